Source: an optimization exercise on an open RTL-to-GDS flow (aim: small area). Production flows keep margins and buffers that such runs may drop. Only simulation tests tie the RTL to the original design; equivalence was not proved. The runs stand in the order in which they began. Some may have run side by side, so a run need not build on the results above it, and the first need not be the original design. Some runs may be left out. An edit can pass the tests and still lose a function that they never use. No activity file was given, so power comes from the tool's default toggle rates.

[flow/config.mk]
export PLATFORM = sky130hd
export DESIGN_NAME = trace_reg_top
export DESIGN_NICKNAME = trace_reg_top
export VERILOG_FILES = /design/flow/design.v
export SDC_FILE = /design/flow/constraint.sdc
export NUM_CORES = 4
export LEC_CHECK = 0
export CAP_MARGIN = 20
export CORE_MARGIN = 2
export CORE_UTILIZATION = 40
export SLEW_MARGIN = 20
[flow/constraint.sdc]
create_clock -name core_clock -period 10.0 [get_ports {usb_clk}]
set_input_delay 2.0000 -clock core_clock [delete_from_list [all_inputs] [get_ports {usb_clk}]]
set_output_delay 2.0000 -clock core_clock [all_outputs]
set_load 0.01 [all_outputs]
[flow/design.v]
`default_nettype none
package trace_reg_pkg;
   typedef logic [7:0]  byte_t;        
   typedef logic [5:0]  reg_addr_t;    
   typedef logic [6:0]  byte_idx_t;    
   typedef logic [2:0]  lane_t;
   typedef logic [63:0] pattern_t;     
   localparam int MAX_RULES = 8;
   typedef logic [MAX_RULES-1:0] rule_vec_t;    
   typedef logic [2:0]           trace_width_t;
   typedef struct packed {
      reg_addr_t addr;
      lane_t     lane;
      byte_t     wdata;
      logic      write;
      logic      read;
   } reg_req_t;
   typedef struct packed {
      rule_vec_t    pattern_enable;
      rule_vec_t    pattern_trig_enable;
      trace_width_t trace_width;
      logic         capture_raw;
      logic         record_syncs;
   } trace_ctrl_t;
   localparam reg_addr_t REG_NAME                = 6'd0;
   localparam reg_addr_t REG_REV                 = 6'd1;
   localparam reg_addr_t REG_PATTERN_ENABLE      = 6'd2;
   localparam reg_addr_t REG_PATTERN_TRIG_ENABLE = 6'd3;
   localparam reg_addr_t REG_TRACE_WIDTH         = 6'd4;
   localparam reg_addr_t REG_CAPTURE_RAW         = 6'd5;
   localparam reg_addr_t REG_RECORD_SYNCS        = 6'd6;
   localparam reg_addr_t REG_TRACE_RESET_SYNC    = 6'd7;    
   localparam reg_addr_t REG_SYNCHRONIZED        = 6'd8;
   localparam reg_addr_t REG_TRACE_COUNT         = 6'd9;
   localparam reg_addr_t REG_TRACE_PATTERN_BASE  = 6'd16;   
   localparam reg_addr_t REG_TRACE_MASK_BASE     = 6'd24;   
   localparam pattern_t TRACE_NAME = 64'h6563_6172_546d_7241;
   localparam byte_t    TRACE_REV  = 8'h01;
   localparam trace_width_t TRACE_WIDTH_RESET  = 3'd4;    
   localparam logic         CAPTURE_RAW_RESET  = 1'b1;
   localparam logic         RECORD_SYNCS_RESET = 1'b0;
   localparam rule_vec_t    ENABLE_RESET       = '0;
   localparam pattern_t     PATTERN_RESET      = '0;
   localparam pattern_t     MASK_RESET         = '1;      
endpackage
`default_nettype wire
`default_nettype none
module trace_reg_decode #(
   parameter int         N_RULES      = 8,
   parameter logic [1:0] BLOCK_SELECT = 2'd2
)(
   input  wire trace_reg_pkg::byte_t     reg_address,
   input  wire trace_reg_pkg::byte_idx_t reg_bytecnt,
   input  wire trace_reg_pkg::byte_t     write_data,
   input  wire                           reg_read,
   input  wire                           reg_write,
   input  wire                           reg_addrvalid,
   output logic                          selected,
   output trace_reg_pkg::reg_req_t       req,
   output trace_reg_pkg::rule_vec_t      pattern_we,
   output trace_reg_pkg::rule_vec_t      mask_we
);
   trace_reg_pkg::reg_addr_t offset;
   logic [2:0]               rule;         
   logic                     rule_valid;
   logic                     pattern_hit;
   logic                     mask_hit;
   assign selected = reg_addrvalid && (reg_address[7:6] == BLOCK_SELECT);
   assign offset   = reg_address[5:0];
   always_comb begin
      req.addr  = offset;
      req.lane  = reg_bytecnt[2:0];    
      req.wdata = write_data;
      req.write = selected && reg_write;
      req.read  = selected && reg_read;
   end
   assign rule       = offset[2:0];
   assign rule_valid = (int'(rule) < N_RULES);
   assign pattern_hit = req.write && rule_valid &&
                        (offset[5:3] == trace_reg_pkg::REG_TRACE_PATTERN_BASE[5:3]);
   assign mask_hit    = req.write && rule_valid &&
                        (offset[5:3] == trace_reg_pkg::REG_TRACE_MASK_BASE[5:3]);
   always_comb begin
      pattern_we = '0;
      mask_we    = '0;
      if (pattern_hit) begin
         pattern_we[rule] = 1'b1;
      end
      if (mask_hit) begin
         mask_we[rule] = 1'b1;
      end
   end
endmodule
`default_nettype wire
`default_nettype none
module match_rule_regs (
   input  wire                         usb_clk,
   input  wire                         reset_i,
   input  wire                         pattern_we,
   input  wire                         mask_we,
   input  wire trace_reg_pkg::lane_t   lane,
   input  wire trace_reg_pkg::byte_t   wdata,
   output trace_reg_pkg::pattern_t     pattern,
   output trace_reg_pkg::pattern_t     mask
);
   logic [5:0] bit_base;    
   assign bit_base = {lane, 3'b000};
   always_ff @(posedge usb_clk) begin
      if (reset_i) begin
         pattern <= trace_reg_pkg::PATTERN_RESET;
         mask    <= trace_reg_pkg::MASK_RESET;    
      end
      else begin
         if (pattern_we) begin
            pattern[bit_base +: 8] <= wdata;
         end
         if (mask_we) begin
            mask[bit_base +: 8] <= wdata;
         end
      end
   end
endmodule
`default_nettype wire
`default_nettype none
module trace_ctrl_regs (
   input  wire                           usb_clk,
   input  wire                           reset_i,
   input  wire trace_reg_pkg::reg_req_t  req,
   output trace_reg_pkg::trace_ctrl_t    ctrl,
   output logic                          reset_sync
);
   logic resync_hit;
   logic resync_q;      
   logic resync_qq;
   always_ff @(posedge usb_clk) begin
      if (reset_i) begin
         ctrl.pattern_enable      <= trace_reg_pkg::ENABLE_RESET;
         ctrl.pattern_trig_enable <= trace_reg_pkg::ENABLE_RESET;
         ctrl.trace_width         <= trace_reg_pkg::TRACE_WIDTH_RESET;
         ctrl.capture_raw         <= trace_reg_pkg::CAPTURE_RAW_RESET;
         ctrl.record_syncs        <= trace_reg_pkg::RECORD_SYNCS_RESET;
      end
      else if (req.write) begin
         case (req.addr)
            trace_reg_pkg::REG_PATTERN_ENABLE: begin
               ctrl.pattern_enable <= req.wdata[trace_reg_pkg::MAX_RULES-1:0];
            end
            trace_reg_pkg::REG_PATTERN_TRIG_ENABLE: begin
               ctrl.pattern_trig_enable <= req.wdata[trace_reg_pkg::MAX_RULES-1:0];
            end
            trace_reg_pkg::REG_TRACE_WIDTH: begin
               ctrl.trace_width <= req.wdata[2:0];    
            end
            trace_reg_pkg::REG_CAPTURE_RAW: begin
               ctrl.capture_raw <= req.wdata[0];
            end
            trace_reg_pkg::REG_RECORD_SYNCS: begin
               ctrl.record_syncs <= req.wdata[0];
            end
            default: begin
            end
         endcase
      end
   end
   assign resync_hit = req.write && (req.addr == trace_reg_pkg::REG_TRACE_RESET_SYNC);
   always_ff @(posedge usb_clk) begin
      if (reset_i) begin
         resync_q  <= 1'b0;
         resync_qq <= 1'b0;
      end
      else begin
         resync_q  <= resync_hit;
         resync_qq <= resync_q;
      end
   end
   assign reset_sync = resync_q && !resync_qq;
endmodule
`default_nettype wire
`default_nettype none
module trace_read_mux #(
   parameter int N_RULES         = 8,
   parameter bit REGISTERED_READ = 1'b1
)(
   input  wire                              usb_clk,
   input  wire trace_reg_pkg::reg_req_t     req,
   input  wire trace_reg_pkg::trace_ctrl_t  ctrl,
   input  wire trace_reg_pkg::pattern_t [trace_reg_pkg::MAX_RULES-1:0]     patterns,
   input  wire trace_reg_pkg::pattern_t [trace_reg_pkg::MAX_RULES-1:0]     masks,
   input  wire trace_reg_pkg::byte_t [trace_reg_pkg::MAX_RULES-1:0]        trace_counts,
   input  wire                              synchronized,
   output trace_reg_pkg::byte_t             read_data
);
   logic [2:0]           rule;          
   logic [2:0]           count_rule;    
   logic [5:0]           bit_base;
   trace_reg_pkg::byte_t rd_comb;
   assign rule       = req.addr[2:0];
   assign count_rule = 3'd7 - req.lane;
   assign bit_base   = {req.lane, 3'b000};
   always_comb begin
      rd_comb = '0;
      if (req.read) begin
         case (req.addr)
            trace_reg_pkg::REG_NAME:
               rd_comb = trace_reg_pkg::TRACE_NAME[bit_base +: 8];
            trace_reg_pkg::REG_REV:
               rd_comb = trace_reg_pkg::TRACE_REV;
            trace_reg_pkg::REG_PATTERN_ENABLE:
               rd_comb = ctrl.pattern_enable;
            trace_reg_pkg::REG_PATTERN_TRIG_ENABLE:
               rd_comb = ctrl.pattern_trig_enable;
            trace_reg_pkg::REG_TRACE_WIDTH:
               rd_comb = {5'd0, ctrl.trace_width};
            trace_reg_pkg::REG_CAPTURE_RAW:
               rd_comb = {7'd0, ctrl.capture_raw};
            trace_reg_pkg::REG_RECORD_SYNCS:
               rd_comb = {7'd0, ctrl.record_syncs};
            trace_reg_pkg::REG_SYNCHRONIZED:
               rd_comb = {7'd0, synchronized};
            trace_reg_pkg::REG_TRACE_COUNT: begin
               if (int'(count_rule) < N_RULES) begin
                  rd_comb = trace_counts[count_rule];
               end
            end
            default: begin
               if (int'(rule) < N_RULES) begin
                  if (req.addr[5:3] == trace_reg_pkg::REG_TRACE_PATTERN_BASE[5:3]) begin
                     rd_comb = patterns[rule][bit_base +: 8];
                  end
                  else if (req.addr[5:3] == trace_reg_pkg::REG_TRACE_MASK_BASE[5:3]) begin
                     rd_comb = masks[rule][bit_base +: 8];
                  end
               end
            end
         endcase
      end
   end
   generate
      if (REGISTERED_READ) begin : g_read_reg
         trace_reg_pkg::byte_t read_data_r;
         always_ff @(posedge usb_clk) begin
            read_data_r <= rd_comb;    
         end
         assign read_data = read_data_r;
      end
      else begin : g_read_comb
         assign read_data = rd_comb;    
      end
   endgenerate
endmodule
`default_nettype wire
`default_nettype none
module trace_reg_block #(
   parameter int         N_RULES         = 8,
   parameter logic [1:0] BLOCK_SELECT    = 2'd2,
   parameter bit         REGISTERED_READ = 1'b1
)(
   input  wire                              usb_clk,
   input  wire                              reset_i,
   input  wire trace_reg_pkg::byte_t        reg_address,
   input  wire trace_reg_pkg::byte_idx_t    reg_bytecnt,
   input  wire trace_reg_pkg::byte_t        write_data,
   input  wire                              reg_read,
   input  wire                              reg_write,
   input  wire                              reg_addrvalid,
   output trace_reg_pkg::byte_t             read_data,
   output logic                             selected,
   output trace_reg_pkg::trace_ctrl_t       trace_ctrl,
   output trace_reg_pkg::pattern_t [trace_reg_pkg::MAX_RULES-1:0]          trace_patterns,
   output trace_reg_pkg::pattern_t [trace_reg_pkg::MAX_RULES-1:0]          trace_masks,
   output logic                             reset_sync,
   input  wire trace_reg_pkg::byte_t [trace_reg_pkg::MAX_RULES-1:0]        trace_counts,
   input  wire                              synchronized
);
   trace_reg_pkg::reg_req_t  req;
   trace_reg_pkg::rule_vec_t pattern_we;
   trace_reg_pkg::rule_vec_t mask_we;
   trace_reg_decode #(
      .N_RULES      (N_RULES),
      .BLOCK_SELECT (BLOCK_SELECT)
   ) i_decode (
      .reg_address   (reg_address),
      .reg_bytecnt   (reg_bytecnt),
      .write_data    (write_data),
      .reg_read      (reg_read),
      .reg_write     (reg_write),
      .reg_addrvalid (reg_addrvalid),
      .selected      (selected),
      .req           (req),
      .pattern_we    (pattern_we),
      .mask_we       (mask_we)
   );
   trace_ctrl_regs i_ctrl (
      .usb_clk    (usb_clk),
      .reset_i    (reset_i),
      .req        (req),
      .ctrl       (trace_ctrl),
      .reset_sync (reset_sync)
   );
   generate
      for (genvar r = 0; r < trace_reg_pkg::MAX_RULES; r++) begin : g_rule
         if (r < N_RULES) begin : g_slice
            match_rule_regs i_rule (
               .usb_clk    (usb_clk),
               .reset_i    (reset_i),
               .pattern_we (pattern_we[r]),
               .mask_we    (mask_we[r]),
               .lane       (req.lane),
               .wdata      (req.wdata),
               .pattern    (trace_patterns[r]),
               .mask       (trace_masks[r])
            );
         end
         else begin : g_absent
            assign trace_patterns[r] = trace_reg_pkg::PATTERN_RESET;
            assign trace_masks[r]    = trace_reg_pkg::MASK_RESET;
         end
      end
   endgenerate
   trace_read_mux #(
      .N_RULES         (N_RULES),
      .REGISTERED_READ (REGISTERED_READ)
   ) i_read_mux (
      .usb_clk      (usb_clk),
      .req          (req),
      .ctrl         (trace_ctrl),
      .patterns     (trace_patterns),
      .masks        (trace_masks),
      .trace_counts (trace_counts),
      .synchronized (synchronized),
      .read_data    (read_data)
   );
endmodule
`default_nettype wire
`default_nettype none
module trace_reg_top (
   input  wire         usb_clk,
   input  wire         reset_i,
   input  wire [7:0]   reg_address,
   input  wire [6:0]   reg_bytecnt,
   input  wire [7:0]   write_data,
   input  wire         reg_read,
   input  wire         reg_write,
   input  wire         reg_addrvalid,
   output wire [7:0]   read_data,
   output wire         selected,
   output wire [7:0]   pattern_enable,
   output wire [7:0]   pattern_trig_enable,
   output wire [2:0]   trace_width,
   output wire         capture_raw,
   output wire         record_syncs,
   output wire [511:0] trace_patterns,
   output wire [511:0] trace_masks,
   output wire         reset_sync,
   input  wire [63:0]  trace_counts,
   input  wire         synchronized
);
   trace_reg_pkg::trace_ctrl_t ctrl;
   trace_reg_pkg::pattern_t [trace_reg_pkg::MAX_RULES-1:0] patterns;
   trace_reg_pkg::pattern_t [trace_reg_pkg::MAX_RULES-1:0] masks;
   trace_reg_pkg::byte_t [trace_reg_pkg::MAX_RULES-1:0]    counts;
   trace_reg_block #(
      .N_RULES         (8),
      .BLOCK_SELECT    (2'd2),
      .REGISTERED_READ (1'b1)
   ) i_block (
      .usb_clk        (usb_clk),
      .reset_i        (reset_i),
      .reg_address    (reg_address),
      .reg_bytecnt    (reg_bytecnt),
      .write_data     (write_data),
      .reg_read       (reg_read),
      .reg_write      (reg_write),
      .reg_addrvalid  (reg_addrvalid),
      .read_data      (read_data),
      .selected       (selected),
      .trace_ctrl     (ctrl),
      .trace_patterns (patterns),
      .trace_masks    (masks),
      .reset_sync     (reset_sync),
      .trace_counts   (counts),
      .synchronized   (synchronized)
   );
   assign pattern_enable      = ctrl.pattern_enable;
   assign pattern_trig_enable = ctrl.pattern_trig_enable;
   assign trace_width         = ctrl.trace_width;
   assign capture_raw         = ctrl.capture_raw;
   assign record_syncs        = ctrl.record_syncs;
   generate
      for (genvar r = 0; r < trace_reg_pkg::MAX_RULES; r++) begin : g_flat
         assign trace_patterns[64*r +: 64] = patterns[r];
         assign trace_masks[64*r +: 64]    = masks[r];
         assign counts[r]                  = trace_counts[8*r +: 8];
      end
   endgenerate
endmodule
`default_nettype wire
[flow/run.sh]
#!/bin/bash
# synth_recipe.tcl (not shown) runs the flow's synth.tcl, then flattens the netlist and writes it again
# the make line also repeats each setting of config.mk as NAME=value (left out here)
make -C /OpenROAD-flow-scripts/flow DESIGN_CONFIG=/design/flow/config.mk WORK_HOME=/design/flow/orfs CLKGATE_MAP_FILE= SYNTH_SCRIPT=/design/flow/synth_recipe.tcl finish
==> results.sh, run 1 <==
export IMPL_status="timing/DRC/antenna clean"
export IMPL_synth_simple_area_share=0.103
export IMPL_hold_worst_slack_ns=0.470
export IMPL_rr_worst_depth=6
export IMPL_async_flop_share=0
export IMPL_fin_setup_tns_ns=0
export IMPL_cp_slowest_cell="nor2_4"
export IMPL_cap_violations=0
export IMPL_hold_class="register to register"
export IMPL_grt_pass1_vias=41400
export IMPL_grt_max_degree=203
export IMPL_vias=47400
export IMPL_hold_buffers=0
export IMPL_min_from="i_block.i_ctrl.resync_q$_SDFF_PP0_"
export IMPL_synth_fa_ha_area_frac=0.00332
export IMPL_slew_headroom=0.128
export IMPL_synth_seq_area_share=0.467
export IMPL_p_clk_frac=0.487
export IMPL_grt_pass1_wl_um=381000
export IMPL_power_leakage_uw=0.0212
export IMPL_cts_resized=0
export IMPL_routed_via_density=7.02
export IMPL_syn2layout_area_growth_pct=36.8
export IMPL_p_switching_uw=2380
export IMPL_ys_warn_count=4
export IMPL_power_density_mw_per_mm2=153
export IMPL_dieWidth_um=340
export IMPL_die_height_um=340
export IMPL_die_area_mm2=0.116
export IMPL_cts_htree_levels=3
export IMPL_cts_buffers=113
export IMPL_post_route_util=0.550
export IMPL_gp_congestion=0.994
export IMPL_nets=5250
export IMPL_path_class="primary input to register"
export IMPL_seq_power_share=0.445
export IMPL_synth_compound_area_frac=0.225
export IMPL_portBuffers=1143
export IMPL_synth_xor_area_frac=0.000554
export IMPL_regToRegEndpoint="i_block.i_read_mux.g_read_reg.read_data_r[2]$_SDFF_PN0_"
export IMPL_post_route_period_util=0.645
export IMPL_yosysUniqueCellTypes=73
export IMPL_drt_first_pass_iters=9
export IMPL_muxShareOfSynthArea=0.152
export IMPL_synthFlopType="dfxtp_1"
export IMPL_root_buffer="clkbuf_16"
export IMPL_core_mm2=0.112
export IMPL_io_pins=1148
export IMPL_skew_ns=0.0249
export IMPL_cts_tree="built"
export IMPL_intPower_uw=7060
export IMPL_swShare=0.252
export IMPL_drv_slew=0
export IMPL_wl_per_cell_um=42.9
export IMPL_grt_overflow_total=0
export IMPL_netlist_top_cells_area="dfxtp_1 47%, mux4_2 12%, a221o_1 10%, a22oi_1 7.7%, nor2_1 4.7%"
export IMPL_dp_hpwl_um=208000
export IMPL_start_util=0.402
export IMPL_hold_end="i_block.i_ctrl.resync_qq$_SDFF_PP0_"
export IMPL_final_cell_area_mm2=0.0618
export IMPL_crit_path_end_kind="register"
export IMPL_irDropWorstVdd_v=0.000137
export IMPL_netlist_area_mm2=0.0452
export IMPL_cp_common_cell="buf_4"
export IMPL_dr_first_iter_drc_count=8138
export IMPL_arrival_ns=7.03
export IMPL_drive_above_1_share=0.125
export IMPL_tightest_slew_ns=1.30
export IMPL_antenna_found_initial=37
export IMPL_p_comb_frac=0.068
export IMPL_synth_edff_count=0
export IMPL_clock_fmax_ghz=0.155
export IMPL_finalSetupViolCount=0
export IMPL_finalCriticalPeriod_ns=6.45
export IMPL_netlist_area_leader_share=0.467
export IMPL_synth_common_cells="1,055 x dfxtp_1, 570 x nor2_1, 463 x a22oi_1"
export IMPL_reg2reg_from="i_block.g_rule[3].g_slice.i_rule.pattern[18]$_SDFFE_PP0P_"
export IMPL_crit_fanout=38
export IMPL_critPathMaxStageDelay_ns=0.88
export IMPL_r2r_slack_ns=7.28
export IMPL_num_rows=123
export IMPL_placed_area_mm2=0.0578
export IMPL_finalHoldViolations=0
export IMPL_worst_endpoint_required_ns=10.58
export IMPL_syn_inst=4204
export IMPL_avgSynthCellArea_um2=10.8
export IMPL_synth_area_leader_cell="dfxtp_1"
export IMPL_crit_path_cell_trace="buf_4, clkinv_2, ha_1, xnor2_2, nand3_1, nor2_4, buf_4, nand2_1, a22oi_1, nor2_1"
export IMPL_synth_most_common_cell="dfxtp_1"
export IMPL_routed_wirelength_um=289000
export IMPL_clk_path_buf_depth=3
export IMPL_clock_latency_ns=0.74
export IMPL_clkTransAtPathRegs_ns=0.06
export IMPL_startpoint_type="primary input"
export IMPL_post_cts_buffers=0
export IMPL_ys_ff_latch=1055
export IMPL_grt_usage=0.476
export IMPL_rsz0062_at_grt="false"
export IMPL_min_path_cells=1
export IMPL_synth_comb_area_leader="compound AO/OA/AOI/OAI gates"
export IMPL_ant_nets=0
export IMPL_drc=0
export IMPL_clock_sinks=1055
power groups by stage:
stage	Sequential, uW	Combinational (uW)	Clock [uW]
finish	4200	637	4600
global route	4200	634	4740
CTS	4200	613	4570
detailed placement	4300	612	0
global placement	4300	611	0
floorplan	4300	323	0
state kept, by name (all words and copies together), names as in the netlist:
signal,cells
i_block.i_ctrl.resync_q,1
i_block.g_rule.g_slice.i_rule.mask,512
i_block.i_ctrl.ctrl,21
i_block.i_read_mux.g_read_reg.read_data_r,8
i_block.i_ctrl.resync_qq,1
i_block.g_rule.g_slice.i_rule.pattern,512
per-stage QoR:
step,total power [uW],cells,setup WS [ns]
after floorplan,4620,4204,4.82
after global placement,4910,6530,3.05
after detailed placement,4910,6530,2.99
after CTS,9390,6738,3.78
after global routing,9580,6742,3.43
final,9440,6752,3.55
logic make-up (layout without fill, tap and decap cells):
group,count (synthesis),in the layout
compound gates,1227,1227
simple gates,1085,1085
flops,1055,1055
buf+inv,450,1484
mux,373,373
fa+ha+maj,12,12
xor+xnor,2,2
other cells,0,14
worst max path at each step:
stage	start	to	slack [ns]	cells past startpoint
after global routing	reg_address[0]	i_block.g_rule[4].g_slice.i_rule.pattern[8]$_SDFFE_PP0P_	3.43	10
final	reg_address[0]	i_block.g_rule[4].g_slice.i_rule.pattern[8]$_SDFFE_PP0P_	3.55	10
after detailed placement	reg_address[0]	i_block.g_rule[4].g_slice.i_rule.pattern[8]$_SDFFE_PP0P_	2.99	10
after CTS	reg_address[0]	i_block.g_rule[4].g_slice.i_rule.pattern[8]$_SDFFE_PP0P_	3.78	10
after global placement	reg_address[0]	i_block.g_rule[4].g_slice.i_rule.pattern[8]$_SDFFE_PP0P_	3.05	10
after floorplan	reg_bytecnt[1]	i_block.g_rule[7].g_slice.i_rule.mask[56]$_SDFFE_PP1P_	4.82	15
area by class of cell:
class                   count  area (um^2)
inverters                   7         28.8
flip-flops and latches   1055        21100
diodes                     14         35.0
well taps                1500         1880
repair buffers           1269        12500
clock inverters            53          761
clock buffers             155         3240
multi-input cells        2699        22300
fillers                  9835        50500
placed cells by master, fill, tap and decap left out, types with 23 or more instances in the layout:
master and n:
a211o_1 65, a21oi_1 105, a221o_1 452, a22oi_1 463, buf_4 122, clkbuf_16 113
clkbuf_8 25, clkdlybuf4s50_1 1137, clkinv_2 23, dfxtp_1 1055, mux2i_1 122, mux4_2 232
nand2_1 312, nand3_1 41, nor2_1 552, nor3_4 41, o21ai_0 24, o221ai_1 29
per-layer routing:
metal	vias to the layer above	track usage	wire, um
met5	-	0	210
met2	4305	0.704	123000
met3	957	0.157	39700
li1	18300	-	-
met4	30	0.274	21900
met1	23800	0.609	104000
worst max-delay path: cells and delay by family:
kind / cells / cell delay, ns
AO/OA/AOI/OAI: 1 / 0.33
AND/OR/NAND/NOR: 4 / 1.68
buffers and inverters: 3 / 1.67
adder cells (fa/ha/maj): 1 / 0.71
XOR/XNOR: 1 / 0.50
==> inputs of run 2 (changes only) <==
==> flow/design.v (replaced) <==
`default_nettype none
module trace_hold_reg #(
   parameter int W = 8
)(
   input  wire          usb_clk,
   input  wire          ld,
   input  wire          nld,
   input  wire [W-1:0]  d,
   output logic [W-1:0] q
);
   always_ff @(posedge usb_clk) begin
      q <= (q & {W{nld}}) | (d & {W{ld}});
   end
endmodule
`default_nettype wire
`default_nettype none
module trace_rd_aoi3 (
   input  wire [2:0] a,
   input  wire [2:0] s,
   output wire       y_n
);
   assign y_n = ~((a[0] & s[0]) | (a[1] & s[1]) | (a[2] & s[2]));
endmodule
`default_nettype wire
`default_nettype none
module trace_reg_top (
   input  wire         usb_clk,
   input  wire         reset_i,
   input  wire [7:0]   reg_address,
   input  wire [6:0]   reg_bytecnt,
   input  wire [7:0]   write_data,
   input  wire         reg_read,
   input  wire         reg_write,
   input  wire         reg_addrvalid,
   output wire [7:0]   read_data,
   output wire         selected,
   output wire [7:0]   pattern_enable,
   output wire [7:0]   pattern_trig_enable,
   output wire [2:0]   trace_width,
   output wire         capture_raw,
   output wire         record_syncs,
   output wire [511:0] trace_patterns,
   output wire [511:0] trace_masks,
   output wire         reset_sync,
   input  wire [63:0]  trace_counts,
   input  wire         synchronized
);
   wire [5:0] off  = reg_address[5:0];
   wire [2:0] lane = reg_bytecnt[2:0];
   assign selected = reg_addrvalid && (reg_address[7:6] == 2'd2);
   wire wr = selected && reg_write;
   wire rd = selected && reg_read;
   wire [7:0]  lane_oh;
   wire [63:0] off_oh;
   genvar gi;
   generate
      for (gi = 0; gi < 8; gi++) begin : g_lane
         assign lane_oh[gi] = (lane == gi);
      end
      for (gi = 0; gi < 64; gi++) begin : g_off
         assign off_oh[gi] = (off == gi);
      end
   endgenerate
   wire [7:0] pat_d  = write_data & {8{~reset_i}};
   wire [7:0] mask_d = write_data | {8{reset_i}};
   wire [1023:0] rule_q;
   wire [127:0]  rule_sel;    
   generate
      for (gi = 0; gi < 128; gi++) begin : g_byte
         wire ld;
         assign rule_sel[gi] = off_oh[16 + gi/8] & lane_oh[gi%8];
         assign ld = reset_i | (wr & rule_sel[gi]);
         trace_hold_reg #(.W(8)) i_byte (
            .usb_clk (usb_clk),
            .ld      (ld),
            .nld     (~ld),
            .d       ((gi < 64) ? pat_d : mask_d),
            .q       (rule_q[8*gi +: 8])
         );
      end
   endgenerate
   assign trace_patterns = rule_q[511:0];
   assign trace_masks    = rule_q[1023:512];
   wire [7:0] pen_q, ptrig_q;
   wire [2:0] width_q;
   wire       raw_q, syncs_q;
   wire ld_pen   = reset_i | (wr & off_oh[2]);
   wire ld_ptrig = reset_i | (wr & off_oh[3]);
   wire ld_width = reset_i | (wr & off_oh[4]);
   wire ld_raw   = reset_i | (wr & off_oh[5]);
   wire ld_syncs = reset_i | (wr & off_oh[6]);
   trace_hold_reg #(.W(8)) i_pen (
      .usb_clk (usb_clk), .ld (ld_pen), .nld (~ld_pen), .d (pat_d), .q (pen_q));
   trace_hold_reg #(.W(8)) i_ptrig (
      .usb_clk (usb_clk), .ld (ld_ptrig), .nld (~ld_ptrig), .d (pat_d), .q (ptrig_q));
   trace_hold_reg #(.W(3)) i_width (
      .usb_clk (usb_clk), .ld (ld_width), .nld (~ld_width),
      .d ({mask_d[2], pat_d[1:0]}), .q (width_q));    
   trace_hold_reg #(.W(1)) i_raw (
      .usb_clk (usb_clk), .ld (ld_raw), .nld (~ld_raw), .d (mask_d[0]), .q (raw_q));
   trace_hold_reg #(.W(1)) i_syncs (
      .usb_clk (usb_clk), .ld (ld_syncs), .nld (~ld_syncs), .d (pat_d[0]), .q (syncs_q));
   assign pattern_enable      = pen_q;
   assign pattern_trig_enable = ptrig_q;
   assign trace_width         = width_q;
   assign capture_raw         = raw_q;
   assign record_syncs        = syncs_q;
   reg rs_q, rs_qq;
   always_ff @(posedge usb_clk) begin
      if (reset_i) begin
         rs_q  <= 1'b0;
         rs_qq <= 1'b0;
      end
      else begin
         rs_q  <= wr & off_oh[7];
         rs_qq <= rs_q;
      end
   end
   assign reset_sync = rs_q & ~rs_qq;
   localparam [63:0] NAME = 64'h6563_6172_546d_7241;
   wire [7:0] name_byte  = NAME[8*lane +: 8];
   wire [7:0] count_byte = trace_counts[8*(3'd7 - lane) +: 8];
   wire [7:0] misc_byte =
        ({8{off_oh[0]}} & name_byte)
      | {7'd0, off_oh[1]}
      | ({8{off_oh[2]}} & pen_q)
      | ({8{off_oh[3]}} & ptrig_q)
      | {5'd0, {3{off_oh[4]}} & width_q}
      | {7'd0, off_oh[5] & raw_q}
      | {7'd0, off_oh[6] & syncs_q}
      | {7'd0, off_oh[8] & synchronized}
      | ({8{off_oh[9]}} & count_byte);
   wire [7:0] rd_comb;
   generate
      for (gi = 0; gi < 8; gi++) begin : g_rbit
         wire [128:0] a;
         wire [128:0] s;
         wire [42:0]  y_n;
         for (genvar b = 0; b < 128; b++) begin : g_in
            assign a[b] = rule_q[8*b + gi];
            assign s[b] = rule_sel[b];
         end
         assign a[128] = misc_byte[gi];
         assign s[128] = 1'b1;
         for (genvar k = 0; k < 43; k++) begin : g_slice
            trace_rd_aoi3 i_aoi (.a (a[3*k +: 3]), .s (s[3*k +: 3]), .y_n (y_n[k]));
         end
         assign rd_comb[gi] = rd & ~(&y_n);
      end
   endgenerate
   reg [7:0] rdata_q;
   always_ff @(posedge usb_clk) rdata_q <= rd_comb;
   assign read_data = rdata_q;
endmodule
`default_nettype wire
--- a/flow/config.mk
+++ b/flow/config.mk
@@ -9,3 +9,5 @@
 export CORE_MARGIN = 2
 export CORE_UTILIZATION = 40
 export SLEW_MARGIN = 20
+export SYNTH_HIERARCHICAL = 1
+export SYNTH_MINIMUM_KEEP_SIZE = 0
==> results.sh, run 2 <==
export IMPL_skew_ns=0.0289
export IMPL_largest_register="g_byte.i_byte.q"
export IMPL_path_class="primary input to register"
export IMPL_antenna_found_initial=12
export IMPL_die_height_um=323
export IMPL_synth_seq_area_share=0.519
export IMPL_yosysUniqueCellTypes=54
export IMPL_grt_busiest_layer="met2"
export IMPL_grt_pass1_wl_um=310000
export IMPL_grt_pass1_vias=36100
export IMPL_finalHoldViolations=0
export IMPL_netlist_area_mm2=0.0407
export IMPL_fillers=8920
export IMPL_vias=40100
export IMPL_die_area_mm2=0.104
export IMPL_synth_area_leader_cell="dfxtp_1"
export IMPL_post_cts_buffers=0
export IMPL_drc=0
export IMPL_hold_worst_slack_ns=0.474
export IMPL_use_met3=0.137
export IMPL_finalCriticalPeriod_ns=6.25
export IMPL_nets=4542
export IMPL_cts_htree_levels=3
export IMPL_dr_first_iter_drc_count=7995
export IMPL_syn2layout_area_growth_pct=36.8
export IMPL_ys_ff_latch=1055
export IMPL_clock_fmax_ghz=0.160
export IMPL_drt_first_pass_iters=17
export IMPL_rsz0062_at_grt="false"
export IMPL_synth_most_common_cell="dfxtp_1"
export IMPL_slew_headroom=0.0988
export IMPL_final_cell_mix="1,142 x clkdlybuf4s50_1, 1,055 x dfxtp_1, 1,046 x a22o_1, 344 x a222oi_1"
export IMPL_irDropWorstVdd_v=0.000143
export IMPL_p_clk_frac=0.387
export IMPL_grt_usage=0.422
export IMPL_io_pins=1148
export IMPL_finalSetupViolCount=0
export IMPL_synth_edff_count=0
export IMPL_arrival_ns=6.79
export IMPL_seq_power_share=0.446
export IMPL_synth_common_cells="1,055 x dfxtp_1, 1,046 x a22o_1, 344 x a222oi_1"
export IMPL_grt_util_met1=0.518
export IMPL_dp_hpwl_um=173000
export IMPL_clock_latency_ns=0.73
export IMPL_ant_nets=0
export IMPL_crit_path_end_kind="register"
export IMPL_startpoint_type="primary input"
export IMPL_async_flop_share=0
export IMPL_grt_max_degree=91
export IMPL_ys_warn_count=10
export IMPL_hold_class="register to register"
export IMPL_start_util=0.402
export IMPL_fin_setup_tns_ns=0
export IMPL_drive_above_1_share=0.0701
export IMPL_wl_per_cell_um=39.3
export IMPL_cts_resized=0
export IMPL_num_rows=117
export IMPL_swShare=0.284
export IMPL_power_density_mw_per_mm2=204
export IMPL_dieWidth_um=323
export IMPL_routed_via_density=6.79
export IMPL_cts_buffers=110
export IMPL_netlist_top_cells_area="dfxtp_1 52%, a22o_1 23%, a222oi_1 8.5%, buf_6 3.7%, a21o_1 2.4%"
export IMPL_power_leakage_uw=0.0224
export IMPL_cap_violations=0
export IMPL_avgSynthCellArea_um2=11.6
export IMPL_clock_sinks=1055
export IMPL_clk_path_buf_depth=3
export IMPL_grt_overflow_total=0
export IMPL_portBuffers=1143
export IMPL_p_comb_frac=0.166
export IMPL_drv_slew=0
export IMPL_core_mm2=0.101
export IMPL_syn_inst=3495
export IMPL_grt_met2_usage=0.657
export IMPL_synthFlopType="dfxtp_1"
export IMPL_root_buffer="clkbuf_16"
export IMPL_cts_tree="built"
export IMPL_intPower_uw=8120
export IMPL_worst_endpoint_required_ns=10.54
export IMPL_tightest_slew_ns=1.34
export IMPL_clkTransAtPathRegs_ns=0.06
export IMPL_hold_buffers=0
export IMPL_netlist_area_leader_share=0.519
export IMPL_layout_commonest_cell="clkdlybuf4s50_1"
export IMPL_largest_register_ffs=1024
export IMPL_post_route_period_util=0.625
export IMPL_routed_wirelength_um=232000
export IMPL_p_switching_uw=3220
export IMPL_crit_fanout=19
export IMPL_status="timing/DRC/antenna clean"
export IMPL_gp_congestion=1.02
-- run 2: cell count changes in the layout (fill, tap and decap cells not counted), sizes merged, moves of 230 or more --
cell	change
a221o	-452
a22o	+1041
a222oi	+343
nor2	-415
nand2	-285
mux4	-230
a22oi	-458
-- run 2: cell families (layout without fill, tap and decap cells) --
family	count (synthesis)	in the layout	synth area share
muxes	27	27	0.0116
adders and majority gates	5	5	0.00154
DFF	1055	1055	0.519
other	1	17	0.0000921
and+or+nand+nor	355	355	0.0482
AOI/OAI and AO/OA	1689	1689	0.356
buffers and inverters	363	1398	0.0640
-- run 2: final cells by class --
type                    count  area, um^2  area share
flip-flops and latches   1055       21100       0.379
diodes                      9        22.5    0.000404
repair buffers           1187       11800       0.212
clock inverters            45         598      0.0107
well taps                1368        1710      0.0307
inverters                   6        22.5    0.000404
multi-input cells        2084       17100       0.308
clock buffers             160        3280      0.0589
-- run 2: per-layer routing --
layer	vias up	share of wire
met1	19800	0.37
met2	3219	0.44
met4	6	0.066
met3	643	0.13
li1	16400	-
met5	-	0.00015
-- run 2: final timing paths --
check	end	from	depth (start not counted)	slack (ns)
worst min register to register	rs_qq$_SDFF_PP0_	rs_q$_SDFF_PP0_	1	0.47
worst max register to register	rdata_q[2]$_DFF_P_	g_byte[41].i_byte.q[2]$_DFF_P_	4	7.07
worst min-delay path	rs_qq$_SDFF_PP0_	rs_q$_SDFF_PP0_	1	0.47
worst max-delay path	rdata_q[2]$_DFF_P_	reg_bytecnt[1]	10	3.75
-- run 2: worst max-delay path: stages --
cell             delay, ns
clkdlybuf4s50_1       0.47
buf_4                 0.29
inv_1                 0.14
ha_1                  0.22
nand2b_2              0.82
nor2_1                0.40
a222oi_1              0.70
nand4_1               0.38
nor4_1                1.16
a31oi_1               0.17
-- run 2: power groups by stage --
stage | clock (uW) | sequential, uW | combinational, uW
2_1_floorplan | 0 | 5100 | 626
3_3_place_gp | 0 | 5120 | 1840
3_5_place_dp | 0 | 5120 | 1850
4_1_cts | 4400 | 5030 | 1860
5_1_grt | 4580 | 5070 | 1950
6_report | 4390 | 5060 | 1880
-- run 2: Yosys stat by module (local to each module, per instance), a selection --
module	area [um^2]	cells inside	times used	flops+latches
trace_rd_aoi3	10.0	1	344	0
trace_reg_top	5080	801	1	10
-- run 2: per-stage QoR --
stage | cell area, um^2 | utilization | cells | setup slack [ns] | total power, uW
3_5_place_dp | 51800 | 0.511 | 5700 | 3.27 | 6970
6_report | 55700 | 0.550 | 5914 | 3.75 | 11300
3_3_place_gp | 51800 | 0.511 | 5700 | 3.31 | 6960
5_1_grt | 55700 | 0.550 | 5909 | 3.78 | 11600
4_1_cts | 55700 | 0.550 | 5905 | 4.03 | 11300
2_1_floorplan | 40700 | - | 3502 | 4.99 | 5720
==> inputs of run 3 (changes only) <==
--- a/flow/design.v
+++ b/flow/design.v
@@ -70,13 +70,15 @@
          wire ld;
          assign rule_sel[gi] = off_oh[16 + gi/8] & lane_oh[gi%8];
          assign ld = reset_i | (wr & rule_sel[gi]);
-         trace_hold_reg #(.W(8)) i_byte (
-            .usb_clk (usb_clk),
-            .ld      (ld),
-            .nld     (~ld),
-            .d       ((gi < 64) ? pat_d : mask_d),
-            .q       (rule_q[8*gi +: 8])
-         );
+         for (genvar k = 0; k < 8; k = k + 4) begin : g_part
+            trace_hold_reg #(.W(4)) i_part (
+               .usb_clk (usb_clk),
+               .ld      (ld),
+               .nld     (~ld),
+               .d       ((gi < 64) ? pat_d[k +: 4] : mask_d[k +: 4]),
+               .q       (rule_q[8*gi + k +: 4])
+            );
+         end
       end
    endgenerate
    assign trace_patterns = rule_q[511:0];
==> flow/flow/run.sh (new file) <==
#!/bin/bash
# Standard ORFS layout (standard synthesis unchanged), with the port buffers made of
# the smallest buffer cell and no dummy loads in the clock tree.
# Full tool output goes to flow.log here; ORFS's own per-step logs stay under orfs/logs.
set -euo pipefail
bash standard.sh \
  "BUFFER_PORTS_ARGS=-buffer_cell sky130_fd_sc_hd__buf_1" \
  "CTS_ARGS=-sink_clustering_enable -repair_clock_nets -dont_use_dummy_load" \
  finish > flow.log 2>&1
==> flow/standard.sh (new file) <==
#!/bin/bash
# synth_recipe.tcl (not shown) runs the flow's synth.tcl, then flattens the netlist and writes it again
# the make line also repeats each setting of config.mk as NAME=value (left out here)
make -C /OpenROAD-flow-scripts/flow DESIGN_CONFIG=/design/flow/config.mk WORK_HOME=/design/flow/orfs CLKGATE_MAP_FILE= SYNTH_SCRIPT=/design/flow/synth_recipe.tcl "${@:-finish}"
removed: flow/run.sh
==> results.sh, run 3 <==
export IMPL_synth_edff_count=0
export IMPL_netlist_area_mm2=0.0386
export IMPL_start_util=0.405
export IMPL_dieWidth_um=315
export IMPL_die_height_um=315
export IMPL_num_rows=113
export IMPL_toolErrorMsg="[ERROR PPL-0024] Number of IO pins (1148) exceeds maximum number of available positions (1136). Increase the die perimeter from 1259.04um to 1561.28um."
export IMPL_synth_seq_area_share=0.547
export IMPL_netlist_area_leader_share=0.547
export IMPL_avgSynthCellArea_um2=11.9
export IMPL_syn_inst=3239
export IMPL_synth_most_common_cell="dfxtp_1"
export IMPL_ys_warn_count=11
export IMPL_netlist_top_cells_area="dfxtp_1 55%, a22o_1 24%, a222oi_1 8.9%, a21o_1 2.5%, a21oi_1 1.7%"
export IMPL_synthFlopType="dfxtp_1"
export IMPL_synth_common_cells="1,055 x dfxtp_1, 1,046 x a22o_1, 344 x a222oi_1"
export IMPL_yosysUniqueCellTypes=54
export IMPL_status="aborted with a tool error"
export IMPL_ys_ff_latch=1055
export IMPL_synth_area_leader_cell="dfxtp_1"
export IMPL_async_flop_share=0
export IMPL_lastStage="I/O pin placement (3_2_place_iop)"
-- run 3: changes by cell type after synthesis, sizes merged --
cell  change
buf     -256
-- run 3: Yosys stat by module, one instance, submodules excluded, a selection --
| module | flops+latches | area (um^2) | copies in the design |
|---|---|---|---|
| trace_rd_aoi3 | 0 | 10.0 | 344 |
| trace_reg_top | 10 | 5080 | 1 |
-- run 3: kinds of logic after synthesis --
group                      after synthesis  synth area share
AOI/OAI and AO/OA                     1689             0.375
adders and majority gates                5           0.00162
buffers and inverters                  107            0.0136
DFF                                   1055             0.547
muxes                                   27            0.0122
other                                    1         0.0000971
and+or+nand+nor                        355            0.0508
==> inputs of run 4 (changes only) <==
--- a/flow/design.v
+++ b/flow/design.v
@@ -20,6 +20,14 @@
    output wire       y_n
 );
    assign y_n = ~((a[0] & s[0]) | (a[1] & s[1]) | (a[2] & s[2]));
+endmodule
+`default_nettype wire
+`default_nettype none
+module trace_inv (
+   input  wire a,
+   output wire y
+);
+   assign y = ~a;
 endmodule
 `default_nettype wire
 `default_nettype none
@@ -65,16 +73,22 @@
    wire [7:0] mask_d = write_data | {8{reset_i}};
    wire [1023:0] rule_q;
    wire [127:0]  rule_sel;    
+   wire [15:0]   reg_wr;      
    generate
       for (gi = 0; gi < 128; gi++) begin : g_byte
          wire ld;
+         wire nld;
+         if (gi % 8 == 0) begin : g_reg
+            assign reg_wr[gi/8] = wr & off_oh[16 + gi/8];
+         end
          assign rule_sel[gi] = off_oh[16 + gi/8] & lane_oh[gi%8];
-         assign ld = reset_i | (wr & rule_sel[gi]);
+         assign nld = ~(reset_i | (reg_wr[gi/8] & lane_oh[gi%8]));
+         trace_inv i_ld (.a (nld), .y (ld));
          for (genvar k = 0; k < 8; k = k + 4) begin : g_part
             trace_hold_reg #(.W(4)) i_part (
                .usb_clk (usb_clk),
                .ld      (ld),
-               .nld     (~ld),
+               .nld     (nld),
                .d       ((gi < 64) ? pat_d[k +: 4] : mask_d[k +: 4]),
                .q       (rule_q[8*gi + k +: 4])
             );
--- a/flow/config.mk
+++ b/flow/config.mk
@@ -6,8 +6,8 @@
 export NUM_CORES = 4
 export LEC_CHECK = 0
 export CAP_MARGIN = 20
-export CORE_MARGIN = 2
-export CORE_UTILIZATION = 40
+export CORE_AREA = 4 4 396 396
+export DIE_AREA = 0 0 400 400
 export SLEW_MARGIN = 20
 export SYNTH_HIERARCHICAL = 1
 export SYNTH_MINIMUM_KEEP_SIZE = 0
==> results.sh, run 4 <==
export IMPL_arrival_ns=6.91
export IMPL_crit_path_end_kind="register"
export IMPL_io_pins=1148
export IMPL_path_class="primary input to register"
export IMPL_grt_pass1_wl_um=307000
export IMPL_syn2layout_area_growth_pct=26.2
export IMPL_gp_congestion=1.03
export IMPL_synthFlopType="dfxtp_1"
export IMPL_largest_register="g_byte.g_part.i_part.q"
export IMPL_dp_hpwl_um=175000
export IMPL_ant_nets=0
export IMPL_tightest_slew_ns=1.33
export IMPL_antenna_found_initial=20
export IMPL_finalCriticalPeriod_ns=6.41
export IMPL_core_mm2=0.152
export IMPL_wl_per_cell_um=35.9
export IMPL_layout_commonest_cell="buf_1"
export IMPL_nets=4552
export IMPL_die_area_mm2=0.160
export IMPL_synth_area_leader_cell="dfxtp_1"
export IMPL_grt_max_degree=58
export IMPL_synth_seq_area_share=0.556
export IMPL_yosysUniqueCellTypes=55
export IMPL_power_density_mw_per_mm2=208
export IMPL_synth_common_cells="1,055 x dfxtp_1, 1,045 x a22o_1, 344 x a222oi_1"
export IMPL_drt_first_pass_iters=14
export IMPL_clock_sinks=1055
export IMPL_r2r_slack_ns=6.79
export IMPL_slew_headroom=0.113
export IMPL_grt_pass1_vias=35500
export IMPL_dieWidth_um=400
export IMPL_ys_warn_count=11
export IMPL_grt_usage=0.271
export IMPL_crit_path_cell_trace="clkbuf_2, inv_1, nand2_2, buf_4, nor2_1, a222oi_1, nand4_1, nor4_2, a31oi_1"
export IMPL_synth_edff_count=0
export IMPL_die_height_um=400
export IMPL_clock_fmax_ghz=0.156
export IMPL_power_leakage_uw=0.0188
export IMPL_drc=0
export IMPL_hold_buffers=0
export IMPL_final_cell_mix="1,140 x buf_1, 1,055 x dfxtp_1, 1,045 x a22o_1, 344 x a222oi_1, 137 x inv_1"
export IMPL_finalSetupViolCount=0
export IMPL_ys_ff_latch=1055
export IMPL_grt_overflow_total=0
export IMPL_clkTransAtPathRegs_ns=0.05
export IMPL_cap_violations=0
export IMPL_largest_register_ffs=1024
export IMPL_routed_wirelength_um=233000
export IMPL_avgSynthCellArea_um2=11.9
export IMPL_netlist_top_cells_area="dfxtp_1 56%, a22o_1 24%, a222oi_1 9.1%, a21oi_1 1.8%, inv_1 1.4%"
export IMPL_cts_htree_levels=3
export IMPL_crit_family="simple AND/OR/NAND/NOR gates"
export IMPL_skew_ns=0.0782
export IMPL_routed_via_density=6.08
export IMPL_startpoint_type="primary input"
export IMPL_fin_setup_tns_ns=0
export IMPL_vias=39500
export IMPL_status="timing/DRC/antenna clean"
export IMPL_crit_fanout=32
export IMPL_irDropWorstVdd_v=0.000137
export IMPL_hold_class="register to register"
export IMPL_synth_most_common_cell="dfxtp_1"
export IMPL_cts_buffers=111
export IMPL_dr_first_iter_drc_count=6929
export IMPL_clk_path_buf_depth=3
export IMPL_async_flop_share=0
export IMPL_path_buf_inv=3
export IMPL_num_rows=143
export IMPL_critPathMaxStageDelay_ns=1.02
export IMPL_start_util=0.250
export IMPL_netlist_area_mm2=0.0380
export IMPL_cts_resized=0
export IMPL_worst_endpoint_required_ns=10.50
export IMPL_syn_inst=3193
export IMPL_setup_ws_ns=3.59
export IMPL_drv_slew=0
export IMPL_clock_latency_ns=0.74
export IMPL_post_cts_buffers=0
export IMPL_netlist_area_leader_share=0.556
export IMPL_cp_slowest_cell="nor4_2"
export IMPL_finalHoldViolations=0
export IMPL_root_buffer="clkbuf_16"
export IMPL_drive_above_1_share=0.0609
export IMPL_pre_cts_ws_ns=3.29
export IMPL_rsz0062_at_grt="false"
export IMPL_portBuffers=1143
export IMPL_post_route_period_util=0.641
export IMPL_cts_tree="built"
-- run 4: report_power, final --
group,switching [uW],internal [uW]
Combinational,910,464
Sequential,456,4590
Clock,1610,1930
Total,2980,6980
-- run 4: routing by layer --
layer | global-route usage | up-vias | wire (um)
met5 | 0 | - | 34
met4 | 0.124 | 6 | 13900
met3 | 0.0898 | 631 | 28700
met2 | 0.426 | 3156 | 103000
met1 | 0.336 | 19600 | 87600
li1 | - | 16000 | -
-- run 4: cell families after synthesis --
group	Yosys count	share of synthesized area
other cells	1	0.0000987
buf+inv	202	0.0233
mux	25	0.0127
compound gates	1557	0.355
simple gates	348	0.0508
fa+ha+maj	5	0.00165
flops	1055	0.556
-- run 4: stage by stage --
| step | power, uW | hold WS (ns) | std cells | utilization | area [um^2] |
|---|---|---|---|---|---|
| detailed placement | 6460 | 0.448 | 6370 | 0.297 | 45200 |
| global placement | 6440 | 0.441 | 6370 | 0.297 | 45200 |
| finish | 9950 | 0.459 | 6487 | 0.315 | 48000 |
| global route | 10200 | 0.473 | 6482 | 0.315 | 47900 |
| floorplan | 5630 | 0.430 | 3200 | - | 38000 |
| CTS | 9940 | 0.457 | 6481 | 0.315 | 47900 |
-- run 4: cell type report --
type                    count  area, um^2
clock buffers             111        2780
well taps                2030        2540
fillers                 15800      104000
diodes                      5        12.5
multi-input cells        1943       16200
flip-flops and latches   1055       21100
repair buffers           1205        4760
inverters                 138         518
-- run 4: path summary, 6_finish.rpt --
kind	start	cells past startpoint	end
setup / recovery	reg_bytecnt[2]	9	rdata_q[1]$_DFF_P_
hold / removal	rs_q$_SDFF_PP0_	1	rs_qq$_SDFF_PP0_
setup reg to reg	g_byte[44].g_part[0].i_part.q[1]$_DFF_P_	4	rdata_q[1]$_DFF_P_
hold reg to reg	rs_q$_SDFF_PP0_	1	rs_qq$_SDFF_PP0_
-- run 4: Yosys stat by module (local to each module, per instance), a selection --
module,flops+latches,area (um^2),cells inside,times used
trace_inv,0,3.75,1,128
trace_rd_aoi3,0,10.0,1,344
trace_reg_top,10,3970,627,1
==> inputs of run 5 (changes only) <==
==> flow/flow/run.sh (replaced) <==
#!/bin/bash
# Standard ORFS layout (standard synthesis unchanged), with the port buffers made of
# the smallest buffer cell, and a clock tree with larger sink clusters and no dummy loads.
# Full tool output goes to flow.log here; ORFS's own per-step logs stay under orfs/logs.
set -euo pipefail
bash standard.sh \
  "BUFFER_PORTS_ARGS=-buffer_cell sky130_fd_sc_hd__buf_1" \
  "CTS_ARGS=-sink_clustering_enable -repair_clock_nets -dont_use_dummy_load -sink_clustering_size 25 -sink_clustering_max_diameter 80" \
  finish > flow.log 2>&1
==> results.sh, run 5 <==
export IMPL_status="timing/DRC/antenna clean"
export IMPL_drt_first_pass_iters=14
export IMPL_cts_tree="built"
export IMPL_synth_area_leader_cell="dfxtp_1"
export IMPL_grt_pass1_vias=35100
export IMPL_drive_above_1_share=0.0513
export IMPL_largest_register="g_byte.g_part.i_part.q"
export IMPL_irDropWorstVdd_v=0.000135
export IMPL_clock_sinks=1055
export IMPL_pre_cts_ws_ns=3.29
export IMPL_post_cts_buffers=0
export IMPL_worst_endpoint_required_ns=10.48
export IMPL_power_leakage_uw=0.0183
export IMPL_arrival_ns=6.69
export IMPL_finalCriticalPeriod_ns=6.21
export IMPL_post_route_period_util=0.621
export IMPL_post_route_util=0.308
export IMPL_grt_pass1_wl_um=305000
export IMPL_hold_class="register to register"
export IMPL_routed_via_density=6.11
export IMPL_avgSynthCellArea_um2=11.9
export IMPL_skew_ns=0.0861
export IMPL_cts_buffers=66
export IMPL_start_util=0.250
export IMPL_p_total_uw=9030
export IMPL_clock_fmax_ghz=0.161
export IMPL_startpoint_type="primary input"
export IMPL_crit_path_cell_trace="clkbuf_2, inv_1, nand2_2, buf_4, nor2_1, a222oi_1, nand4_1, nor4_2, a31oi_1"
export IMPL_setup_ws_ns=3.79
export IMPL_synth_xor_area_frac=0
export IMPL_netlist_area_leader_share=0.556
export IMPL_syn_inst=3193
export IMPL_portBuffers=1143
export IMPL_power_density_mw_per_mm2=193
export IMPL_vias=39400
export IMPL_dp_hpwl_um=175000
export IMPL_die_height_um=400
export IMPL_final_cell_mix="1,140 x buf_1, 1,055 x dfxtp_1, 1,045 x a22o_1, 344 x a222oi_1, 137 x inv_1"
export IMPL_syn2layout_area_growth_pct=23.3
export IMPL_hold_buffers=0
export IMPL_netlist_top_cells_area="dfxtp_1 56%, a22o_1 24%, a222oi_1 9.1%, a21oi_1 1.8%, inv_1 1.4%"
export IMPL_async_flop_share=0
export IMPL_synth_seq_area_share=0.556
export IMPL_cts_htree_levels=3
export IMPL_nets=4507
export IMPL_cap_violations=0
export IMPL_yosysUniqueCellTypes=55
export IMPL_synth_fa_ha_area_frac=0.00165
export IMPL_min_from="rs_q$_SDFF_PP0_"
export IMPL_fillers=15900
export IMPL_critPathMaxStageDelay_ns=0.99
export IMPL_cp_slowest_cell="a222oi_1"
export IMPL_core_mm2=0.152
export IMPL_drv_slew=0
export IMPL_root_buffer="clkbuf_16"
export IMPL_muxShareOfSynthArea=0.0127
export IMPL_wl_per_cell_um=36.0
export IMPL_num_rows=143
export IMPL_synth_edff_count=0
export IMPL_synth_common_cells="1,055 x dfxtp_1, 1,045 x a22o_1, 344 x a222oi_1"
export IMPL_tightest_slew_ns=1.26
export IMPL_synth_compound_area_frac=0.355
export IMPL_dr_first_iter_drc_count=6682
export IMPL_cts_resized=0
export IMPL_path_buf_inv=3
export IMPL_crit_path_end_kind="register"
export IMPL_gp_congestion=1.03
export IMPL_slew_headroom=0.158
export IMPL_synth_comb_area_leader="compound AO/OA/AOI/OAI gates"
export IMPL_crit_family="simple AND/OR/NAND/NOR gates"
export IMPL_finalHoldViolations=0
export IMPL_layout_commonest_cell="buf_1"
export IMPL_grt_max_degree=58
export IMPL_synth_simple_area_share=0.0508
export IMPL_ys_ff_latch=1055
export IMPL_dieWidth_um=400
export IMPL_grt_usage=0.270
export IMPL_netlist_area_mm2=0.0380
export IMPL_path_class="primary input to register"
export IMPL_antenna_found_initial=20
export IMPL_io_pins=1148
export IMPL_fin_setup_tns_ns=0
export IMPL_routed_wirelength_um=232000
export IMPL_clock_latency_ns=0.68
export IMPL_largest_register_ffs=1024
export IMPL_clk_path_buf_depth=3
export IMPL_drc=0
export IMPL_finalSetupViolCount=0
export IMPL_clkTransAtPathRegs_ns=0.10
export IMPL_ant_nets=0
export IMPL_rsz0062_at_grt="false"
export IMPL_cp_startpoint="reg_bytecnt[2]"
export IMPL_synthFlopType="dfxtp_1"
export IMPL_reg2reg_from="g_byte[30].g_part[0].i_part.q[1]$_DFF_P_"
export IMPL_die_area_mm2=0.160
export IMPL_ys_warn_count=11
export IMPL_synth_most_common_cell="dfxtp_1"
export IMPL_grt_overflow_total=0
export IMPL_crit_fanout=32
==> run 5: path summary, 6_finish.rpt <==
check	slack, ns	cells past startpoint	endpoint
worst min register to register	0.48	1	rs_qq$_SDFF_PP0_
worst min-delay path	0.48	1	rs_qq$_SDFF_PP0_
worst max-delay path	3.79	9	rdata_q[5]$_DFF_P_
worst max register to register	7.07	4	rdata_q[1]$_DFF_P_
==> run 5: worst register-to-register path, cell delays in order, from the launching register on <==
cell,delay [ns]
dfxtp_1,0.34
a222oi_1,0.95
nand4_1,0.34
nor4_2,0.99
a31oi_1,0.17
==> run 5: per-module statistics from Yosys, one instance, submodules excluded, excerpt <==
| module | area, um^2 | flops+latches | cells | copies in the design |
|---|---|---|---|---|
| trace_inv | 3.75 | 0 | 1 | 128 |
| trace_reg_top | 3970 | 10 | 627 | 1 |
| trace_rd_aoi3 | 10.0 | 0 | 1 | 344 |
==> run 5: stage by stage <==
step	hold WS, ns	instances	instance area [um^2]
after floorplan	0.430	3200	38000
after global placement	0.441	6370	45200
after detailed placement	0.448	6370	45200
after CTS	0.483	6436	46800
after global routing	0.502	6437	46800
final	0.484	6447	46800
==> run 5: cells by family after synthesis <==
group,Yosys count
flip-flops,1055
AO/OA/AOI/OAI,1557
other,1
buffers and inverters,202
adder cells (fa/ha/maj),5
AND/OR/NAND/NOR,348
multiplexers,25
==> run 5: layout make-up <==
| type | count | area, um^2 | share of cell area |
|---|---|---|---|
| Antenna cell | 10 | 25.0 | 0.000534 |
| Inverter | 138 | 518 | 0.0111 |
| Clock buffer | 66 | 1650 | 0.0353 |
| Tap cell | 2030 | 2540 | 0.0542 |
| Sequential cell | 1055 | 21100 | 0.451 |
| Multi-Input combinational cell | 1943 | 16200 | 0.346 |
| Timing Repair Buffer | 1205 | 4760 | 0.102 |
==> run 5: power breakdown <==
part,internal (uW),switching [uW],leakage [uW]
Sequential,4580,456,0.00883
Clock,1180,1440,0.000813
Combinational,464,909,0.00864
==> run 5: routing by layer <==
metal | vias to the layer above | global-route usage | wire, um
li1 | 15900 | - | -
met1 | 19600 | 0.331 | 85700
met2 | 3196 | 0.420 | 102000
met3 | 633 | 0.0923 | 29600
met4 | 6 | 0.135 | 14500
met5 | - | 0 | 38
==> inputs of run 6 (changes only) <==
--- a/flow/design.v
+++ b/flow/design.v
@@ -105,10 +105,14 @@
    wire ld_width = reset_i | (wr & off_oh[4]);
    wire ld_raw   = reset_i | (wr & off_oh[5]);
    wire ld_syncs = reset_i | (wr & off_oh[6]);
-   trace_hold_reg #(.W(8)) i_pen (
-      .usb_clk (usb_clk), .ld (ld_pen), .nld (~ld_pen), .d (pat_d), .q (pen_q));
-   trace_hold_reg #(.W(8)) i_ptrig (
-      .usb_clk (usb_clk), .ld (ld_ptrig), .nld (~ld_ptrig), .d (pat_d), .q (ptrig_q));
+   trace_hold_reg #(.W(4)) i_pen_lo (
+      .usb_clk (usb_clk), .ld (ld_pen), .nld (~ld_pen), .d (pat_d[3:0]), .q (pen_q[3:0]));
+   trace_hold_reg #(.W(4)) i_pen_hi (
+      .usb_clk (usb_clk), .ld (ld_pen), .nld (~ld_pen), .d (pat_d[7:4]), .q (pen_q[7:4]));
+   trace_hold_reg #(.W(4)) i_ptrig_lo (
+      .usb_clk (usb_clk), .ld (ld_ptrig), .nld (~ld_ptrig), .d (pat_d[3:0]), .q (ptrig_q[3:0]));
+   trace_hold_reg #(.W(4)) i_ptrig_hi (
+      .usb_clk (usb_clk), .ld (ld_ptrig), .nld (~ld_ptrig), .d (pat_d[7:4]), .q (ptrig_q[7:4]));
    trace_hold_reg #(.W(3)) i_width (
       .usb_clk (usb_clk), .ld (ld_width), .nld (~ld_width),
       .d ({mask_d[2], pat_d[1:0]}), .q (width_q));    
@@ -157,7 +161,7 @@
             assign s[b] = rule_sel[b];
          end
          assign a[128] = misc_byte[gi];
-         assign s[128] = 1'b1;
+         assign s[128] = rd;    
          for (genvar k = 0; k < 43; k++) begin : g_slice
             trace_rd_aoi3 i_aoi (.a (a[3*k +: 3]), .s (s[3*k +: 3]), .y_n (y_n[k]));
          end
==> flow/flow/run.sh (replaced) <==
#!/bin/bash
# Standard ORFS layout (standard synthesis unchanged), with:
#  - port buffers made of the smallest buffer cell (every port still gets one),
#  - combinational cells set to their smallest drive strength before placement
#    (flow/downsize.tcl; placement's repair_design sizes up what needs it),
#  - a clock tree with larger sink clusters and no dummy loads.
# Full tool output goes to flow.log here; ORFS's own per-step logs stay under orfs/logs.
set -euo pipefail
bash standard.sh \
  "BUFFER_PORTS_ARGS=-buffer_cell sky130_fd_sc_hd__buf_1" \
  "PRE_GLOBAL_PLACE_TCL=$PWD/flow/downsize.tcl" \
  "CTS_ARGS=-sink_clustering_enable -repair_clock_nets -dont_use_dummy_load -sink_clustering_size 25 -sink_clustering_max_diameter 100" \
  finish > flow.log 2>&1
==> flow/flow/downsize.tcl (new file) <==
# Before global placement: put every combinational cell in the smallest-area cell of its
# family (same function, other drive strength). Registers, buffers and tie cells are left
# alone. Placement's repair_design then sizes up whatever needs it.
set n_swapped 0
set area_before [rsz::design_area]
foreach inst [get_cells *] {
  set master [get_property $inst ref_name]
  if {![regexp {^(sky130_fd_sc_hd__[a-z0-9]+)_([0-9]+)$} $master -> family strength]} { continue }
  if {[regexp {__(df|edf|sdf|dl|buf|clkbuf|conb|tap|fill|decap|clkdly|dlygate|diode)} $master]} { continue }
  set best $master
  set best_area [get_property [get_lib_cells */$master] area]
  foreach lc [get_lib_cells */${family}_*] {
    set name [get_property $lc name]
    if {![regexp "^${family}_\[0-9\]+\$" $name]} { continue }
    if {[get_property $lc dont_use]} { continue }
    set a [get_property $lc area]
    if {$a < $best_area} { set best $name; set best_area $a }
  }
  if {$best ne $master} {
    replace_cell $inst [get_lib_cells */$best]
    incr n_swapped
  }
}
puts "downsize: swapped $n_swapped cells, area [expr $area_before*1e12] -> [expr [rsz::design_area]*1e12]"
==> results.sh, run 6 <==
export IMPL_die_area_mm2=0.160
export IMPL_min_from="rs_q$_SDFF_PP0_"
export IMPL_post_cts_buffers=0
export IMPL_arrival_ns=6.42
export IMPL_largest_register="g_byte.g_part.i_part.q"
export IMPL_grt_overflow_total=0
export IMPL_cp_slowest_cell="nor4_1"
export IMPL_crit_fanout=19
export IMPL_path_class="primary input to register"
export IMPL_wl_per_cell_um=37.5
export IMPL_netlist_area_leader_share=0.560
export IMPL_async_flop_share=0
export IMPL_grt_max_degree=60
export IMPL_drv_slew=0
export IMPL_drt_first_pass_iters=17
export IMPL_dieWidth_um=400
export IMPL_reg2reg_from="g_byte[29].g_part[4].i_part.q[3]$_DFF_P_"
export IMPL_final_cell_area_mm2=0.0462
export IMPL_vias=39400
export IMPL_slew_headroom=0.252
export IMPL_startpoint_type="primary input"
export IMPL_ys_warn_count=10
export IMPL_critPathMaxStageDelay_ns=0.84
export IMPL_cts_tree="built"
export IMPL_synth_most_common_cell="dfxtp_1"
export IMPL_skew_ns=0.0538
export IMPL_clock_sinks=1055
export IMPL_routed_via_density=6.13
export IMPL_rr_worst_depth=5
export IMPL_p_total_uw=8780
export IMPL_finalSetupViolCount=0
export IMPL_power_density_mw_per_mm2=190
export IMPL_cap_violations=0
export IMPL_io_pins=1148
export IMPL_synth_edff_count=0
export IMPL_reg_largest_list="g_byte.g_part.i_part.q x1024, rdata_q x8"
export IMPL_ys_ff_latch=1055
export IMPL_layout_commonest_cell="buf_1"
export IMPL_clock_fmax_ghz=0.169
export IMPL_synth_area_leader_cell="dfxtp_1"
export IMPL_rsz0062_at_grt="false"
export IMPL_cts_resized=0
export IMPL_core_mm2=0.152
export IMPL_synth_seq_area_share=0.560
export IMPL_status="timing/DRC/antenna clean"
export IMPL_syn2layout_area_growth_pct=22.5
export IMPL_grt_usage=0.279
export IMPL_yosysUniqueCellTypes=48
export IMPL_cts_htree_levels=2
export IMPL_grt_pass1_wl_um=313000
export IMPL_start_util=0.248
export IMPL_hold_class="register to register"
export IMPL_r2r_slack_ns=7.29
export IMPL_routed_wirelength_um=241000
export IMPL_syn_inst=3188
export IMPL_portBuffers=1143
export IMPL_worst_endpoint_required_ns=10.49
export IMPL_crit_path_cell_trace="clkbuf_2, inv_1, ha_1, nand2_2, buf_4, nor2_1, a222oi_1, nand4_1, nor4_1, buf_4, a31oi_1"
export IMPL_nets=4481
export IMPL_cp_common_cell="buf_4"
export IMPL_grt_pass1_vias=35000
export IMPL_finalCriticalPeriod_ns=5.92
export IMPL_cts_buffers=52
export IMPL_multi_input_area_mm2=0.0159
export IMPL_hold_end="rs_qq$_SDFF_PP0_"
export IMPL_min_path_cells=1
export IMPL_num_rows=143
export IMPL_regToRegEndpoint="rdata_q[7]$_DFF_P_"
export IMPL_synth_common_cells="1,055 x dfxtp_1, 1,045 x a22o_1, 344 x a222oi_1"
export IMPL_dp_hpwl_um=180000
export IMPL_post_route_period_util=0.592
export IMPL_avgSynthCellArea_um2=11.8
export IMPL_dr_first_iter_drc_count=7348
export IMPL_crit_path_end_kind="register"
export IMPL_ant_nets=0
export IMPL_gp_congestion=0.990
export IMPL_clkTransAtPathRegs_ns=0.08
export IMPL_tightest_slew_ns=1.12
export IMPL_finalHoldViolations=0
export IMPL_root_buffer="clkbuf_16"
export IMPL_netlist_area_mm2=0.0377
export IMPL_antenna_found_initial=24
export IMPL_final_cell_mix="1,141 x buf_1, 1,055 x dfxtp_1, 1,045 x a22o_1, 344 x a222oi_1, 147 x nor2_1"
export IMPL_clock_latency_ns=0.66
export IMPL_drive_above_1_share=0.0406
export IMPL_drc=0
export IMPL_netlist_top_cells_area="dfxtp_1 56%, a22o_1 24%, a222oi_1 9.1%, a21oi_1 1.8%, inv_1 1.4%"
export IMPL_largest_register_ffs=1024
export IMPL_placed_area_mm2=0.0448
export IMPL_clk_path_buf_depth=3
export IMPL_irDropWorstVdd_v=0.000135
export IMPL_seq_area_mm2=0.0211
export IMPL_synthFlopType="dfxtp_1"
export IMPL_die_height_um=400
export IMPL_fin_setup_tns_ns=0
export IMPL_hold_buffers=0
export IMPL_power_leakage_uw=0.0179
export IMPL_fillers=16000
==> run 6: power breakdown <==
group          internal (uW)  switching (uW)
Sequential              4580             457
Combinational            463             946
Clock                    927            1410
Total                   5970            2810
==> run 6: layout make-up <==
cell class | instances | area share
antenna | 12 | 0.000650
clock buffer | 52 | 0.0282
inverter | 140 | 0.0114
multi-input combinational | 1931 | 0.345
sequential | 1055 | 0.457
tap | 2030 | 0.0550
timing repair buffer | 1203 | 0.103
==> run 6: per-stage QoR <==
stage | worst slack (ns) | utilization | hold slack [ns] | instances
final | 4.08 | 0.303 | 0.473 | 6423
after global routing | 4.03 | 0.303 | 0.487 | 6415
after CTS | 4.15 | 0.303 | 0.467 | 6411
after detailed placement | 3.43 | 0.295 | 0.460 | 6359
after global placement | 3.27 | 0.294 | 0.451 | 6357
after floorplan | 5.03 | - | 0.430 | 3188
==> run 6: worst max path at each step <==
stage	startpoint	to
after floorplan	reset_i	i_syncs.q$_DFF_P_
after global placement	reg_address[2]	g_byte[34].g_part[0].i_part.q[3]$_DFF_P_
after detailed placement	reg_bytecnt[0]	rdata_q[2]$_DFF_P_
after CTS	reg_bytecnt[0]	rdata_q[7]$_DFF_P_
after global routing	reg_bytecnt[0]	rdata_q[3]$_DFF_P_
final	reg_bytecnt[0]	rdata_q[7]$_DFF_P_
==> run 6: layer usage <==
layer  global-route usage  routed length [um]  part of all wire  up-vias
met5              0.00369                 105           0.00044        -
met4                0.146               16400             0.068        8
met3               0.0949               29800              0.12      670
met2                0.434              106000              0.44     3185
met1                0.341               88700              0.37    19600
li1                     -                   -                 -    15900
==> run 6: worst max-delay path: cells and delay by family <==
family                     cells  cell delay, ns
AOI/OAI and AO/OA              2            0.62
adders and majority gates      1            0.33
buffers and inverters          4            1.50
and+or+nand+nor                4            1.91
==> run 6: modules after synthesis (local to each module, per instance), a selection <==
module | area [um^2] | cells inside
trace_inv | 3.75 | 1
trace_rd_aoi3 | 10.0 | 1
trace_reg_top | 3700 | 626
==> run 6: kinds of logic after synthesis <==
logic type               share of synthesized area
AO/OA/AOI/OAI                                0.358
adder cells (fa/ha/maj)                    0.00166
buffers and inverters                       0.0206
flip-flops                                   0.560
multiplexers                                0.0117
AND/OR/NAND/NOR                             0.0476
==> inputs of run 7 (changes only) <==
==> flow/flow/run.sh (replaced) <==
#!/bin/bash
# Standard ORFS layout (standard synthesis unchanged), with:
#  - IO pins allowed on every routing track, so a smaller die still holds all 1148 ports,
#  - port buffers made of the smallest buffer cell (every port still gets one),
#  - combinational cells set to their smallest drive strength before placement
#    (flow/downsize.tcl; placement's repair_design sizes up what needs it),
#  - a clock tree with larger sink clusters and no dummy loads.
# Full tool output goes to flow.log here; ORFS's own per-step logs stay under orfs/logs.
set -euo pipefail
bash standard.sh \
  "PLACE_PINS_ARGS=-min_distance 1 -min_distance_in_tracks" \
  "BUFFER_PORTS_ARGS=-buffer_cell sky130_fd_sc_hd__buf_1" \
  "PRE_GLOBAL_PLACE_TCL=$PWD/flow/downsize.tcl" \
  "CTS_ARGS=-sink_clustering_enable -repair_clock_nets -dont_use_dummy_load -sink_clustering_size 25 -sink_clustering_max_diameter 100" \
  finish > flow.log 2>&1
--- a/flow/config.mk
+++ b/flow/config.mk
@@ -6,8 +6,8 @@
 export NUM_CORES = 4
 export LEC_CHECK = 0
 export CAP_MARGIN = 20
-export CORE_AREA = 4 4 396 396
-export DIE_AREA = 0 0 400 400
+export CORE_AREA = 4 4 296 296
+export DIE_AREA = 0 0 300 300
 export SLEW_MARGIN = 20
 export SYNTH_HIERARCHICAL = 1
 export SYNTH_MINIMUM_KEEP_SIZE = 0
==> results.sh, run 7 <==
export IMPL_post_route_period_util=0.635
export IMPL_dieWidth_um=300
export IMPL_final_cell_mix="1,141 x buf_1, 1,055 x dfxtp_1, 1,045 x a22o_1, 344 x a222oi_1, 148 x nor2_1"
export IMPL_hold_class="register to register"
export IMPL_ant_nets=0
export IMPL_syn2layout_area_growth_pct=18.5
export IMPL_ys_warn_count=10
export IMPL_portBuffers=1143
export IMPL_num_rows=106
export IMPL_routed_via_density=6.98
export IMPL_synth_area_leader_cell="dfxtp_1"
export IMPL_post_cts_buffers=0
export IMPL_cap_violations=0
export IMPL_drive_above_1_share=0.0290
export IMPL_nets=4450
export IMPL_cts_tree="built"
export IMPL_io_pins=1148
export IMPL_clock_latency_ns=0.65
export IMPL_cts_buffers=48
export IMPL_finalSetupViolCount=0
export IMPL_grt_max_degree=67
export IMPL_post_route_util=0.532
export IMPL_ys_ff_latch=1055
export IMPL_status="timing/DRC/antenna clean"
export IMPL_finalCriticalPeriod_ns=6.35
export IMPL_slew_headroom=0.128
export IMPL_netlist_area_mm2=0.0377
export IMPL_fin_setup_tns_ns=0
export IMPL_synth_edff_count=0
export IMPL_hold_end="rs_qq$_SDFF_PP0_"
export IMPL_critPathMaxStageDelay_ns=1.11
export IMPL_vias=38400
export IMPL_synth_common_cells="1,055 x dfxtp_1, 1,045 x a22o_1, 344 x a222oi_1"
export IMPL_startpoint_type="primary input"
export IMPL_drv_slew=0
export IMPL_root_buffer="clkbuf_16"
export IMPL_multi_input_area_mm2=0.0158
export IMPL_cp_slowest_cell="nor4_1"
export IMPL_clkTransAtPathRegs_ns=0.10
export IMPL_crit_family="simple AND/OR/NAND/NOR gates"
export IMPL_grt_usage=0.404
export IMPL_layout_commonest_cell="buf_1"
export IMPL_synth_seq_area_share=0.560
export IMPL_skew_ns=0.0386
export IMPL_synth_most_common_cell="dfxtp_1"
export IMPL_largest_register="g_byte.g_part.i_part.q"
export IMPL_die_height_um=300
export IMPL_clk_path_buf_depth=3
export IMPL_yosysUniqueCellTypes=48
export IMPL_grt_pass1_vias=33700
export IMPL_dp_hpwl_um=139000
export IMPL_reg_largest_list="g_byte.g_part.i_part.q x1024, rdata_q x8"
export IMPL_path_class="primary input to register"
export IMPL_hold_worst_slack_ns=0.475
export IMPL_synthFlopType="dfxtp_1"
export IMPL_min_from="rs_q$_SDFF_PP0_"
export IMPL_clock_fmax_ghz=0.157
export IMPL_irDropWorstVdd_v=0.000136
export IMPL_tightest_slew_ns=1.30
export IMPL_power_leakage_uw=0.0178
export IMPL_worst_endpoint_required_ns=10.48
export IMPL_setup_ws_ns=3.65
export IMPL_routed_wirelength_um=196000
export IMPL_grt_pass1_wl_um=266000
export IMPL_netlist_top_cells_area="dfxtp_1 56%, a22o_1 24%, a222oi_1 9.1%, a21oi_1 1.8%, inv_1 1.4%"
export IMPL_rr_worst_depth=4
export IMPL_crit_path_end_kind="register"
export IMPL_regToRegEndpoint="rdata_q[5]$_DFF_P_"
export IMPL_r2r_slack_ns=6.87
export IMPL_clock_sinks=1055
export IMPL_netlist_area_leader_share=0.560
export IMPL_power_density_mw_per_mm2=192
export IMPL_antenna_found_initial=13
export IMPL_start_util=0.448
export IMPL_dr_first_iter_drc_count=7054
export IMPL_arrival_ns=6.83
export IMPL_path_buf_inv=2
export IMPL_pre_cts_ws_ns=3.52
export IMPL_avgSynthCellArea_um2=11.8
export IMPL_largest_register_ffs=1024
export IMPL_drt_first_pass_iters=17
export IMPL_grt_overflow_total=0
export IMPL_wl_per_cell_um=35.7
export IMPL_cts_htree_levels=2
export IMPL_crit_fanout=19
export IMPL_seq_area_mm2=0.0211
export IMPL_die_area_mm2=0.0900
export IMPL_syn_inst=3188
export IMPL_fillers=7833
export IMPL_rsz0062_at_grt="false"
export IMPL_gp_congestion=1.06
export IMPL_hold_buffers=0
export IMPL_core_mm2=0.0841
export IMPL_async_flop_share=0
export IMPL_min_path_cells=1
export IMPL_reg2reg_from="g_byte[108].g_part[4].i_part.q[1]$_DFF_P_"
export IMPL_crit_cells=9
export IMPL_finalHoldViolations=0
export IMPL_crit_path_cell_trace="clkbuf_2, inv_1, ha_1, nand2_1, nor2_1, a222oi_1, nand4_1, nor4_1, a31oi_1"
export IMPL_drc=0
export IMPL_cts_resized=0
-- run 7: cell families after synthesis --
group,count (synthesis),synth area share
and+or+nand+nor,345,0.0476
adders and majority gates,5,0.00166
AOI/OAI and AO/OA,1557,0.358
muxes,24,0.0117
buffers and inverters,202,0.0206
DFF,1055,0.560
-- run 7: worst max-delay path by stage --
| stage | start | end | slack (ns) |
|---|---|---|---|
| after floorplan | reset_i | i_syncs.q$_DFF_P_ | 5.03 |
| after global placement | reg_bytecnt[0] | rdata_q[2]$_DFF_P_ | 3.58 |
| after detailed placement | reg_bytecnt[0] | rdata_q[2]$_DFF_P_ | 3.52 |
| after CTS | reg_bytecnt[0] | rdata_q[2]$_DFF_P_ | 4.23 |
| after global routing | reg_bytecnt[0] | rdata_q[5]$_DFF_P_ | 3.74 |
| final | reg_bytecnt[0] | rdata_q[5]$_DFF_P_ | 3.65 |
-- run 7: stage by stage --
step	power, uW	std cells	instance area, um^2
3_5_place_dp	6370	5435	43400
3_3_place_gp	6360	5435	43400
2_1_floorplan	5620	3188	37700
4_1_cts	8490	5483	44600
6_report	8580	5497	44700
5_1_grt	8800	5496	44700
-- run 7: layout make-up --
type | count | share of cell area
sequential | 1055 | 0.473
multi-input combinational | 1931 | 0.354
timing repair buffer | 1176 | 0.102
tap | 1134 | 0.0317
clock buffer | 48 | 0.0269
inverter | 140 | 0.0118
antenna | 13 | 0.000728
-- run 7: report_power, final --
group | internal, uW | total, uW | switching (uW)
logic | 460 | 1390 | 926
clock network | 862 | 2210 | 1350
registers | 4580 | 4980 | 404
total | 5900 | 8580 | 2680
-- run 7: worst reg2reg max path: cells and delay by family, from the launching register on --
kind,cells,cell delay (ns)
AO/OA/AOI/OAI,2,1.09
AND/OR/NAND/NOR,2,1.54
flip-flops,1,0.35
-- run 7: Yosys stat by module, one instance, submodules excluded, excerpt --
module | cell area (um^2) | flops+latches | times used | cells inside
trace_reg_top | 3700 | 10 | 1 | 626
trace_inv | 3.75 | 0 | 128 | 1
trace_rd_aoi3 | 10.0 | 0 | 344 | 1
-- run 7: per-layer routing --
layer  vias up  global-route usage  wire [um]
met3       673               0.153      27100
met2      3154               0.573      79400
met5         -             0.00433         56
li1      15800                   -          -
met1     18700               0.509      72600
met4         2               0.276      17200
==> inputs of run 8 (changes only) <==
--- a/flow/design.v
+++ b/flow/design.v
@@ -74,6 +74,10 @@
    wire [1023:0] rule_q;
    wire [127:0]  rule_sel;    
    wire [15:0]   reg_wr;      
+   wire [15:0]   reg_ld;      
+   wire [7:0]    lane_ld;     
+   assign reg_ld  = reg_wr | {16{reset_i}};
+   assign lane_ld = lane_oh | {8{reset_i}};
    generate
       for (gi = 0; gi < 128; gi++) begin : g_byte
          wire ld;
@@ -82,7 +86,7 @@
             assign reg_wr[gi/8] = wr & off_oh[16 + gi/8];
          end
          assign rule_sel[gi] = off_oh[16 + gi/8] & lane_oh[gi%8];
-         assign nld = ~(reset_i | (reg_wr[gi/8] & lane_oh[gi%8]));
+         assign nld = ~(reg_ld[gi/8] & lane_ld[gi%8]);
          trace_inv i_ld (.a (nld), .y (ld));
          for (genvar k = 0; k < 8; k = k + 4) begin : g_part
             trace_hold_reg #(.W(4)) i_part (
@@ -139,30 +143,39 @@
    assign reset_sync = rs_q & ~rs_qq;
    localparam [63:0] NAME = 64'h6563_6172_546d_7241;
    wire [7:0] name_byte  = NAME[8*lane +: 8];
-   wire [7:0] count_byte = trace_counts[8*(3'd7 - lane) +: 8];
    wire [7:0] misc_byte =
-        ({8{off_oh[0]}} & name_byte)
-      | {7'd0, off_oh[1]}
+        {7'd0, off_oh[1]}
       | ({8{off_oh[2]}} & pen_q)
       | ({8{off_oh[3]}} & ptrig_q)
       | {5'd0, {3{off_oh[4]}} & width_q}
       | {7'd0, off_oh[5] & raw_q}
       | {7'd0, off_oh[6] & syncs_q}
-      | {7'd0, off_oh[8] & synchronized}
-      | ({8{off_oh[9]}} & count_byte);
+      | {7'd0, off_oh[8] & synchronized};
+   wire [7:0] count_sel;
+   generate
+      for (gi = 0; gi < 8; gi++) begin : g_csel
+         assign count_sel[gi] = off_oh[9] & lane_oh[gi];
+      end
+   endgenerate
    wire [7:0] rd_comb;
    generate
       for (gi = 0; gi < 8; gi++) begin : g_rbit
-         wire [128:0] a;
-         wire [128:0] s;
-         wire [42:0]  y_n;
+         wire [137:0] a;
+         wire [137:0] s;
+         wire [45:0]  y_n;
          for (genvar b = 0; b < 128; b++) begin : g_in
             assign a[b] = rule_q[8*b + gi];
             assign s[b] = rule_sel[b];
          end
-         assign a[128] = misc_byte[gi];
-         assign s[128] = rd;    
-         for (genvar k = 0; k < 43; k++) begin : g_slice
+         for (genvar l = 0; l < 8; l++) begin : g_cnt
+            assign a[128 + l] = trace_counts[8*(7 - l) + gi];
+            assign s[128 + l] = count_sel[l];
+         end
+         assign a[136] = name_byte[gi];
+         assign s[136] = off_oh[0];
+         assign a[137] = misc_byte[gi];
+         assign s[137] = rd;    
+         for (genvar k = 0; k < 46; k++) begin : g_slice
             trace_rd_aoi3 i_aoi (.a (a[3*k +: 3]), .s (s[3*k +: 3]), .y_n (y_n[k]));
          end
          assign rd_comb[gi] = rd & ~(&y_n);
==> results.sh, run 8 <==
export IMPL_synth_comb_area_leader="compound AO/OA/AOI/OAI gates"
export IMPL_syn2layout_area_growth_pct=19.0
export IMPL_ys_ff_latch=1055
export IMPL_grt_pass1_vias=33900
export IMPL_synth_xor_area_frac=0
export IMPL_gp_congestion=1.02
export IMPL_io_pins=1148
export IMPL_num_rows=106
export IMPL_routed_wirelength_um=200000
export IMPL_cap_violations=0
export IMPL_antenna_found_initial=27
export IMPL_clock_fmax_ghz=0.182
export IMPL_worst_endpoint_required_ns=10.49
export IMPL_ys_warn_count=10
export IMPL_synth_fa_ha_area_frac=0.00168
export IMPL_hold_class="register to register"
export IMPL_clock_latency_ns=0.65
export IMPL_synth_area_leader_cell="dfxtp_1"
export IMPL_crit_path_end_kind="register"
export IMPL_largest_register="g_byte.g_part.i_part.q"
export IMPL_drv_slew=0
export IMPL_startpoint_type="primary input"
export IMPL_final_cell_mix="1,142 x buf_1, 1,055 x dfxtp_1, 1,050 x a22o_1, 368 x a222oi_1, 153 x nand2_1"
export IMPL_skew_ns=0.0708
export IMPL_core_mm2=0.0841
export IMPL_cts_buffers=48
export IMPL_rsz0062_at_grt="false"
export IMPL_routed_via_density=7.01
export IMPL_irDropWorstVdd_v=0.000114
export IMPL_largest_register_ffs=1024
export IMPL_avgSynthCellArea_um2=11.8
export IMPL_portBuffers=1143
export IMPL_drc=0
export IMPL_cts_htree_levels=2
export IMPL_cts_tree="built"
export IMPL_grt_overflow_total=0
export IMPL_hold_buffers=0
export IMPL_p_total_uw=9440
export IMPL_yosysUniqueCellTypes=41
export IMPL_nets=4436
export IMPL_ant_nets=0
export IMPL_synth_edff_count=0
export IMPL_finalSetupViolCount=0
export IMPL_grt_usage=0.412
export IMPL_syn_inst=3168
export IMPL_tightest_slew_ns=1.30
export IMPL_root_buffer="clkbuf_16"
export IMPL_power_leakage_uw=0.0176
export IMPL_clock_sinks=1055
export IMPL_start_util=0.444
export IMPL_post_cts_buffers=0
export IMPL_status="timing/DRC/antenna clean"
export IMPL_clk_path_buf_depth=3
export IMPL_netlist_area_leader_share=0.565
export IMPL_synthFlopType="dfxtp_1"
export IMPL_cts_resized=0
export IMPL_muxShareOfSynthArea=0.000302
export IMPL_drive_above_1_share=0.0314
export IMPL_die_height_um=300
export IMPL_netlist_area_mm2=0.0373
export IMPL_synth_common_cells="1,055 x dfxtp_1, 1,050 x a22o_1, 368 x a222oi_1"
export IMPL_grt_pass1_wl_um=270000
export IMPL_async_flop_share=0
export IMPL_layout_commonest_cell="buf_1"
export IMPL_vias=38500
export IMPL_synth_most_common_cell="dfxtp_1"
export IMPL_dp_hpwl_um=144000
export IMPL_dr_first_iter_drc_count=6634
export IMPL_finalCriticalPeriod_ns=5.48
export IMPL_reg_largest_list="g_byte.g_part.i_part.q x1024, rdata_q x8"
export IMPL_wl_per_cell_um=36.4
export IMPL_path_class="primary input to register"
export IMPL_clkTransAtPathRegs_ns=0.10
export IMPL_finalHoldViolations=0
export IMPL_slew_headroom=0.128
export IMPL_die_area_mm2=0.0900
export IMPL_synth_compound_area_frac=0.353
export IMPL_crit_fanout=14
export IMPL_fin_setup_tns_ns=0
export IMPL_synth_simple_area_share=0.0594
export IMPL_grt_max_degree=66
export IMPL_netlist_top_cells_area="dfxtp_1 57%, a22o_1 25%, a222oi_1 9.9%, nand2_1 1.6%, nand4_1 1.5%"
export IMPL_power_density_mw_per_mm2=212
export IMPL_post_route_period_util=0.548
export IMPL_synth_seq_area_share=0.565
export IMPL_dieWidth_um=300
export IMPL_drt_first_pass_iters=14
export IMPL_arrival_ns=5.97
-- run 8: cell types whose count changed after synthesis, sizes merged, moves of 10 or more --
cell / delta
a222oi: +24
mux4: -16
nor2: -10
a31o: +17
nand2: +125
a21oi: -130
clkbuf: -30
nand3: -12
nand2b: +11
buf: +18
-- run 8: cell type report --
cell class / instances / area, um^2
Multi-Input combinational cell: 1928 / 15600
Fill cell: 8006 / 39700
Timing Repair Buffer: 1170 / 4510
Clock buffer: 48 / 1200
Sequential cell: 1055 / 21100
Tap cell: 1134 / 1420
Antenna cell: 25 / 62.6
Inverter: 135 / 507
-- run 8: critical path: stages --
cell and delay, ns:
buf_1 0.39, nand2b_2 0.81, buf_4 0.36, nor2_1 0.19, a222oi_1 0.58, nand4_1 0.33, nor4_1 1.12, a31oi_1 0.19
-- run 8: worst paths after layout --
path / from / endpoint / slack [ns] / depth (start not counted)
hold reg to reg: rs_q$_SDFF_PP0_ / rs_qq$_SDFF_PP0_ / 0.48 / 1
setup / recovery: reg_bytecnt[2] / rdata_q[0]$_DFF_P_ / 4.52 / 8
setup reg to reg: i_pen_lo.q[0]$_DFF_P_ / rdata_q[0]$_DFF_P_ / 7.29 / 7
hold / removal: rs_q$_SDFF_PP0_ / rs_qq$_SDFF_PP0_ / 0.48 / 1
-- run 8: cell families after synthesis --
kind of cell             Yosys count
flip-flops                      1055
multiplexers                       1
other                              2
AO/OA/AOI/OAI                   1457
AND/OR/NAND/NOR                  463
buffers and inverters            185
adder cells (fa/ha/maj)            5
-- run 8: layer usage --
metal,global-route usage,up-vias,wire [um]
li1,-,15800,-
met1,0.534,19000,75700
met2,0.585,3137,81300
met3,0.152,604,28400
met4,0.241,14,14500
met5,0.0162,-,250
-- run 8: per-module statistics from Yosys (local to each module, per instance), excerpt --
| module | cell area (um^2) | flip-flops and latches | copies in the design | cells inside |
|---|---|---|---|---|
| trace_reg_top | 3110 | 10 | 1 | 582 |
| trace_rd_aoi3 | 10.0 | 0 | 368 | 1 |
| trace_inv | 3.75 | 0 | 128 | 1 |
-- run 8: metrics by stage --
step / utilization / setup slack, ns / std cells / hold slack (ns) / instance area (um^2)
2_1_floorplan: - / 5.04 / 3168 / 0.430 / 37300
6_report: 0.528 / 4.52 / 5495 / 0.476 / 44400
3_3_place_gp: 0.513 / 4.13 / 5421 / 0.450 / 43100
5_1_grt: 0.528 / 4.68 / 5492 / 0.487 / 44400
4_1_cts: 0.527 / 4.81 / 5469 / 0.475 / 44300
3_5_place_dp: 0.513 / 4.14 / 5421 / 0.457 / 43100
-- run 8: report_power, final --
part           internal [uW]  total, uW  switching (uW)
clock                    862       2210            1350
sequential              4760       5390             629
combinational            654       1850            1190
==> inputs of run 9 (changes only) <==
--- a/flow/flow/run.sh
+++ b/flow/flow/run.sh
@@ -11,5 +11,5 @@
   "PLACE_PINS_ARGS=-min_distance 1 -min_distance_in_tracks" \
   "BUFFER_PORTS_ARGS=-buffer_cell sky130_fd_sc_hd__buf_1" \
   "PRE_GLOBAL_PLACE_TCL=$PWD/flow/downsize.tcl" \
-  "CTS_ARGS=-sink_clustering_enable -repair_clock_nets -dont_use_dummy_load -sink_clustering_size 25 -sink_clustering_max_diameter 100" \
+  "CTS_ARGS=-sink_clustering_enable -repair_clock_nets -dont_use_dummy_load -sink_clustering_size 28 -sink_clustering_max_diameter 100" \
   finish > flow.log 2>&1
==> results.sh, run 9 <==
export IMPL_status="timing/DRC/antenna clean"
export IMPL_ys_warn_count=10
export IMPL_final_cell_mix="1,142 x buf_1, 1,055 x dfxtp_1, 1,050 x a22o_1, 368 x a222oi_1, 153 x nand2_1"
export IMPL_seq_power_share=0.575
export IMPL_worst_endpoint_required_ns=10.46
export IMPL_grt_max_degree=66
export IMPL_routed_wirelength_um=200000
export IMPL_portBuffers=1143
export IMPL_cts_buffers=44
export IMPL_intPower_uw=6210
export IMPL_avgSynthCellArea_um2=11.8
export IMPL_post_route_period_util=0.550
export IMPL_drc=0
export IMPL_synth_most_common_cell="dfxtp_1"
export IMPL_clock_sinks=1055
export IMPL_grt_usage=0.412
export IMPL_netlist_area_mm2=0.0373
export IMPL_grt_overflow_total=0
export IMPL_vias=38500
export IMPL_largest_register="g_byte.g_part.i_part.q"
export IMPL_grt_pass1_vias=33800
export IMPL_yosysUniqueCellTypes=41
export IMPL_fin_setup_tns_ns=0
export IMPL_async_flop_share=0
export IMPL_synth_xor_area_frac=0
export IMPL_setup_ws_ns=4.50
export IMPL_start_util=0.444
export IMPL_die_area_mm2=0.0900
export IMPL_muxShareOfSynthArea=0.000302
export IMPL_tightest_slew_ns=1.23
export IMPL_dieWidth_um=300
export IMPL_cts_htree_levels=2
export IMPL_drv_slew=0
export IMPL_skew_ns=0.0598
export IMPL_routed_via_density=7.00
export IMPL_syn2layout_area_growth_pct=18.7
export IMPL_startpoint_type="primary input"
export IMPL_netlist_top_cells_area="dfxtp_1 57%, a22o_1 25%, a222oi_1 9.9%, nand2_1 1.6%, nand4_1 1.5%"
export IMPL_hold_class="register to register"
export IMPL_cts_resized=0
export IMPL_hold_worst_slack_ns=0.474
export IMPL_clock_latency_ns=0.64
export IMPL_swShare=0.337
export IMPL_power_density_mw_per_mm2=211
export IMPL_final_cell_area_mm2=0.0443
export IMPL_post_cts_buffers=0
export IMPL_crit_path_end_kind="register"
export IMPL_layout_commonest_cell="buf_1"
export IMPL_power_leakage_uw=0.0176
export IMPL_p_comb_frac=0.197
export IMPL_synth_simple_area_share=0.0594
export IMPL_finalSetupViolCount=0
export IMPL_drt_first_pass_iters=17
export IMPL_clkTransAtPathRegs_ns=0.11
export IMPL_die_height_um=300
export IMPL_crit_fanout=14
export IMPL_clk_path_buf_depth=3
export IMPL_wl_per_cell_um=36.4
export IMPL_finalHoldViolations=0
export IMPL_syn_inst=3168
export IMPL_synth_compound_area_frac=0.353
export IMPL_synth_edff_count=0
export IMPL_io_pins=1148
export IMPL_dr_first_iter_drc_count=6773
export IMPL_irDropWorstVdd_v=0.000116
export IMPL_pre_cts_ws_ns=4.14
export IMPL_ant_nets=0
export IMPL_synth_comb_area_leader="compound AO/OA/AOI/OAI gates"
export IMPL_synth_seq_area_share=0.565
export IMPL_root_buffer="clkbuf_16"
export IMPL_arrival_ns=5.96
export IMPL_cts_tree="built"
export IMPL_synth_area_leader_cell="dfxtp_1"
export IMPL_cap_violations=0
export IMPL_slew_headroom=0.174
export IMPL_synthFlopType="dfxtp_1"
export IMPL_rsz0062_at_grt="false"
export IMPL_antenna_found_initial=32
export IMPL_ys_ff_latch=1055
export IMPL_path_class="primary input to register"
export IMPL_p_clk_frac=0.228
export IMPL_grt_pass1_wl_um=270000
export IMPL_num_rows=106
export IMPL_hold_buffers=0
export IMPL_reg_largest_list="g_byte.g_part.i_part.q x1024, rdata_q x8"
export IMPL_gp_congestion=1.02
export IMPL_nets=4432
export IMPL_clock_fmax_ghz=0.182
export IMPL_synth_fa_ha_area_frac=0.00168
export IMPL_drive_above_1_share=0.0307
export IMPL_core_mm2=0.0841
export IMPL_placed_area_mm2=0.0431
export IMPL_p_switching_uw=3160
export IMPL_dp_hpwl_um=144000
export IMPL_finalCriticalPeriod_ns=5.50
export IMPL_synth_common_cells="1,055 x dfxtp_1, 1,050 x a22o_1, 368 x a222oi_1"
export IMPL_netlist_area_leader_share=0.565
export IMPL_r2r_slack_ns=7.19
export IMPL_largest_register_ffs=1024
-- run 9: cell families after synthesis --
logic type | count (synthesis)
compound gates | 1457
other cells | 2
flops | 1055
fa+ha+maj | 5
buf+inv | 185
simple gates | 463
mux | 1
-- run 9: layout make-up --
type	instances	area (um^2)
antenna	25	62.6
clock buffer	44	1100
sequential	1055	21100
multi-input combinational	1928	15600
inverter	135	507
timing repair buffer	1170	4510
tap	1134	1420
fill	8007	39700
-- run 9: worst paths after layout --
| kind | from | endpoint | cells after the start |
|---|---|---|---|
| min reg2reg | rs_q$_SDFF_PP0_ | rs_qq$_SDFF_PP0_ | 1 |
| min | rs_q$_SDFF_PP0_ | rs_qq$_SDFF_PP0_ | 1 |
| max reg2reg | i_pen_lo.q[0]$_DFF_P_ | rdata_q[0]$_DFF_P_ | 7 |
| max | reg_bytecnt[2] | rdata_q[0]$_DFF_P_ | 8 |
-- run 9: critical path, stage by stage --
cell,delay [ns]
buf_1,0.38
nand2b_2,0.82
buf_4,0.36
nor2_1,0.18
a222oi_1,0.58
nand4_1,0.35
nor4_1,1.07
a31oi_1,0.20
-- run 9: per-module statistics from Yosys (local to each module, per instance), excerpt --
module,flops+latches,cell area (um^2),times used
trace_inv,0,3.75,128
trace_reg_top,10,3110,1
trace_rd_aoi3,0,10.0,368
-- run 9: metrics by stage --
stage | power [uW] | utilization | instances
floorplan | 6160 | - | 3168
global placement | 7190 | 0.513 | 5421
detailed placement | 7200 | 0.513 | 5421
CTS | 9250 | 0.526 | 5465
global route | 9590 | 0.527 | 5489
finish | 9360 | 0.527 | 5491
-- run 9: power by group through the flow --
stage / logic (uW) / clock network (uW) / registers [uW]
2_1_floorplan: 686 / 0 / 5470
3_3_place_gp: 1750 / 0 / 5440
3_5_place_dp: 1770 / 0 / 5430
4_1_cts: 1770 / 2130 / 5340
5_1_grt: 1900 / 2270 / 5420
6_report: 1850 / 2130 / 5390
-- run 9: routing by layer --
metal | global-route usage | part of all wire | up-vias
met5 | 0.00162 | 0.00036 | -
met4 | 0.247 | 0.073 | 12
met3 | 0.157 | 0.14 | 591
met2 | 0.582 | 0.41 | 3191
met1 | 0.535 | 0.38 | 18900
li1 | - | - | 15800

==> separate check: timing with driven ports <==
No port has a modelled driver above. Below, the same layouts with a new extraction and two added sets of constraints.
Step 1 assumes that a clkbuf_16 drives the clock port and a buf_2 every other input.
Step 2 times the ports against the registers' clock, not the clock port: input delays grow and output delays shrink by t, the midpoint of the rising clock arrivals with the driver on.
Three values: ideal, step 1, step 2; two values: the first two.
run | shift t [ns] | slack for setup (ns) | hold slack, ns | cell pins on the clock port's net
run 1 | 0.815 | 3.548 / 3.603 / 2.788 | 0.470 / 0.470 / 0.470 | 1
run 2 | 0.793 | 3.754 / 3.724 / 2.931 | 0.474 / 0.474 / 0.474 | 1
run 4 | 0.770 | 3.586 / 3.637 / 2.866 | 0.459 / 0.459 / 0.459 | 1
run 5 | 0.711 | 3.794 / 3.846 / 3.135 | 0.484 / 0.484 / 0.484 | 1
run 6 | 0.725 | 4.077 / 4.125 / 3.401 | 0.473 / 0.473 / 0.473 | 1
run 7 | 0.708 | 3.647 / 3.687 / 2.980 | 0.475 / 0.475 / 0.475 | 1
run 8 | 0.684 | 4.517 / 4.454 / 3.770 | 0.476 / 0.476 / 0.476 | 1
run 9 | 0.696 | 4.495 / 4.431 / 3.735 | 0.474 / 0.474 / 0.474 | 1
After both steps every run listed still meets setup and hold. The setup slack of run 2, which loses most, moves by -0.030 ns with the drivers and by -0.823 ns with both steps.
